Source: an optimization exercise on an open RTL-to-GDS flow (aim: small area). Production flows keep margins and buffers that such runs may drop. The RTL was checked by simulation tests, not by an equivalence proof against the original design. The runs stand in the order in which they began. Some may have run side by side, so a run need not build on the results above it, and the first need not be the original design. The series may have gaps, and a smaller design here may also do less where the tests do not look. Power and IR drop assume default switching activity.

<file path="design/flow/design.v">
`default_nettype none
package mem_pkg;
    typedef enum logic [1:0] {
        bus_none  = 2'd0,
        bus_load  = 2'd1,
        bus_store = 2'd2
    } bus_cmd_t;
    typedef enum logic {
        mem_read  = 1'b0,
        mem_write = 1'b1
    } mem_op_t;
    typedef logic [32-1:0]           mem_addr_t;
    typedef logic [4-1:0]   mem_tag_t;
    typedef logic [8*8-1:0]  mem_block_t;   
endpackage
`default_nettype wire
`default_nettype none
package dcache_pkg;
    typedef logic [32-1:0]           dc_addr_t;
    localparam int offset_bits = $clog2(8);
    localparam int index_bits  = $clog2(16);
    localparam int tag_bits    = 32 - index_bits - offset_bits;
    typedef enum logic [1:0] {
        size_byte = 2'd0,
        size_half = 2'd1,
        size_word = 2'd2
    } access_size_t;
    typedef enum logic [1:0] {
        st_ready     = 2'd0,
        st_wait_mshr = 2'd1,   
        st_wait      = 2'd2    
    } dc_state_t;
    typedef logic [offset_bits-1:0] block_offset_t;
    typedef logic [index_bits-1:0]  line_index_t;
    typedef logic [tag_bits-1:0]    line_tag_t;
    typedef struct packed {
        logic                valid;
        logic                dirty;
        line_tag_t           tag;
        logic [8*8-1:0] block;
    } cache_line_t;
    typedef struct packed {
        logic                valid;
        logic                op;
        logic [32-1:0] line_addr;
        logic [4-1:0] tag;         
        logic [8*8-1:0] block;
    } mshr_entry_t;
    typedef struct packed {
        logic                valid;
        logic [32-1:0] line_addr;
        logic [8*8-1:0] block;
    } fill_t;
    function automatic logic [8*8-1:0] merge_store(
        input logic [8*8-1:0] block,
        input block_offset_t           offset,
        input access_size_t            size,
        input logic [32-1:0]     wdata
    );
        logic [8*8-1:0] merged;
        merged = block;
        case (size)
            2'd0: merged[8*offset +: 8] = wdata[7:0];
            2'd1: merged[8*{offset[offset_bits-1:1], 1'b0} +: 16] = wdata[15:0];
            default:   merged[8*{offset[offset_bits-1:2], 2'b00} +: 32] = wdata[31:0];
        endcase
        merge_store = merged;
    endfunction
    function automatic logic [32-1:0] load_field(
        input logic [8*8-1:0] block,
        input block_offset_t       offset,
        input access_size_t        size
    );
        logic [32-1:0] field;
        field = '0;
        case (size)
            2'd0: field[7:0]  = block[8*offset +: 8];
            2'd1: field[15:0] = block[8*{offset[offset_bits-1:1], 1'b0} +: 16];
            default:   field[31:0] = block[8*{offset[offset_bits-1:2], 2'b00} +: 32];
        endcase
        load_field = field;
    endfunction
endpackage
`default_nettype wire
`timescale 1ns/1ns
`default_nettype none
module dcache
(
    input  wire logic                     clock,
    input  wire logic                     reset,
    input  wire logic                     req_valid,
    input  wire mem_pkg::mem_op_t         req_op,
    input  wire dcache_pkg::access_size_t req_size,
    input  wire mem_pkg::mem_addr_t       req_addr,
    input  wire logic [32-1:0]      req_wdata,
    output logic                          stall,
    output logic                          resp_valid,
    output logic [32-1:0]           resp_data,
    output mem_pkg::bus_cmd_t             mem_command,
    output mem_pkg::mem_addr_t            mem_addr,
    output mem_pkg::mem_block_t           mem_wdata,
    input  wire mem_pkg::mem_tag_t        mem_accept_tag,
    input  wire mem_pkg::mem_block_t      mem_rdata,
    input  wire mem_pkg::mem_tag_t        mem_resp_tag
);
    localparam int NL = 16;
    localparam int NB = 3;    
    logic        wt_q;        
    logic        wm_q;        
    logic        rd_acc_q;    
    logic [1:0]  rd_slot_q;   
    logic        held_op;
    logic [1:0]  held_size;
    logic [31:0] held_addr;
    logic [31:0] held_wdata;
    logic [NL-1:0]        lv_q;      
    logic [NL-1:0]        ld_q;      
    logic [NL-1:0][24:0]  lt_q;      
    logic [NL-1:0][63:0]  lb_q;      
    logic [NB-1:0]        bv_q;      
    logic [NB-1:0][1:0]   bs_q;      
    logic [NB-1:0][28:0]  ba_q;      
    logic [NB-1:0][63:0]  bd_q;      
    logic        ready;
    logic        w_op;
    logic [1:0]  w_size;
    logic [31:0] w_addr;
    logic [31:0] w_wdata;
    logic [3:0]  w_idx;
    logic [24:0] w_tag;
    logic [2:0]  w_off;
    assign ready   = !wt_q && !wm_q;
    assign stall   = !ready;
    assign w_op    = ready ? req_op    : held_op;
    assign w_size  = ready ? req_size  : held_size;
    assign w_addr  = ready ? req_addr  : held_addr;
    assign w_wdata = ready ? req_wdata : held_wdata;
    assign w_idx   = w_addr[6:3];
    assign w_tag   = w_addr[31:7];
    assign w_off   = w_addr[2:0];
    logic [NL-1:0] dec;
    always_comb begin
        for (int l = 0; l < NL; l++) dec[l] = (w_idx == 4'(l));
    end
    logic        r_valid, r_dirty;
    logic [24:0] r_tag;
    logic [63:0] r_block;
    always_comb begin
        r_valid = 1'b0;
        r_dirty = 1'b0;
        r_tag   = '0;
        r_block = '0;
        for (int l = 0; l < NL; l++) begin
            r_valid = r_valid | (dec[l] & lv_q[l]);
            r_dirty = r_dirty | (dec[l] & ld_q[l]);
            r_tag   = r_tag   | ({25{dec[l]}} & lt_q[l]);
            r_block = r_block | ({64{dec[l]}} & lb_q[l]);
        end
    end
    logic hit;
    assign hit = r_valid && (r_tag == w_tag);
    logic [NB-1:0] fm;
    logic          fwd_hit;
    logic [63:0]   fwd_block;
    always_comb begin
        fwd_block = '0;
        for (int k = 0; k < NB; k++) begin
            fm[k] = bv_q[k] && (ba_q[k] == req_addr[31:3]);
            fwd_block = fwd_block | ({64{fm[k]}} & bd_q[k]);
        end
        fwd_hit = |fm;
    end
    logic [NB-1:0] first;
    always_comb begin
        for (int k = 0; k < NB; k++) begin
            first[k] = bv_q[k];
            for (int j = 0; j < NB; j++)
                if (j != k && bv_q[j] && bs_q[j] < bs_q[k]) first[k] = 1'b0;
        end
    end
    logic any_wb, all_wb, issue_rd, acc;
    assign any_wb   = |bv_q;
    assign all_wb   = &bv_q;
    assign issue_rd = wt_q && !rd_acc_q;
    assign acc      = (mem_accept_tag != 4'd0);
    always_comb begin
        mem_wdata = '0;
        mem_addr  = '0;
        for (int k = 0; k < NB; k++) begin
            mem_wdata       = mem_wdata | ({64{first[k]}} & bd_q[k]);
            mem_addr[31:3]  = mem_addr[31:3] | ({29{first[k]}} & ba_q[k]);
        end
        if (!any_wb) mem_addr[31:3] = held_addr[31:3];
        mem_command = any_wb ? mem_pkg::bus_store : (issue_rd ? mem_pkg::bus_load : mem_pkg::bus_none);
    end
    logic take, fill, write_hit, fwd_install, miss, inst, evict;
    assign take        = ready && req_valid;
    assign write_hit   = take && hit && (req_op == mem_pkg::mem_write);
    assign fwd_install = take && !hit && fwd_hit;
    assign miss        = take && !hit && !fwd_hit;
    assign fill        = wt_q && rd_acc_q && (mem_resp_tag != 4'd0);
    assign inst        = fill || fwd_install;
    assign evict       = inst && r_valid && r_dirty;
    logic alloc;    
    assign alloc = (miss && !all_wb) || (wm_q && !all_wb);
    logic [NB-1:0] bv_keep;
    always_comb begin
        for (int k = 0; k < NB; k++)
            bv_keep[k] = bv_q[k] && !(first[k] && acc) && !(fm[k] && fwd_install);
    end
    logic [3:0] occ;
    logic [1:0] free_slot;
    always_comb begin
        for (int i = 0; i < 4; i++) begin
            occ[i] = wt_q && !fill && (rd_slot_q == 2'(i));
            for (int k = 0; k < NB; k++)
                if (bv_keep[k] && bs_q[k] == 2'(i)) occ[i] = 1'b1;
        end
        free_slot = !occ[0] ? 2'd0 : !occ[1] ? 2'd1 : !occ[2] ? 2'd2 : 2'd3;
    end
    logic [NB-1:0] nb;
    always_comb begin
        nb[0] = !bv_keep[0];
        nb[1] = bv_keep[0] && !bv_keep[1];
        nb[2] = bv_keep[0] && bv_keep[1];
    end
    logic [7:0]  st_be;
    logic [31:0] st_word;
    always_comb begin
        st_be = '0;
        case (w_size)
            2'd0: st_be[w_off] = 1'b1;
            2'd1: st_be[{w_off[2:1], 1'b0} +: 2] = 2'b11;
            default: st_be[{w_off[2], 2'b00} +: 4] = 4'b1111;
        endcase
        if (w_op != mem_pkg::mem_write) st_be = '0;
        case (w_size)
            2'd0: st_word = {4{w_wdata[7:0]}};
            2'd1: st_word = {2{w_wdata[15:0]}};
            default: st_word = w_wdata;
        endcase
    end
    logic [63:0] base, wbus;
    assign base = fill ? mem_rdata : fwd_block;
    always_comb begin
        for (int b = 0; b < 8; b++)
            wbus[8*b +: 8] = st_be[b] ? st_word[8*(b%4) +: 8] : base[8*b +: 8];
    end
    logic [7:0] be;
    always_comb begin
        for (int b = 0; b < 8; b++) be[b] = inst || (write_hit && st_be[b]);
    end
    logic dirty_new;
    assign dirty_new = !fill || (w_op == mem_pkg::mem_write);
    always_ff @(posedge clock) begin
        for (int l = 0; l < NL; l++) begin
            if (reset) lv_q[l] <= 1'b0;
            else if (inst && dec[l]) lv_q[l] <= 1'b1;
            if (inst && dec[l]) lt_q[l] <= w_tag;
            if ((inst || write_hit) && dec[l]) ld_q[l] <= dirty_new;
            for (int b = 0; b < 8; b++)
                if (be[b] && dec[l]) lb_q[l][8*b +: 8] <= wbus[8*b +: 8];
        end
    end
    always_ff @(posedge clock) begin
        for (int k = 0; k < NB; k++) begin
            if (reset) bv_q[k] <= 1'b0;
            else bv_q[k] <= bv_keep[k] || (evict && nb[k]);
            if (evict && nb[k]) begin
                bs_q[k] <= free_slot;
                ba_q[k] <= {r_tag, w_idx};
                bd_q[k] <= r_block;
            end
        end
    end
    always_ff @(posedge clock) begin
        if (reset) begin
            wt_q <= 1'b0;
            wm_q <= 1'b0;
        end else begin
            wt_q <= alloc || (wt_q && !fill);
            wm_q <= (miss && all_wb) || (wm_q && all_wb);
        end
        if (alloc) begin
            rd_slot_q <= free_slot;
            rd_acc_q  <= 1'b0;
        end else if (issue_rd && !any_wb && acc) begin
            rd_acc_q  <= 1'b1;
        end
    end
    always_ff @(posedge clock) begin
        if (ready) begin
            held_op    <= req_op;
            held_size  <= req_size;
            held_addr  <= req_addr;
            held_wdata <= req_wdata;
        end
    end
    logic [63:0] rblk;
    logic [31:0] rword;
    logic [31:0] field;
    assign rblk  = (ready && hit) ? r_block : base;
    assign rword = w_off[2] ? rblk[63:32] : rblk[31:0];
    always_comb begin
        field = '0;
        case (w_size)
            2'd0: field[7:0]  = rword[8*w_off[1:0] +: 8];
            2'd1: field[15:0] = rword[16*w_off[1] +: 16];
            default: field = rword;
        endcase
    end
    always_ff @(posedge clock) begin
        if (reset) resp_valid <= 1'b0;
        else       resp_valid <= (take && (hit || fwd_hit)) || fill;
        resp_data <= (w_op == mem_pkg::mem_write) ? '0 : field;
    end
endmodule
`default_nettype wire
</file>
<file path="design/flow/run.sh">
#!/bin/bash
# synth_recipe.tcl (not shown) runs the flow's synth.tcl, then flattens the netlist and writes it again
# the make line also repeats each setting of config.mk as NAME=value (left out here)
make -C /OpenROAD-flow-scripts/flow DESIGN_CONFIG=/design/flow/config.mk WORK_HOME=/design/flow/orfs CLKGATE_MAP_FILE= SYNTH_SCRIPT=/design/flow/synth_recipe.tcl finish
</file>
<file path="design/flow/config.mk">
export PLATFORM = sky130hd
export DESIGN_NAME = dcache
export DESIGN_NICKNAME = dcache
export VERILOG_FILES = /design/flow/design.v
export SDC_FILE = /design/flow/constraint.sdc
export NUM_CORES = 8
export LEC_CHECK = 0
export CAP_MARGIN = 20
export CORE_MARGIN = 2
export CORE_UTILIZATION = 30
export PLACE_DENSITY = 0.45
export SLEW_MARGIN = 20
</file>
<file path="design/flow/constraint.sdc">
create_clock -name core_clock -period 10.0 [get_ports {clock}]
set_input_delay 2.0000 -clock core_clock [delete_from_list [all_inputs] [get_ports {clock}]]
set_output_delay 2.0000 -clock core_clock [all_outputs]
set_load 0.01 [all_outputs]
</file>
==> reports/metrics.csv, run 1 <==
stage,metric,value,unit
synthesis,simple-gate area share of the yosys netlist,7.324,%
worst_setup_path,Critical Path Source,req_addr[3],
timing,Max Clock Freq,0.1238,GHz
synthesis,Synth area leader,edfxtp_1,
power_and_ir_drop,Tot Pwr,0.01776,W
grt,vias in the first global route,46520,
route,via/cell ratio,5.627,
finish,Layout Cells excl Fill,8537,
timing,skew final,43.23,ps
synthesis,Yosys reg bits,1849,
die,die width,497.6,um
route,total wire length,281.5,mm
synthesis,synth warn,1,
grt,"Remaining Overflow, GRT",0,
synthesis,Mapped Area,0.07308,sq mm
worst_setup_path,Critical Path Source Type,primary input,
timing,Fin. Hold Viols,0,
run,max_cap viols,0,
timing,fin crit period,8075,ps
grt,first-pass GRT wire length,386.5,mm
die,core area,0.2428,sq mm
hold_path,Hold Crit Class,register to register,
timing,Fin Hold WS,446.9,ps
route,DRT antenna net count,0,
synthesis,"Top FF cell, synth",edfxtp_1,
synthesis,post-synthesis compound-gate area fraction,13.22,%
route,wire per inst,32.98,um
placement,PortBufs,270,
timing,max-slew violation count,0,
synthesis,Mean Syn Cell Area,14.92,sq um
clock_network,# resized after CTS,0,
worst_setup_path,CP max FO,76,
route,drt first pass iters,7,
synthesis,share of flip-flops with an asynchronous set or reset,0,%
finish,fin nets,5320,
synthesis,main combinational cell family by area after synthesis,compound AO/OA/AOI/OAI gates,
die,io pins,274,
clock_network,Root Driver,clkbuf_16,
placement,RD Place Congestion,0.9054,
synthesis,Post-Syn Instances,4899,
power_and_ir_drop,PwrDens,204.9,mW/mm^2
worst_setup_path,crit path capture,lb_q[834],
clock_network,buffer count from post-CTS setup fixing,0,
worst_setup_path,Critical Path RT,10470,ps
worst_setup_path,Worst Reg-to-Reg Cells,14,
clock_network,Longest Clk Path Bufs,3,
die,Rows,181,
power_and_ir_drop,Pleak,28.32,nW
timing,slew at the pin with the worst max-slew slack,1346,ps
synthesis,top post-synthesis cells by area,"edfxtp_1 71%, a22oi_1 6.2%, dfxtp_1 3.3%",
clock_network,CTS tree,built,
worst_setup_path,CP Data Arrival Time,8550,ps
clock_network,# hold bufs at CTS,0,
clock_network,clk latency of the worst-skew pair,870,ps
worst_setup_path,crit path capture type,register,
clock_network,"CTS clk-pin slew, worst paths",60,ps
worst_setup_path,Crit Reg-Reg Startpoint,wt_q,
hold_path,Hold Path Depth,2,
finish,layout cell share with drive strength beyond 1,11.14,%
power_and_ir_drop,maximum vdd drop,0.2109,mV
route,Initial DRC Count,6586,
die,Initial Utilization,30.10,%
die,total die area,0.2476,sq mm
finish,area grow syn2layout,18.61,%
route,vias,48040,
grt,initial antenna violation count,8,
timing,RSZ-0062 raised after global routing,no,
synthesis,XOR/XNOR Fraction of Synth Area,1.342,%
hold_path,HP Start,held_wdata[23],
timing,fin crit share,80.75,%
clock_network,cts bufs inserted,190,
worst_setup_path,reg-to-reg endpoint,lb_q[834],
die,overall die height,497.6,um
clock_network,CTS H-tree lvls,4,
synthesis,Adder-Cell Fraction of Synth Area,0.1541,%
synthesis,register area share after synthesis,74.30,%
timing,setup_tns,0,ps
placement,hpwl dp,190.0,mm
synthesis,mux contribution to synthesized area,1.137,%
placement,Post-Place Cells,8178,
status,status,timing/DRC/antenna clean,
synthesis,number of enable flip-flop cells after synthesis,1727,
grt,pin count of the biggest net entering global routing,77,
synthesis,share of the synthesized area in the top cell type,70.96,%
timing,relative slew slack,9.700,%
route,DRC,0,
synthesis,Cell variety after synth,71,
clock_network,clk sinks,1849,
placement,DP Worst Slack,1196,ps
worst_setup_path,critical path class,primary input to register,
timing,worst setup margin,1925,ps
timing,endpoints failing setup,0,
grt,GRT Overall Usage,22.06,%
worst_setup_path,reg2reg setup slack,2640,ps
==> report_power, final <==
group | switching (W) | total [W] | internal [W]
Clock | 0.00309 | 0.00711 | 0.00403
Sequential | 0.0000332 | 0.00875 | 0.00872
Combinational | 0.00145 | 0.00189 | 0.000447
==> stage by stage <==
stage / util (%) / area, sq um
3_5_place_dp: 33.11 / 80390
5_1_grt: 35.70 / 86670
6_report: 35.70 / 86680
2_1_floorplan: - / 73100
3_3_place_gp: 33.04 / 80220
4_1_cts: 35.67 / 86590
==> critical path, stage by stage <==
cell and delay (ps):
clkdlybuf4s50_1 740, or4b_1 250, o21a_2 560, nor2_4 200, buf_12 270, a222oi_1 340
nor4b_1 770, xnor2_1 100, or4_1 630, nor4_4 230, nand2_1 370, o21a_2 680
buf_4 420, nor3_1 900
==> layout make-up <==
type,count,area (sq um)
Antenna cell,4,10.01
Clock buffer,249,5110
Clock inverter,105,1085
Fill cell,23110,156100
Inverter,115,434.2
Multi-Input combinational cell,2591,17590
Sequential cell,1849,54300
Tap cell,3202,4006
Timing Repair Buffer,422,4146
==> sequential cells by signal, indices dropped and copies added, names as in the netlist, 3 cells and up <==
name / flops
ba_q: 87
lt_q: 400
lv_q: 16
held_wdata: 32
lb_q: 1024
resp_data: 32
bv_q: 3
ld_q: 16
held_addr: 32
bd_q: 192
bs_q: 6
==> cell usage after synthesis (47+ instances only) <==
master	number
a21oi_1	173
a221oi_1	81
a222oi_1	143
a22o_1	92
a22oi_1	599
and3_1	83
buf_2	51
clkbuf_1	241
dfxtp_1	122
edfxtp_1	1727
inv_1	109
mux2_2	48
nand2_1	430
nand3_1	49
nand4_1	93
nor2_1	246
nor3_1	73
xnor2_1	47
xor2_1	65
==> layout by cell type (no fill, tap or decap), types with 46 or more instances in the layout <==
master	count
edfxtp_1	1727
a22oi_1	599
nand2_1	430
clkdlybuf4s50_1	270
nor2_1	212
clkbuf_16	193
a21oi_1	172
a222oi_1	143
buf_4	129
dfxtp_1	122
inv_1	109
nand4_1	93
a22o_1	92
and3_1	83
a221oi_1	81
xor2_1	65
nand3_1	49
clkbuf_1	49
mux2_2	48
xnor2_1	47
clkinv_1	46
==> kinds of logic (layout without fill, tap and decap cells) <==
group                      after synthesis  after routing
xor gates and xnor gates               112            112
AOI/OAI and AO/OA                     1281           1281
other                                    1              7
adders and majority gates                9              9
muxes                                   77             77
buffers and inverters                  461            891
DFF                                   1849           1849
and+or+nand+nor                       1109           1109
==> metal layers <==
layer	routed length [um]	up-vias	GRT usage (%)
met5	0	-	0
met4	11510	0	8.403
met3	22370	388	4.053
met2	129800	2556	34.96
met1	117800	24930	30.03
li1	-	20160	-
==> worst min path at each step <==
stage	end	slack (ps)
2_1_floorplan	held_wdata[16]	420
3_3_place_gp	held_wdata[16]	430
3_5_place_dp	held_wdata[23]	430
4_1_cts	held_wdata[23]	450
5_1_grt	held_wdata[20]	470
6_report	held_wdata[23]	450
==> inputs of run 2 (changes only) <==
--- a/design/flow/config.mk
+++ b/design/flow/config.mk
@@ -9,4 +9,6 @@
 export CORE_MARGIN = 2
-export CORE_UTILIZATION = 30
-export PLACE_DENSITY = 0.45
+export CORE_UTILIZATION = 60
+export CTS_BUF_LIST = sky130_fd_sc_hd__clkbuf_8
+export CTS_CLUSTER_SIZE = 30
+export PLACE_DENSITY = 0.7
 export SLEW_MARGIN = 20
==> reports/metrics.csv, run 2 <==
stage,metric,value,unit,change
status,status,timing/DRC/antenna clean,,unchanged
placement,RD Place Congestion,1.023,,was 0.9054
worst_setup_path,CP cell instances,"clkdlybuf4s50_1, or4_4, o31a_4, nor2_4, buf_4, a222oi_1, nor4b_2, xnor2_1, or4_1, nor3_1, a211oi_1, nor2_4, o21a_4, nor3_1, clkbuf_2",,"was clkdlybuf4s50_1, or4b_1, o21a_2, nor2_4, buf_12, a222oi_1, nor4b_1, xnor2_1, or4_1, nor4_4, nand2_1, o21a_2, buf_4, nor3_1"
power_and_ir_drop,Sw Share,26.63,%,was 25.72%
route,DRC,0,,unchanged
finish,area grow syn2layout,14.27,%,was 18.61%
timing,max-slew violation count,0,,unchanged
clock_network,# resized after CTS,0,,unchanged
grt,vias in the first global route,47300,,"was 46,520"
synthesis,Yosys reg bits,1849,,unchanged
finish,layout cell share with drive strength beyond 1,11.90,%,was 11.14%
worst_setup_path,reg-to-reg endpoint,lb_q[274],,was lb_q[834]
route,Initial DRC Count,10200,,"was 6,586"
worst_setup_path,slowest CP cell,o21a_4,,was nor3_1
synthesis,Cell variety after synth,71,,unchanged
synthesis,"Top FF cell, synth",edfxtp_1,,unchanged
timing,setup_tns,0,ps,unchanged
timing,relative slew slack,22.54,%,was 9.700%
synthesis,synth warn,1,,unchanged
grt,pin count of the biggest net entering global routing,96,,was 77
die,core area,0.1214,sq mm,was 0.2428 sq mm
worst_setup_path,Critical Path Source,req_addr[5],,was req_addr[3]
power_and_ir_drop,PwrDens,199.0,mW/mm^2,was 204.9 mW/mm^2
timing,Fin. Hold Viols,0,,unchanged
clock_network,Root Driver,clkbuf_8,,was clkbuf_16
synthesis,"count leader, synth",edfxtp_1,,unchanged
grt,M2 GR Usage,56.38,%,was 34.96%
clock_network,buffer count from post-CTS setup fixing,0,,unchanged
die,total die area,0.1246,sq mm,was 0.2476 sq mm
synthesis,Synth area leader,edfxtp_1,,unchanged
worst_setup_path,critical path class,primary input to register,,unchanged
placement,hpwl dp,167.2,mm,was 190.0 mm
die,overall die height,353.0,um,was 497.6 um
power_and_ir_drop,Combinational Power Share,11.6,%,was 10.7%
worst_setup_path,crit-path max cell delay,940,ps,was 900 ps
finish,"commonest non-fill, non-tap cells in the layout","1,727 x edfxtp_1, 599 x a22oi_1, 430 x nand2_1",,unchanged
power_and_ir_drop,internal power,0.01220,W,was 0.01319 W
timing,Max Clock Freq,0.1226,GHz,was 0.1238 GHz
grt,GRT Overall Usage,39.83,%,was 22.06%
power_and_ir_drop,Sw Pwr,0.004426,W,was 0.004568 W
route,drt first pass iters,11,,was 7
finish,largest register by flop count,lb_q,,unchanged
synthesis,Post-Syn Instances,4899,,unchanged
worst_setup_path,Worst Reg-to-Reg Cells,15,,was 14
hold_path,Hold Crit Class,register to register,,unchanged
clock_network,Longest Clk Path Bufs,4,,was 3
worst_setup_path,Critical Path Source Type,primary input,,unchanged
finish,"most common cell after layout, fill and taps aside",edfxtp_1,,unchanged
clock_network,clk latency of the worst-skew pair,1010,ps,was 870 ps
synthesis,Mapped Area,0.07308,sq mm,unchanged
clock_network,CTS H-tree lvls,5,,was 4
finish,Largest register FFs,1024,,unchanged
worst_setup_path,Crit Reg-Reg Startpoint,wt_q,,unchanged
timing,slew at the pin with the worst max-slew slack,1162,ps,was 1346 ps
grt,first-pass GRT wire length,350.6,mm,was 386.5 mm
clock_network,# hold bufs at CTS,0,,unchanged
grt,Global Route met1 Usage,54.31,%,was 30.03%
placement,DP Worst Slack,1158,ps,was 1196 ps
placement,PortBufs,270,,unchanged
grt,initial antenna violation count,16,,was 8
worst_setup_path,reg2reg setup slack,2580,ps,was 2640 ps
finish,fin nets,5411,,"was 5,320"
route,vias,50510,,"was 48,040"
synthesis,share of the synthesized area in the top cell type,70.96,%,unchanged
timing,endpoints failing setup,0,,unchanged
die,io pins,274,,unchanged
grt,Top Usage Layer GRT,met2,,unchanged
power_and_ir_drop,Tot Pwr,0.01662,W,was 0.01776 W
clock_network,"CTS clk-pin slew, worst paths",60,ps,about the same
synthesis,share of flip-flops with an asynchronous set or reset,0,%,unchanged
timing,Fin Hold WS,446.8,ps,was 446.9 ps
power_and_ir_drop,Pleak,28.32,nW,about the same
route,total wire length,252.6,mm,was 281.5 mm
synthesis,Mean Syn Cell Area,14.92,sq um,unchanged
finish,largest registers,"lb_q x1024, lt_q x400, bd_q x192",,unchanged
power_and_ir_drop,sequential share of power,52.6,%,was 49.3%
timing,skew final,84.31,ps,was 43.23 ps
route,via/cell ratio,7.097,,was 5.627
synthesis,number of enable flip-flop cells after synthesis,1727,,unchanged
synthesis,top post-synthesis cells by area,"edfxtp_1 71%, a22oi_1 6.2%, dfxtp_1 3.3%",,unchanged
placement,"Cell Area, Placed",0.07803,sq mm,was 0.08039 sq mm
finish,fin area,0.08351,sq mm,was 0.08668 sq mm
die,Initial Utilization,60.20,%,was 30.10%
clock_network,CTS tree,built,,unchanged
clock_network,clk sinks,1849,,unchanged
timing,RSZ-0062 raised after global routing,no,,unchanged
synthesis,register area share after synthesis,74.30,%,unchanged
power_and_ir_drop,maximum vdd drop,0.1528,mV,was 0.2109 mV
route,wire per inst,35.50,um,was 32.98 um
worst_setup_path,crit path capture type,register,,unchanged
timing,fin crit share,81.54,%,was 80.75%
run,max_cap viols,0,,unchanged
worst_setup_path,Critical Path RT,10740,ps,"was 10,470 ps"
synthesis,top post-synthesis cells by count,"1,727 x edfxtp_1, 599 x a22oi_1, 430 x nand2_1",,unchanged
power_and_ir_drop,Clock power frac,35.8,%,was 40.1%
route,DRT antenna net count,0,,unchanged
timing,worst setup margin,1846,ps,was 1925 ps
grt,"Remaining Overflow, GRT",0,,unchanged
die,die width,353.0,um,was 497.6 um
grt,GR Layer Usage met3,17.31,%,was 4.053%
timing,fin crit period,8154,ps,was 8075 ps
clock_network,cts bufs inserted,301,,was 190
worst_setup_path,CP max FO,64,,was 76
die,Rows,128,,was 181
worst_setup_path,crit path capture,lb_q[274],,was lb_q[834]
worst_setup_path,CP Data Arrival Time,8890,ps,was 8550 ps
-- run 2: cell counts after synthesis --
Identical to the previous run, type by type.
-- run 2: power groups by stage --
stage	clock network, W	logic (W)	registers (W)
floorplan	0	0.000842	0.00890
global placement	0	0.00179	0.00891
detailed placement	0	0.00180	0.00891
CTS	0.00596	0.00180	0.00875
global route	0.00629	0.00194	0.00875
finish	0.00595	0.00192	0.00875
-- run 2: through the flow --
stage / instances / util, %
global placement: 6578 / 64.27
global route: 7105 / 68.77
CTS: 7100 / 68.67
finish: 7117 / 68.79
detailed placement: 6578 / 64.27
floorplan: 4901 / -
-- run 2: cell families after synthesis --
family | share of synthesized area [%]
flip-flops | 74.30
AO/OA/AOI/OAI | 13.22
AND/OR/NAND/NOR | 7.324
buffers and inverters | 2.517
XOR/XNOR | 1.342
multiplexers | 1.137
adder cells (fa/ha/maj) | 0.1541
other | 0.005131
-- run 2: final cells by class --
class / instances / area, sq um
repair buffers: 402 / 3894
diodes: 13 / 32.53
clock inverters: 204 / 959.7
multi-input cells: 2591 / 17480
inverters: 115 / 432.9
fillers: 8305 / 37880
clock buffers: 318 / 4377
flip-flops and latches: 1849 / 54300
well taps: 1625 / 2033
-- run 2: worst max-delay path, delay by kind of cell --
family | cells | cell delay (ps)
compound gates | 4 | 1600
xor+xnor | 1 | 130
simple gates | 7 | 3650
buf+inv | 3 | 1340
-- run 2: metal layers --
layer  part of all wire (%)  up-vias  wire (um)
li1                       -    20390          -
met1                     35    24740      88970
met4                    4.8       16      12010
met3                     17      693      43830
met2                     43     4672     107700
met5                  0.044        -        111
-- run 2: worst min path at each step --
stage,start,to,slack (ps),depth (start not counted)
2_1_floorplan,held_wdata[16],held_wdata[16],420,2
3_3_place_gp,held_wdata[23],held_wdata[23],430,2
3_5_place_dp,held_wdata[23],held_wdata[23],430,2
4_1_cts,held_wdata[23],held_wdata[23],450,2
5_1_grt,held_wdata[18],held_wdata[18],470,2
6_report,held_wdata[18],held_wdata[18],450,2
==> inputs of run 3 (changes only) <==
--- a/design/flow/config.mk
+++ b/design/flow/config.mk
@@ -10,4 +10,4 @@
 export CORE_UTILIZATION = 60
-export CTS_BUF_LIST = sky130_fd_sc_hd__clkbuf_8
-export CTS_CLUSTER_SIZE = 30
+export CTS_BUF_LIST = sky130_fd_sc_hd__clkbuf_4
+export CTS_CLUSTER_SIZE = 20
 export PLACE_DENSITY = 0.7
==> reports/metrics.csv, run 3 <==
stage,metric,value,unit,change
grt,initial antenna violation count,11,,was 16
timing,setup_tns,0,ps,unchanged
grt,vias in the first global route,48810,,"was 47,300"
finish,largest register by flop count,lb_q,,unchanged
synthesis,share of flip-flops with an asynchronous set or reset,0,%,unchanged
finish,Largest register FFs,1024,,unchanged
clock_network,CTS tree,built,,unchanged
route,via/cell ratio,6.979,,was 7.097
timing,RSZ-0062 raised after global routing,no,,unchanged
timing,fin crit period,7725,ps,was 8154 ps
finish,area grow syn2layout,14.76,%,was 14.27%
timing,endpoints failing setup,0,,unchanged
synthesis,"Top FF cell, synth",edfxtp_1,,unchanged
clock_network,cts bufs inserted,452,,was 301
die,die width,353.0,um,unchanged
route,wire per inst,34.34,um,was 35.50 um
synthesis,synth warn,1,,unchanged
grt,M2 GR Usage,56.78,%,was 56.38%
worst_setup_path,CP max FO,24,,was 64
synthesis,share of the synthesized area in the top cell type,70.96,%,unchanged
run,max_cap viols,0,,unchanged
grt,pin count of the biggest net entering global routing,96,,unchanged
synthesis,register area share after synthesis,74.30,%,unchanged
power_and_ir_drop,maximum vdd drop,0.1340,mV,was 0.1528 mV
worst_setup_path,Critical Path RT,10960,ps,"was 10,740 ps"
clock_network,# hold bufs at CTS,0,,unchanged
synthesis,Cell variety after synth,71,,unchanged
clock_network,CTS H-tree lvls,5,,unchanged
clock_network,buffer count from post-CTS setup fixing,0,,unchanged
die,overall die height,353.0,um,unchanged
timing,Max Clock Freq,0.1294,GHz,was 0.1226 GHz
worst_setup_path,crit path capture type,register,,unchanged
die,total die area,0.1246,sq mm,unchanged
status,status,timing/DRC/antenna clean,,unchanged
route,vias,51530,,"was 50,510"
clock_network,"CTS clk-pin slew, worst paths",70,ps,was 60 ps
grt,GR Layer Usage met3,17.94,%,was 17.31%
finish,layout cell share with drive strength beyond 1,17.19,%,was 11.90%
clock_network,Root Driver,clkbuf_4,,was clkbuf_8
route,Initial DRC Count,9975,,"was 10,200"
grt,"Remaining Overflow, GRT",0,,unchanged
synthesis,Mean Syn Cell Area,14.92,sq um,unchanged
die,io pins,274,,unchanged
grt,GRT Overall Usage,40.10,%,was 39.83%
grt,first-pass GRT wire length,353.3,mm,was 350.6 mm
finish,"commonest non-fill, non-tap cells in the layout","1,727 x edfxtp_1, 663 x clkbuf_4, 599 x a22oi_1",,"was 1,727 x edfxtp_1, 599 x a22oi_1, 430 x nand2_1"
clock_network,Longest Clk Path Bufs,4,,unchanged
timing,Fin. Hold Viols,0,,unchanged
clock_network,clk sinks,1849,,unchanged
synthesis,Post-Syn Instances,4899,,unchanged
synthesis,top post-synthesis cells by area,"edfxtp_1 71%, a22oi_1 6.2%, dfxtp_1 3.3%",,unchanged
synthesis,number of enable flip-flop cells after synthesis,1727,,unchanged
placement,hpwl dp,167.2,mm,unchanged
timing,relative slew slack,21.97,%,was 22.54%
synthesis,top post-synthesis cells by count,"1,727 x edfxtp_1, 599 x a22oi_1, 430 x nand2_1",,unchanged
synthesis,Mapped Area,0.07308,sq mm,unchanged
die,Rows,128,,unchanged
timing,max-slew violation count,0,,unchanged
synthesis,"count leader, synth",edfxtp_1,,unchanged
route,DRC,0,,unchanged
clock_network,# resized after CTS,0,,unchanged
die,core area,0.1214,sq mm,unchanged
synthesis,Yosys reg bits,1849,,unchanged
placement,RD Place Congestion,1.023,,unchanged
grt,Top Usage Layer GRT,met2,,unchanged
finish,Layout Cells excl Fill,7384,,"was 7,117"
timing,slew at the pin with the worst max-slew slack,1170,ps,was 1162 ps
power_and_ir_drop,Pleak,28.63,nW,was 28.32 nW
finish,"most common cell after layout, fill and taps aside",edfxtp_1,,unchanged
power_and_ir_drop,PwrDens,201.4,mW/mm^2,was 199.0 mW/mm^2
worst_setup_path,CP Data Arrival Time,8690,ps,was 8890 ps
timing,fin crit share,77.25,%,was 81.54%
route,drt first pass iters,14,,was 11
finish,largest registers,"lb_q x1024, lt_q x400, bd_q x192",,unchanged
worst_setup_path,critical path class,primary input to register,,unchanged
clock_network,clk latency of the worst-skew pair,1420,ps,was 1010 ps
die,Initial Utilization,60.20,%,unchanged
route,total wire length,253.6,mm,was 252.6 mm
timing,skew final,177.3,ps,was 84.31 ps
synthesis,Synth area leader,edfxtp_1,,unchanged
grt,Global Route met1 Usage,53.93,%,was 54.31%
placement,PortBufs,270,,unchanged
hold_path,Hold Crit Class,register to register,,unchanged
finish,fin nets,5561,,"was 5,411"
worst_setup_path,Critical Path Source Type,primary input,,unchanged
placement,Post-Place Cells,6578,,unchanged
route,DRT antenna net count,0,,unchanged
==> run 3: cell counts after synthesis <==
No cell type changed its count.
==> run 3: worst max-delay path: stages <==
cell             delay [ps]
clkdlybuf4s50_1         720
or4_4                   660
o31a_4                  270
nor2_4                  490
buf_4                   390
a222oi_1                160
nor4b_2                 230
xnor2_1                 130
or4_1                   670
nor3_1                  470
a211oi_1                220
nor2_4                  830
buf_4                   370
nand2_1                 460
and3_1                  540
==> run 3: per-stage QoR <==
stage          power [W]  instance area, sq um  hold slack (ps)  setup WS (ps)  utilization, %
2_1_floorplan   0.009738                 73100            417.1          644.9               -
3_3_place_gp     0.01070                 78030            426.2           1311           64.27
3_5_place_dp     0.01071                 78030            432.9           1158           64.27
4_1_cts          0.01679                 83750            450.4           2517           68.99
5_1_grt          0.01732                 83870            473.7           2177           69.08
6_report         0.01689                 83870            451.6           2275           69.09
==> run 3: path summary, 6_finish.rpt <==
| check | start | cells after the start | to | slack, ps |
|---|---|---|---|---|
| worst max-delay path | req_addr[5] | 15 | lb_q[59] | 2270 |
| worst min-delay path | held_wdata[16] | 2 | held_wdata[16] | 450 |
| worst max register to register | wt_q | 15 | lb_q[59] | 2620 |
| worst min register to register | held_wdata[16] | 2 | held_wdata[16] | 450 |
==> run 3: layer usage <==
layer  share of wire (%)  wire length (um)
met5               0.030                75
met4                 4.9             12350
met3                  18             45080
met2                  43            108000
met1                  35             88040
==> run 3: report_power, final <==
group	internal [W]	total, W	leakage, nW	switching (W)
logic	0.000440	0.00192	8.55	0.00148
clock network	0.00323	0.00623	3.43	0.00299
registers	0.00872	0.00874	16.6	0.0000282
total	0.0124	0.0169	28.6	0.00450
==> run 3: cells by family after synthesis <==
kind of cell | Yosys count | synth area share [%]
AND/OR/NAND/NOR | 1109 | 7.324
other | 1 | 0.005131
buffers and inverters | 461 | 2.517
XOR/XNOR | 112 | 1.342
multiplexers | 77 | 1.137
flip-flops | 1849 | 74.30
adder cells (fa/ha/maj) | 9 | 0.1541
AO/OA/AOI/OAI | 1281 | 13.22
==> run 3: layout make-up <==
cell class | instances | area [sq um]
clock buffer | 663 | 4977
multi-input combinational | 2591 | 17480
timing repair buffer | 401 | 3881
tap | 1625 | 2033
fill | 8445 | 37530
antenna | 7 | 17.52
inverter | 115 | 432.9
sequential | 1849 | 54300
clock inverter | 133 | 748.2
==> inputs of run 4 (changes only) <==
--- a/design/flow/design.v
+++ b/design/flow/design.v
@@ -114,3 +114,2 @@
     logic [31:0] held_addr;
-    logic [31:0] held_wdata;
     logic [NL-1:0]        lv_q;      
@@ -136,3 +135,3 @@
     assign w_addr  = ready ? req_addr  : held_addr;
-    assign w_wdata = ready ? req_wdata : held_wdata;
+    assign w_wdata = ready ? req_wdata : resp_data;   
     assign w_idx   = w_addr[6:3];
@@ -295,3 +294,2 @@
             held_addr  <= req_addr;
-            held_wdata <= req_wdata;
         end
@@ -314,3 +312,5 @@
         else       resp_valid <= (take && (hit || fwd_hit)) || fill;
-        resp_data <= (w_op == mem_pkg::mem_write) ? '0 : field;
+        if (ready || fill)
+            resp_data <= (w_op != mem_pkg::mem_write) ? field :
+                         (ready && !hit && !fwd_hit) ? req_wdata : '0;
     end
==> design/flow/flow/run.sh (new file) <==
#!/bin/bash
# Standard ORFS flow (standard.sh, unchanged synthesis), with:
#  - port buffers of the smallest buffer cell instead of the tool's pick
#  - clock tree: no dummy loads, explicit leaf clustering
set -euo pipefail
export BUFFER_PORTS_ARGS="-buffer_cell sky130_fd_sc_hd__buf_1"
export CTS_ARGS="-sink_clustering_enable -repair_clock_nets -dont_use_dummy_load -buf_list sky130_fd_sc_hd__clkbuf_8 -sink_clustering_size 14 -sink_clustering_max_diameter 60"
bash standard.sh > standard.log 2>&1
==> design/flow/standard.sh (new file) <==
#!/bin/bash
# synth_recipe.tcl (not shown) runs the flow's synth.tcl, then flattens the netlist and writes it again
# the make line also repeats each setting of config.mk as NAME=value (left out here)
make -C /OpenROAD-flow-scripts/flow DESIGN_CONFIG=/design/flow/config.mk WORK_HOME=/design/flow/orfs CLKGATE_MAP_FILE= SYNTH_SCRIPT=/design/flow/synth_recipe.tcl "${@:-finish}"
--- a/design/flow/config.mk
+++ b/design/flow/config.mk
@@ -10,4 +10,2 @@
 export CORE_UTILIZATION = 60
-export CTS_BUF_LIST = sky130_fd_sc_hd__clkbuf_4
-export CTS_CLUSTER_SIZE = 20
 export PLACE_DENSITY = 0.7
removed: design/flow/run.sh
==> reports/metrics.csv, run 4 <==
stage,metric,value,unit,change
status,status,timing/DRC/antenna clean,,unchanged
finish,largest register by flop count,lb_q,,unchanged
finish,area grow syn2layout,7.617,%,was 14.76%
placement,PortBufs,270,,unchanged
worst_setup_path,Critical Path Source Type,primary input,,unchanged
power_and_ir_drop,maximum vdd drop,0.1458,mV,was 0.1340 mV
timing,slew at the pin with the worst max-slew slack,1259,ps,was 1170 ps
timing,Fin Hold WS,482.2,ps,was 451.6 ps
synthesis,share of the synthesized area in the top cell type,72.52,%,was 70.96%
synthesis,top post-synthesis cells by area,"edfxtp_1 73%, a22oi_1 6.0%, a222oi_1 2.0%",,"was edfxtp_1 71%, a22oi_1 6.2%, dfxtp_1 3.3%"
synthesis,Mean Syn Cell Area,15.08,sq um,was 14.92 sq um
synthesis,Post-Syn Instances,4830,,"was 4,899"
finish,Fillers,8473,,"was 8,445"
die,core area,0.1201,sq mm,was 0.1214 sq mm
timing,Max Clock Freq,0.1212,GHz,was 0.1294 GHz
worst_setup_path,crit path capture type,register,,unchanged
finish,Largest register FFs,1024,,unchanged
finish,largest registers,"lb_q x1024, lt_q x400, bd_q x192",,unchanged
timing,endpoints failing setup,0,,unchanged
grt,GRT Overall Usage,37.80,%,was 40.10%
route,drt first pass iters,14,,unchanged
clock_network,# hold bufs at CTS,0,,unchanged
synthesis,"count leader, synth",edfxtp_1,,unchanged
clock_network,clk latency of the worst-skew pair,940,ps,was 1420 ps
timing,fin crit period,8251,ps,was 7725 ps
synthesis,Cell variety after synth,84,,was 71
clock_network,CTS H-tree lvls,4,,was 5
die,die width,352.4,um,was 353.0 um
grt,vias in the first global route,45460,,"was 48,810"
route,DRT antenna net count,0,,unchanged
finish,fin nets,5233,,"was 5,561"
clock_network,buffer count from post-CTS setup fixing,0,,unchanged
synthesis,Mapped Area,0.07283,sq mm,was 0.07308 sq mm
route,Initial DRC Count,9705,,"was 9,975"
synthesis,Synth area leader,edfxtp_1,,unchanged
synthesis,top post-synthesis cells by count,"1,759 x edfxtp_1, 579 x a22oi_1, 380 x nand2_1",,"was 1,727 x edfxtp_1, 599 x a22oi_1, 430 x nand2_1"
worst_setup_path,CP Data Arrival Time,8790,ps,was 8690 ps
worst_setup_path,Critical Path RT,10540,ps,"was 10,960 ps"
grt,"Remaining Overflow, GRT",0,,unchanged
worst_setup_path,CP max FO,16,,was 24
power_and_ir_drop,PwrDens,180.5,mW/mm^2,was 201.4 mW/mm^2
placement,hpwl dp,156.8,mm,was 167.2 mm
timing,skew final,93.03,ps,was 177.3 ps
clock_network,"CTS clk-pin slew, worst paths",90,ps,was 70 ps
finish,Register Area,0.05398,sq mm,was 0.05430 sq mm
placement,RD Place Congestion,0.9861,,was 1.023
timing,Fin. Hold Viols,0,,unchanged
clock_network,CTS tree,built,,unchanged
die,Rows,127,,was 128
route,total wire length,237.8,mm,was 253.6 mm
timing,RSZ-0062 raised after global routing,no,,unchanged
die,overall die height,352.4,um,was 353.0 um
route,DRC,0,,unchanged
route,wire per inst,35.51,um,was 34.34 um
run,max_cap viols,0,,unchanged
hold_path,Hold Crit Class,register to register,,unchanged
worst_setup_path,critical path class,primary input to register,,unchanged
worst_setup_path,slowest CP cell,nor4bb_1,,was nor2_4
synthesis,Yosys reg bits,1817,,"was 1,849"
power_and_ir_drop,Pleak,25.23,nW,was 28.63 nW
synthesis,register area share after synthesis,74.12,%,was 74.30%
route,via/cell ratio,7.270,,was 6.979
timing,setup_tns,0,ps,unchanged
synthesis,share of flip-flops with an asynchronous set or reset,0,%,unchanged
finish,"commonest non-fill, non-tap cells in the layout","1,759 x edfxtp_1, 579 x a22oi_1, 378 x nand2_1",,"was 1,727 x edfxtp_1, 663 x clkbuf_4, 599 x a22oi_1"
die,io pins,274,,unchanged
finish,final core area utilization,65.25,%,was 69.09%
clock_network,# resized after CTS,0,,unchanged
worst_setup_path,crit-path max cell delay,980,ps,was 830 ps
timing,fin crit share,82.51,%,was 77.25%
synthesis,"Top FF cell, synth",edfxtp_1,,unchanged
finish,Multi-input gate area,0.01760,sq mm,was 0.01748 sq mm
die,total die area,0.1242,sq mm,was 0.1246 sq mm
route,vias,48680,,"was 51,530"
grt,first-pass GRT wire length,334.9,mm,was 353.3 mm
clock_network,Longest Clk Path Bufs,3,,was 4
grt,pin count of the biggest net entering global routing,88,,was 96
finish,"most common cell after layout, fill and taps aside",edfxtp_1,,unchanged
clock_network,clk sinks,1817,,"was 1,849"
clock_network,Root Driver,clkbuf_8,,was clkbuf_4
clock_network,cts bufs inserted,153,,was 452
timing,relative slew slack,16.06,%,was 21.97%
synthesis,number of enable flip-flop cells after synthesis,1759,,"was 1,727"
grt,initial antenna violation count,9,,was 11
worst_setup_path,CP cell instances,"buf_1, or4b_1, o21a_1, buf_4, nor2_4, a222oi_1, nor4bb_1, o22ai_1, or4_1, nor2_1, nand3_2, a21o_1, o21ai_4, nand2_1, buf_4, nor2_1",,"was clkdlybuf4s50_1, or4_4, o31a_4, nor2_4, buf_4, a222oi_1, nor4b_2, xnor2_1, or4_1, nor3_1, a211oi_1, nor2_4, buf_4, nand2_1, and3_1"
synthesis,synth warn,1,,unchanged
die,Initial Utilization,60.63,%,was 60.20%
finish,layout cell share with drive strength beyond 1,9.449,%,was 17.19%
timing,max-slew violation count,0,,unchanged
-- run 4: cell types whose count changed in the layout (fill, tap and decap cells not counted), moves of 29 or more --
cell / before / now
and3_1: 83 / 3
buf_1: 0 / 270
clkbuf_4: 663 / 0
clkbuf_8: 0 / 153
clkdlybuf4s50_1: 270 / 0
clkinv_1: 97 / 2
clkinv_2: 29 / 0
dfxtp_1: 122 / 58
edfxtp_1: 1727 / 1759
nand2_1: 430 / 378
nor2_1: 212 / 320
nor3_1: 54 / 7
o21ai_0: 28 / 93
-- run 4: path summary, 6_finish.rpt --
path / slack, ps / end / from / cells after the start
setup / recovery: 1750 / lb_q[763] / req_addr[4] / 16
setup reg to reg: 1790 / lb_q[763] / wt_q / 16
hold / removal: 480 / lv_q[11] / lv_q[11] / 2
hold reg to reg: 480 / lv_q[11] / lv_q[11] / 2
-- run 4: stage by stage --
| step | std cells | cell area (sq um) | setup slack [ps] | power [W] |
|---|---|---|---|---|
| 5_1_grt | 6696 | 78380 | 1654 | 0.01443 |
| 3_5_place_dp | 6537 | 76170 | 1221 | 0.01053 |
| 2_1_floorplan | 4832 | 72850 | 674.4 | 0.009654 |
| 4_1_cts | 6690 | 78280 | 2070 | 0.01401 |
| 3_3_place_gp | 6535 | 76110 | 1310 | 0.01050 |
| 6_report | 6696 | 78380 | 1749 | 0.01414 |
-- run 4: worst max-delay path: cells and delay by family --
kind / cells / cell delay, ps
AO/OA/AOI/OAI: 5 / 2040
buffers and inverters: 3 / 1210
AND/OR/NAND/NOR: 8 / 3500
-- run 4: layout make-up --
type | instances | area share, %
multi-input combinational | 2576 | 22.45
antenna | 4 | 0.01277
sequential | 1817 | 68.87
inverter | 115 | 0.5539
tap | 1612 | 2.573
clock buffer | 153 | 2.687
timing repair buffer | 419 | 2.846
-- run 4: logic make-up (layout without fill, tap and decap cells) --
family / after synthesis / in the layout / share of synthesized area (%)
adders and majority gates: 9 / 9 / 0.1546
other: 1 / 7 / 0.005149
AOI/OAI and AO/OA: 1354 / 1354 / 13.90
DFF: 1817 / 1817 / 74.12
and+or+nand+nor: 1010 / 1010 / 6.559
muxes: 96 / 96 / 1.501
xor gates and xnor gates: 104 / 104 / 1.251
buffers and inverters: 439 / 687 / 2.510
-- run 4: power breakdown --
group	internal (W)	total, W	switching [W]
sequential	0.00860	0.00865	0.0000470
combinational	0.000396	0.00184	0.00144
clock	0.00137	0.00366	0.00229
-- run 4: routing by layer --
layer,global-route usage [%],up-vias,share of wire (%)
li1,-,19660,-
met1,54.60,24070,36
met2,51.98,4430,42
met3,15.69,511,18
met4,12.76,4,3.6
met5,0.6154,-,0.049
==> inputs of run 5 (changes only) <==
==> design/flow/flow/run.sh (replaced) <==
#!/bin/bash
# The standard flow (standard.sh) with three changes:
#  - synthesis is the standard one, except that the final ABC technology
#    mapping uses an area-oriented script (flow/area.abc); registers are
#    mapped before ABC runs, so they are the standard synthesis's
#  - port buffers use the smallest buffer cell
#  - clock tree: no dummy loads, explicit leaf clustering
set -euo pipefail
W=$(pwd)
cat > my_synth.tcl <<T
proc abc {args} {
  set i [lsearch -exact \$args -script]
  if { \$i >= 0 } { lset args [expr {\$i + 1}] $W/flow/area.abc }
  yosys abc {*}\$args
}
source $W/synth_recipe.tcl
T
sed "s#SYNTH_SCRIPT=[^ ]*#SYNTH_SCRIPT=$W/my_synth.tcl#" standard.sh > my_standard.sh
grep -q "SYNTH_SCRIPT=$W/my_synth.tcl" my_standard.sh
export BUFFER_PORTS_ARGS="-buffer_cell sky130_fd_sc_hd__buf_1"
export CTS_ARGS="-sink_clustering_enable -repair_clock_nets -dont_use_dummy_load -buf_list sky130_fd_sc_hd__clkbuf_8 -sink_clustering_size 14 -sink_clustering_max_diameter 60"
bash my_standard.sh > standard.log 2>&1
==> design/flow/flow/area.abc (new file) <==
&get -n
&st
&dch -f
&nf -a -p -R 1000
&st
&dch -f
&nf -a -p -R 1000
&put
topo
stime -c
==> reports/metrics.csv, run 5 <==
stage,metric,value,unit,change
status,status,timing/DRC/antenna clean,,unchanged
synthesis,main combinational cell family by area after synthesis,compound AO/OA/AOI/OAI gates,,unchanged
placement,Post-Place Cells,6142,,"was 6,537"
clock_network,buffer count from post-CTS setup fixing,0,,unchanged
route,DRC,0,,unchanged
grt,GRT Overall Usage,38.41,%,was 37.80%
synthesis,"count leader, synth",edfxtp_1,,unchanged
worst_setup_path,critical path class,register to register,,was primary input to register
grt,"Remaining Overflow, GRT",0,,unchanged
worst_setup_path,CP cell instances,"nor2_4, clkinv_8, nand2_1, a21boi_2, nand2_1, nor2_4, buf_4, a22oi_1, and4_1, nand4_1, nand2_1, o21ai_0, a2111oi_0, nand4_1, and3_1, a21o_1, o211ai_1, nor2_1, and2_4, buf_12",,"was buf_1, or4b_1, o21a_1, buf_4, nor2_4, a222oi_1, nor4bb_1, o22ai_1, or4_1, nor2_1, nand3_2, a21o_1, o21ai_4, nand2_1, buf_4, nor2_1"
clock_network,CTS H-tree lvls,4,,unchanged
clock_network,CTS tree,built,,unchanged
worst_setup_path,CP max FO,70,,was 16
power_and_ir_drop,PwrDens,181.7,mW/mm^2,was 180.5 mW/mm^2
worst_setup_path,CP Data Arrival Time,9280,ps,was 8790 ps
timing,fin crit share,87.52,%,was 82.51%
die,Initial Utilization,60.65,%,was 60.63%
die,core area,0.1147,sq mm,was 0.1201 sq mm
worst_setup_path,crit path capture type,register,,unchanged
route,vias,46910,,"was 48,680"
power_and_ir_drop,Pleak,23.36,nW,was 25.23 nW
timing,Max Clock Freq,0.1143,GHz,was 0.1212 GHz
finish,"commonest non-fill, non-tap cells in the layout","1,759 x edfxtp_1, 373 x a222oi_1, 335 x nand2_1",,"was 1,759 x edfxtp_1, 579 x a22oi_1, 378 x nand2_1"
hold_path,Hold Crit Class,register to register,,unchanged
synthesis,number of enable flip-flop cells after synthesis,1759,,unchanged
run,max_cap viols,0,,unchanged
synthesis,Mean Syn Cell Area,16.63,sq um,was 15.08 sq um
placement,DP Worst Slack,661.9,ps,was 1221 ps
route,via/cell ratio,7.448,,was 7.270
synthesis,Mapped Area,0.06953,sq mm,was 0.07283 sq mm
route,DRT antenna net count,0,,unchanged
synthesis,post-synthesis compound-gate area fraction,12.95,%,was 13.90%
die,die width,344.4,um,was 352.4 um
grt,pin count of the biggest net entering global routing,71,,was 88
power_and_ir_drop,maximum vdd drop,0.1429,mV,was 0.1458 mV
timing,skew final,100.3,ps,was 93.03 ps
clock_network,clk latency of the worst-skew pair,910,ps,was 940 ps
synthesis,simple-gate area share of the yosys netlist,6.014,%,was 6.559%
clock_network,cts bufs inserted,153,,unchanged
worst_setup_path,slowest CP cell,nor2_4,,was nor4bb_1
timing,fin crit period,8752,ps,was 8251 ps
timing,Fin Hold WS,481.1,ps,was 482.2 ps
finish,Layout Cells excl Fill,6299,,"was 6,696"
timing,worst setup margin,1248,ps,was 1749 ps
timing,relative slew slack,19.34,%,was 16.06%
grt,first-pass GRT wire length,320.1,mm,was 334.9 mm
power_and_ir_drop,Tot Pwr,0.01389,W,was 0.01414 W
clock_network,clk sinks,1817,,unchanged
finish,Largest register FFs,1024,,unchanged
placement,hpwl dp,147.6,mm,was 156.8 mm
route,total wire length,229.5,mm,was 237.8 mm
finish,fin nets,4936,,"was 5,233"
synthesis,"Top FF cell, synth",edfxtp_1,,unchanged
route,drt first pass iters,15,,was 14
clock_network,Root Driver,clkbuf_8,,unchanged
synthesis,Synth area leader,edfxtp_1,,unchanged
timing,setup_tns,0,ps,unchanged
synthesis,top post-synthesis cells by count,"1,759 x edfxtp_1, 373 x a222oi_1, 337 x nand2_1",,"was 1,759 x edfxtp_1, 579 x a22oi_1, 380 x nand2_1"
timing,slew at the pin with the worst max-slew slack,1197,ps,was 1259 ps
die,total die area,0.1186,sq mm,was 0.1242 sq mm
placement,PortBufs,270,,unchanged
die,Rows,124,,was 127
synthesis,top post-synthesis cells by area,"edfxtp_1 76%, a222oi_1 5.4%, a22oi_1 2.5%",,"was edfxtp_1 73%, a22oi_1 6.0%, a222oi_1 2.0%"
timing,endpoints failing setup,0,,unchanged
finish,largest registers,"lb_q x1024, lt_q x400, bd_q x192",,unchanged
synthesis,Cell variety after synth,48,,was 84
worst_setup_path,Critical Path Source Type,register,,was primary input
timing,max-slew violation count,0,,unchanged
finish,largest register by flop count,lb_q,,unchanged
route,wire per inst,36.43,um,was 35.51 um
placement,RD Place Congestion,0.9806,,was 0.9861
finish,layout cell share with drive strength beyond 1,8.509,%,was 9.449%
synthesis,Post-Syn Instances,4180,,"was 4,830"
finish,area grow syn2layout,9.951,%,was 7.617%
synthesis,Yosys reg bits,1817,,unchanged
synthesis,XOR/XNOR Fraction of Synth Area,0.4409,%,was 1.251%
synthesis,mux contribution to synthesized area,1.907,%,was 1.501%
synthesis,Adder-Cell Fraction of Synth Area,0.1619,%,was 0.1546%
route,Initial DRC Count,9324,,"was 9,705"
worst_setup_path,Critical Path RT,10520,ps,"was 10,540 ps"
synthesis,share of the synthesized area in the top cell type,75.96,%,was 72.52%
grt,vias in the first global route,43850,,"was 45,460"
timing,Fin. Hold Viols,0,,unchanged
timing,RSZ-0062 raised after global routing,no,,unchanged
clock_network,# hold bufs at CTS,0,,unchanged
die,overall die height,344.4,um,was 352.4 um
die,io pins,274,,unchanged
synthesis,share of flip-flops with an asynchronous set or reset,0,%,unchanged
worst_setup_path,crit-path max cell delay,920,ps,was 980 ps
worst_setup_path,most numerous cell on the critical path,nand2_1,,
clock_network,Longest Clk Path Bufs,3,,unchanged
synthesis,synth warn,1,,unchanged
synthesis,register area share after synthesis,77.63,%,was 74.12%
clock_network,"CTS clk-pin slew, worst paths",80,ps,was 90 ps
grt,initial antenna violation count,4,,was 9
finish,"most common cell after layout, fill and taps aside",edfxtp_1,,unchanged
clock_network,# resized after CTS,0,,unchanged
## run 5: cell count changes after synthesis, moves of 74 or more
| cell | before | now |
|---|---|---|
| a21oi_1 | 174 | 60 |
| a222oi_1 | 145 | 373 |
| a22oi_1 | 579 | 236 |
| clkbuf_1 | 199 | 0 |
| clkinv_1 | 3 | 156 |
| inv_1 | 100 | 0 |
| nor2_1 | 344 | 261 |
| o21ai_0 | 103 | 187 |
| xor2_1 | 84 | 10 |
## run 5: critical path: cells and delay by family (launching register included)
family,cells,cell delay (ps)
AND/OR/NAND/NOR,11,4490
buffers and inverters,3,1120
flip-flops,1,400
AO/OA/AOI/OAI,6,2200
## run 5: routing by layer
layer  routed length [um]  track usage (%)  vias to the layer above
met5                   13                0                        -
met4                 9550            13.85                        2
met3                38410            11.96                      546
met2               100300            56.19                     4341
met1                81180            54.99                    23170
li1                     -                -                    18850
## run 5: layout make-up
cell class	instances	area (sq um)
Fill cell	7860	38200
Timing Repair Buffer	452	2506
Multi-Input combinational cell	2205	15360
Antenna cell	4	10.01
Clock buffer	153	2106
Inverter	156	598.1
Tap cell	1512	1892
Sequential cell	1817	53980
## run 5: final timing paths
kind	from	end	slack [ps]	depth (start not counted)
max	wm_q	bd_q[155]	1250	20
min	lv_q[7]	lv_q[7]	480	2
max reg2reg	wm_q	bd_q[155]	1250	20
min reg2reg	lv_q[7]	lv_q[7]	480	2
## run 5: through the flow
step / area, sq um / utilization [%]
3_3_place_gp: 74280 / 64.78
2_1_floorplan: 69750 / -
6_report: 76450 / 66.68
3_5_place_dp: 74280 / 64.79
4_1_cts: 76390 / 66.62
5_1_grt: 76450 / 66.67
## run 5: power by group
group          leakage (nW)  switching [W]  internal [W]
Sequential             16.6      0.0000393       0.00861
Clock                  1.10        0.00227       0.00137
Combinational          5.61        0.00122      0.000389
Total                  23.4        0.00353        0.0104
## run 5: logic make-up after synthesis
group | count (synthesis)
AO/OA/AOI/OAI | 1131
XOR/XNOR | 35
adder cells (fa/ha/maj) | 9
buffers and inverters | 160
flip-flops | 1817
multiplexers | 127
other | 1
AND/OR/NAND/NOR | 900
==> inputs of run 6 (changes only) <==
--- a/design/flow/design.v
+++ b/design/flow/design.v
@@ -159,3 +159,3 @@
     logic hit;
-    assign hit = r_valid && (r_tag == w_tag);
+    assign hit = r_valid && (r_tag == req_addr[31:7]);   
     logic [NB-1:0] fm;
==> reports/metrics.csv, run 6 <==
stage,metric,value,unit,change
clock_network,cts bufs inserted,153,,unchanged
die,Initial Utilization,60.58,%,was 60.65%
synthesis,Synth area leader,edfxtp_1,,unchanged
synthesis,top post-synthesis cells by area,"edfxtp_1 76%, a222oi_1 5.2%, a22oi_1 2.1%",,"was edfxtp_1 76%, a222oi_1 5.4%, a22oi_1 2.5%"
timing,skew final,97.41,ps,was 100.3 ps
finish,"most common cell after layout, fill and taps aside",edfxtp_1,,unchanged
synthesis,Mapped Area,0.06936,sq mm,was 0.06953 sq mm
power_and_ir_drop,Clock power frac,26.2,%,about the same
timing,setup_tns,0,ps,unchanged
route,DRC,0,,unchanged
timing,Fin. Hold Viols,0,,unchanged
die,die width,344.0,um,was 344.4 um
synthesis,Cell variety after synth,53,,was 48
power_and_ir_drop,maximum vdd drop,0.1177,mV,was 0.1429 mV
status,status,timing/DRC/antenna clean,,unchanged
placement,RD Place Congestion,0.9988,,was 0.9806
route,total wire length,234.2,mm,was 229.5 mm
power_and_ir_drop,Sw Pwr,0.003636,W,was 0.003533 W
route,DRT antenna net count,0,,unchanged
synthesis,Yosys reg bits,1817,,unchanged
clock_network,CTS tree,built,,unchanged
worst_setup_path,CP max FO,26,,was 70
grt,first-pass GRT wire length,325.4,mm,was 320.1 mm
synthesis,"Top FF cell, synth",edfxtp_1,,unchanged
die,core area,0.1145,sq mm,was 0.1147 sq mm
synthesis,"count leader, synth",edfxtp_1,,unchanged
die,overall die height,344.0,um,was 344.4 um
route,via/cell ratio,7.525,,was 7.448
grt,"Remaining Overflow, GRT",0,,unchanged
timing,endpoints failing setup,0,,unchanged
finish,"commonest non-fill, non-tap cells in the layout","1,759 x edfxtp_1, 360 x a222oi_1, 323 x nand2_1",,"was 1,759 x edfxtp_1, 373 x a222oi_1, 335 x nand2_1"
synthesis,share of the synthesized area in the top cell type,76.15,%,was 75.96%
placement,PortBufs,270,,unchanged
timing,fin crit period,8514,ps,was 8752 ps
timing,max-slew violation count,0,,unchanged
clock_network,# hold bufs at CTS,0,,unchanged
worst_setup_path,slowest CP cell,nor2_4,,unchanged
worst_setup_path,Critical Path Source Type,primary input,,was register
worst_setup_path,crit path capture type,register,,unchanged
timing,fin crit share,85.14,%,was 87.52%
timing,slew at the pin with the worst max-slew slack,1211,ps,was 1197 ps
finish,area grow syn2layout,10.31,%,was 9.951%
power_and_ir_drop,Sw Share,25.93,%,was 25.42%
power_and_ir_drop,Pleak,23.65,nW,was 23.36 nW
synthesis,register area share after synthesis,77.83,%,was 77.63%
synthesis,Post-Syn Instances,4163,,"was 4,180"
worst_setup_path,CP cell instances,"buf_1, a21boi_2, nand2_1, nor2_4, buf_4, a222oi_1, and4_1, nand3_1, xnor2_1, nand2_1, or4_1, nor3_4, buf_4, a21oi_1, buf_4, nand2b_1, buf_4, nor2_1",,"was nor2_4, clkinv_8, nand2_1, a21boi_2, nand2_1, nor2_4, buf_4, a22oi_1, and4_1, nand4_1, nand2_1, o21ai_0, a2111oi_0, nand4_1, and3_1, a21o_1, o211ai_1, nor2_1, and2_4, buf_12"
clock_network,Root Driver,clkbuf_8,,unchanged
die,io pins,274,,unchanged
die,total die area,0.1183,sq mm,was 0.1186 sq mm
placement,hpwl dp,153.3,mm,was 147.6 mm
grt,GRT Overall Usage,39.24,%,was 38.41%
synthesis,number of enable flip-flop cells after synthesis,1759,,unchanged
power_and_ir_drop,internal power,0.01039,W,was 0.01036 W
power_and_ir_drop,Combinational Power Share,12.1,%,was 11.6%
finish,largest registers,"lb_q x1024, lt_q x400, bd_q x192",,unchanged
timing,Max Clock Freq,0.1175,GHz,was 0.1143 GHz
grt,initial antenna violation count,15,,was 4
route,wire per inst,37.12,um,was 36.43 um
finish,fin nets,4938,,"was 4,936"
worst_setup_path,reg2reg setup slack,1530,ps,was 1250 ps
route,Initial DRC Count,10870,,"was 9,324"
hold_path,Hold Crit Class,register to register,,unchanged
timing,relative slew slack,16.97,%,was 19.34%
synthesis,share of flip-flops with an asynchronous set or reset,0,%,unchanged
synthesis,top post-synthesis cells by count,"1,759 x edfxtp_1, 360 x a222oi_1, 324 x nand2_1",,"was 1,759 x edfxtp_1, 373 x a222oi_1, 337 x nand2_1"
finish,Largest register FFs,1024,,unchanged
clock_network,CTS H-tree lvls,4,,unchanged
finish,layout cell share with drive strength beyond 1,8.840,%,was 8.509%
timing,RSZ-0062 raised after global routing,no,,unchanged
clock_network,# resized after CTS,0,,unchanged
grt,pin count of the biggest net entering global routing,91,,was 71
worst_setup_path,CP Data Arrival Time,9010,ps,was 9280 ps
clock_network,buffer count from post-CTS setup fixing,0,,unchanged
worst_setup_path,critical path class,primary input to register,,was register to register
route,drt first pass iters,11,,was 15
clock_network,clk sinks,1817,,unchanged
synthesis,synth warn,1,,unchanged
worst_setup_path,most numerous cell on the critical path,buf_4,,was nand2_1
finish,largest register by flop count,lb_q,,unchanged
die,Rows,124,,unchanged
synthesis,Mean Syn Cell Area,16.66,sq um,was 16.63 sq um
power_and_ir_drop,PwrDens,183.3,mW/mm^2,was 181.7 mW/mm^2
run,max_cap viols,0,,unchanged
clock_network,Longest Clk Path Bufs,3,,unchanged
grt,vias in the first global route,43880,,"was 43,850"
route,vias,47470,,"was 46,910"
finish,final core area utilization,66.82,%,was 66.68%
clock_network,"CTS clk-pin slew, worst paths",80,ps,about the same
clock_network,clk latency of the worst-skew pair,890,ps,was 910 ps
worst_setup_path,Critical Path RT,10500,ps,"was 10,520 ps"
worst_setup_path,crit-path max cell delay,970,ps,was 920 ps
power_and_ir_drop,sequential share of power,61.8,%,was 62.2%
## run 6: cell count changes after synthesis, sizes merged, moves of 17 or more
cell	delta
nand2b	+17
and4	-25
a22o	+25
a221oi	+29
a22oi	-39
nand3	-36
a21oi	+26
mux2i	-23
and3	+34
## run 6: final cells by class
cell class / instances / area, sq um
flip-flops and latches: 1817 / 53980
fillers: 7882 / 37990
multi-input cells: 2187 / 15200
repair buffers: 471 / 2698
clock buffers: 153 / 2106
well taps: 1512 / 1892
inverters: 157 / 599.3
diodes: 12 / 30.03
## run 6: logic make-up after synthesis
group                    share of synthesized area [%]
multiplexers                                     1.402
AND/OR/NAND/NOR                                  5.886
XOR/XNOR                                        0.5682
flip-flops                                       77.83
AO/OA/AOI/OAI                                    13.26
other                                         0.005406
adder cells (fa/ha/maj)                         0.1624
buffers and inverters                           0.8929
## run 6: routing by layer
| layer | track usage [%] | up-vias | wire length [um] |
|---|---|---|---|
| met4 | 16.98 | 14 | 12280 |
| li1 | - | 18840 | - |
| met1 | 54.92 | 23160 | 79430 |
| met5 | 0 | - | 124 |
| met3 | 11.77 | 732 | 39110 |
| met2 | 57.85 | 4727 | 103300 |
## run 6: metrics by stage
| stage | hold slack, ps | power (W) | area (sq um) | setup WS [ps] | instances |
|---|---|---|---|---|---|
| after floorplan | 439.2 | 0.009588 | 69580 | 17.70 | 4165 |
| after global placement | 451.4 | 0.01042 | 74360 | 1094 | 6144 |
| after detailed placement | 462.7 | 0.01043 | 74370 | 946.9 | 6144 |
| after CTS | 483.4 | 0.01390 | 76470 | 1871 | 6297 |
| after global routing | 498.7 | 0.01427 | 76500 | 1576 | 6304 |
| final | 479.2 | 0.01402 | 76510 | 1486 | 6309 |
## run 6: worst paths after layout
| check | from | end | cells past startpoint |
|---|---|---|---|
| hold reg to reg | lv_q[1] | lv_q[1] | 2 |
| setup reg to reg | wt_q | lb_q[242] | 20 |
| hold / removal | lv_q[1] | lv_q[1] | 2 |
| setup / recovery | req_addr[4] | lb_q[242] | 18 |
## run 6: power groups by stage
stage | Combinational (W) | Clock (W) | Sequential [W]
6_report | 0.00169 | 0.00367 | 0.00866
5_1_grt | 0.00172 | 0.00389 | 0.00866
4_1_cts | 0.00161 | 0.00364 | 0.00866
3_5_place_dp | 0.00160 | 0 | 0.00883
3_3_place_gp | 0.00159 | 0 | 0.00883
2_1_floorplan | 0.000761 | 0 | 0.00883
## run 6: worst max-delay path: cells and delay by family
family          cells  cell delay [ps]
compound gates      3              820
xor+xnor            1              210
buf+inv             5             1490
simple gates        9             4450
==> inputs of run 7 (changes only) <==
--- a/design/flow/design.v
+++ b/design/flow/design.v
@@ -132,6 +132,6 @@
     assign stall   = !ready;
-    assign w_op    = ready ? req_op    : held_op;
-    assign w_size  = ready ? req_size  : held_size;
-    assign w_addr  = ready ? req_addr  : held_addr;
-    assign w_wdata = ready ? req_wdata : resp_data;   
+    assign w_op    = (ready & req_op)               | (!ready & held_op);
+    assign w_size  = ({2{ready}} & req_size)        | ({2{!ready}} & held_size);
+    assign w_addr  = ({32{ready}} & req_addr)       | ({32{!ready}} & held_addr);
+    assign w_wdata = ({32{ready}} & req_wdata)      | ({32{!ready}} & resp_data);   
     assign w_idx   = w_addr[6:3];
@@ -290,7 +290,5 @@
     always_ff @(posedge clock) begin
-        if (ready) begin
-            held_op    <= req_op;
-            held_size  <= req_size;
-            held_addr  <= req_addr;
-        end
+        held_op    <= w_op;
+        held_size  <= w_size;
+        held_addr  <= w_addr;
     end
@@ -309,2 +307,4 @@
     end
+    logic resp_keep;    
+    assign resp_keep = ready ? ((w_op == mem_pkg::mem_write) && !hit && !fwd_hit) : !fill;
     always_ff @(posedge clock) begin
@@ -312,5 +312,4 @@
         else       resp_valid <= (take && (hit || fwd_hit)) || fill;
-        if (ready || fill)
-            resp_data <= (w_op != mem_pkg::mem_write) ? field :
-                         (ready && !hit && !fwd_hit) ? req_wdata : '0;
+        resp_data <= ({32{resp_keep}} & w_wdata) |
+                     ({32{!resp_keep && (w_op != mem_pkg::mem_write)}} & field);
     end
--- a/design/flow/flow/run.sh
+++ b/design/flow/flow/run.sh
@@ -2,5 +2,6 @@
 # The standard flow (standard.sh) with three changes:
-#  - synthesis is the standard one, except that the final ABC technology
-#    mapping uses an area-oriented script (flow/area.abc); registers are
-#    mapped before ABC runs, so they are the standard synthesis's
+#  - synthesis is the standard one, except for the final ABC technology
+#    mapping: it is run with each of the area-oriented scripts flow/*.abc
+#    and the smallest result is kept (registers are mapped before ABC runs,
+#    so they are the standard synthesis's)
 #  - port buffers use the smallest buffer cell
@@ -12,3 +13,18 @@
   set i [lsearch -exact \$args -script]
-  if { \$i >= 0 } { lset args [expr {\$i + 1}] $W/flow/area.abc }
+  yosys design -save pre_abc
+  set best ""
+  set best_area 1e30
+  foreach s [lsort [glob $W/flow/*.abc]] {
+    yosys design -load pre_abc
+    lset args [expr {\$i + 1}] \$s
+    yosys abc {*}\$args
+    yosys opt_clean -purge
+    set st [tee -q -s result.string stat {*}\$::lib_args]
+    regexp {Chip area for module [^:]*: ([0-9.]+)} \$st -> area
+    puts "ABC script \$s: area \$area"
+    if { \$area < \$best_area } { set best_area \$area; set best \$s }
+  }
+  puts "ABC script chosen: \$best (area \$best_area)"
+  yosys design -load pre_abc
+  lset args [expr {\$i + 1}] \$best
   yosys abc {*}\$args
==> design/flow/flow/b11.abc (new file) <==
&get -n
&st
&dc2
&st
&dch -f
&nf -a -p -R 1000
&st
&dch -f
&nf -a -p -R 1000
&put
topo
stime -c
==> design/flow/flow/b13.abc (new file) <==
&get -n
&st
&dch
&nf -a -p -R 1000
&st
&dch
&nf -a -p -R 1000
&put
topo
stime -c
==> design/flow/flow/b6.abc (new file) <==
&get -n
&st
&dch -f
&nf -a -p -R 1000
&st
&dch -f
&nf -a -p -R 1000
&put
topo
stime -c
==> design/flow/flow/b7.abc (new file) <==
&get -n
&st
&dch -f
&nf -a -p -R 1000
&st
&dch -f
&nf -a -p -R 1000
&st
&dch -f
&nf -a -p -R 1000
&put
topo
stime -c
removed: design/flow/flow/area.abc
==> reports/metrics.csv, run 7 <==
stage,metric,value,unit,change
power_and_ir_drop,Pleak,23.24,nW,was 23.65 nW
clock_network,buffer count from post-CTS setup fixing,0,,unchanged
finish,"commonest non-fill, non-tap cells in the layout","1,727 x edfxtp_1, 371 x a222oi_1, 311 x nor2_1",,"was 1,759 x edfxtp_1, 360 x a222oi_1, 323 x nand2_1"
timing,setup_tns,0,ps,unchanged
power_and_ir_drop,sequential share of power,61.8,%,about the same
synthesis,"count leader, synth",edfxtp_1,,unchanged
synthesis,Synth area leader,edfxtp_1,,unchanged
synthesis,Mapped Area,0.06900,sq mm,was 0.06936 sq mm
die,overall die height,343.1,um,was 344.0 um
power_and_ir_drop,Clock power frac,26.3,%,was 26.2%
finish,fin nets,4966,,"was 4,938"
synthesis,share of flip-flops with an asynchronous set or reset,0,%,unchanged
die,Initial Utilization,60.43,%,was 60.58%
clock_network,# resized after CTS,0,,unchanged
die,die width,343.1,um,was 344.0 um
synthesis,register area share after synthesis,77.77,%,was 77.83%
run,max_cap viols,0,,unchanged
timing,skew final,82.67,ps,was 97.41 ps
timing,RSZ-0062 raised after global routing,no,,unchanged
timing,fin crit share,89.93,%,was 85.14%
timing,slew at the pin with the worst max-slew slack,1250,ps,was 1211 ps
clock_network,CTS H-tree lvls,4,,unchanged
worst_setup_path,Critical Path Source,req_addr[5],,was req_addr[4]
finish,"most common cell after layout, fill and taps aside",edfxtp_1,,unchanged
finish,largest registers,"lb_q x1024, lt_q x400, bd_q x192",,unchanged
clock_network,CTS tree,built,,unchanged
grt,"Remaining Overflow, GRT",0,,unchanged
synthesis,Post-Syn Instances,4179,,"was 4,163"
finish,Layout Cells excl Fill,6328,,"was 6,309"
clock_network,clk latency of the worst-skew pair,910,ps,was 890 ps
power_and_ir_drop,internal power,0.01036,W,was 0.01039 W
worst_setup_path,Crit Reg-Reg Startpoint,wm_q,,was wt_q
hold_path,HP Start,lv_q[4],,was lv_q[1]
status,status,timing/DRC/antenna clean,,unchanged
power_and_ir_drop,PwrDens,183.1,mW/mm^2,was 183.3 mW/mm^2
timing,relative slew slack,16.64,%,was 16.97%
route,via/cell ratio,7.428,,was 7.525
grt,GRT Overall Usage,40.11,%,was 39.24%
power_and_ir_drop,Sw Share,25.82,%,was 25.93%
clock_network,"CTS clk-pin slew, worst paths",90,ps,was 80 ps
synthesis,synth warn,1,,unchanged
worst_setup_path,CP cell instances,"buf_1, nor2_1, or2_0, clkinv_1, nand2_1, nor2_4, buf_4, a221oi_1, nand4_1, o2bb2ai_1, nor4_1, nand4_1, nor4_1, nand4_1, buf_4, nor2_4, buf_4, mux2i_1, nor2_1, a21oi_1, nand2_1, nand2_1, o21ai_0",,"was buf_1, a21boi_2, nand2_1, nor2_4, buf_4, a222oi_1, and4_1, nand3_1, xnor2_1, nand2_1, or4_1, nor3_4, buf_4, a21oi_1, buf_4, nand2b_1, buf_4, nor2_1"
worst_setup_path,slowest CP cell,nor2_4,,unchanged
synthesis,top post-synthesis cells by area,"edfxtp_1 75%, a222oi_1 5.4%, a22oi_1 2.7%",,"was edfxtp_1 76%, a222oi_1 5.2%, a22oi_1 2.1%"
die,io pins,274,,unchanged
finish,Largest register FFs,1024,,unchanged
worst_setup_path,sum of buffers and inverters on the critical path,5,,unchanged
grt,pin count of the biggest net entering global routing,126,,was 91
route,wire per inst,37.57,um,was 37.12 um
finish,layout cell share with drive strength beyond 1,9.620,%,was 8.840%
finish,largest register by flop count,lb_q,,unchanged
synthesis,Cell variety after synth,51,,was 53
worst_setup_path,Critical Path Source Type,primary input,,unchanged
placement,RD Place Congestion,0.9731,,was 0.9988
timing,Max Clock Freq,0.1112,GHz,was 0.1175 GHz
clock_network,clk sinks,1817,,unchanged
finish,area grow syn2layout,10.53,%,was 10.31%
placement,PortBufs,270,,unchanged
route,drt first pass iters,13,,was 11
worst_setup_path,critical path class,primary input to register,,unchanged
worst_setup_path,CP max FO,21,,was 26
worst_setup_path,Critical Path RT,10560,ps,"was 10,500 ps"
route,DRC,0,,unchanged
synthesis,Yosys reg bits,1817,,unchanged
synthesis,"Top FF cell, synth",edfxtp_1,,unchanged
worst_setup_path,"CP delay by family, top",simple AND/OR/NAND/NOR gates,,unchanged
clock_network,# hold bufs at CTS,0,,unchanged
placement,Post-Place Cells,6165,,"was 6,144"
timing,Fin Hold WS,479.4,ps,was 479.2 ps
power_and_ir_drop,maximum vdd drop,0.1204,mV,was 0.1177 mV
power_and_ir_drop,Sw Pwr,0.003606,W,was 0.003636 W
synthesis,top post-synthesis cells by count,"1,727 x edfxtp_1, 371 x a222oi_1, 340 x nor2_1",,"was 1,759 x edfxtp_1, 360 x a222oi_1, 324 x nand2_1"
grt,first-pass GRT wire length,329.8,mm,was 325.4 mm
timing,endpoints failing setup,0,,unchanged
worst_setup_path,crit path capture type,register,,unchanged
grt,vias in the first global route,44080,,"was 43,880"
clock_network,Root Driver,clkbuf_8,,unchanged
worst_setup_path,CP Data Arrival Time,9550,ps,was 9010 ps
synthesis,Mean Syn Cell Area,16.51,sq um,was 16.66 sq um
route,total wire length,237.7,mm,was 234.2 mm
die,total die area,0.1177,sq mm,was 0.1183 sq mm
grt,initial antenna violation count,9,,was 15
clock_network,Longest Clk Path Bufs,3,,unchanged
timing,max-slew violation count,0,,unchanged
die,Rows,124,,unchanged
synthesis,number of enable flip-flop cells after synthesis,1727,,"was 1,759"
timing,Fin. Hold Viols,0,,unchanged
timing,fin crit period,8993,ps,was 8514 ps
die,core area,0.1142,sq mm,was 0.1145 sq mm
worst_setup_path,crit-path max cell delay,820,ps,was 970 ps
route,Initial DRC Count,10420,,"was 10,870"
synthesis,share of the synthesized area in the top cell type,75.16,%,was 76.15%
power_and_ir_drop,Combinational Power Share,11.9,%,was 12.1%
route,vias,47010,,"was 47,470"
placement,hpwl dp,154.9,mm,was 153.3 mm
clock_network,cts bufs inserted,154,,was 153
route,DRT antenna net count,0,,unchanged
hold_path,Hold Crit Class,register to register,,unchanged
==> run 7: cell count changes in the layout (fill, tap and decap cells not counted), sizes merged, moves of 33 or more <==
cell   delta
and3     -33
a22oi    +54
o21ai    -33
nor2     +88
==> run 7: metrics by stage <==
step / area [sq um] / power, W / setup WS, ps / util (%)
CTS: 76120 / 0.01385 / 1541 / 66.66
global placement: 73900 / 0.01034 / 629.8 / 64.72
detailed placement: 74000 / 0.01037 / 650.2 / 64.80
finish: 76260 / 0.01397 / 1007 / 66.79
global route: 76260 / 0.01423 / 952.6 / 66.79
floorplan: 69190 / 0.009555 / -59.59 / -
==> run 7: cell type report <==
| type | count | area, sq um |
|---|---|---|
| clock buffer | 154 | 2120 |
| timing repair buffer | 482 | 2791 |
| fill | 7947 | 37930 |
| multi-input combinational | 2214 | 15240 |
| tap | 1512 | 1892 |
| inverter | 146 | 549.3 |
| antenna | 3 | 7.507 |
| sequential | 1817 | 53660 |
==> run 7: power groups by stage <==
| stage | clock network, W | registers, W | logic (W) |
|---|---|---|---|
| finish | 0.00367 | 0.00863 | 0.00166 |
| floorplan | 0 | 0.00879 | 0.000767 |
| global placement | 0 | 0.00880 | 0.00154 |
| global route | 0.00389 | 0.00864 | 0.00170 |
| detailed placement | 0 | 0.00880 | 0.00157 |
| CTS | 0.00365 | 0.00863 | 0.00157 |
==> run 7: final timing paths <==
| check | to | slack [ps] | cells past startpoint |
|---|---|---|---|
| max | resp_data[12] | 1010 | 23 |
| min | lv_q[4] | 480 | 2 |
| max reg2reg | resp_data[12] | 1320 | 24 |
| min reg2reg | lv_q[4] | 480 | 2 |
==> run 7: cell families (layout without fill, tap and decap cells) <==
| group | after synthesis | count (layout) | share of synthesized area (%) |
|---|---|---|---|
| AO/OA/AOI/OAI | 1114 | 1114 | 12.86 |
| XOR/XNOR | 38 | 38 | 0.4823 |
| adder cells (fa/ha/maj) | 9 | 9 | 0.1632 |
| buffers and inverters | 150 | 782 | 0.8378 |
| flip-flops | 1817 | 1817 | 77.77 |
| multiplexers | 101 | 101 | 1.500 |
| other | 1 | 6 | 0.005435 |
| AND/OR/NAND/NOR | 949 | 949 | 6.383 |
==> run 7: worst min-delay path, delay by kind of cell (launching register included) <==
| kind | cells | cell delay [ps] |
|---|---|---|
| flops | 1 | 340 |
| simple gates | 2 | 120 |
==> run 7: per-layer routing <==
layer  vias up  track usage, %  part of all wire (%)
met5         -               0                 0.019
met4         6           18.50                   5.4
met3       641           12.49                    17
met2      4501           57.74                    43
met1     23050           56.58                    35
li1      18800               -                     -
==> inputs of run 8 (changes only) <==
--- a/design/flow/flow/run.sh
+++ b/design/flow/flow/run.sh
@@ -36,3 +36,3 @@
 export BUFFER_PORTS_ARGS="-buffer_cell sky130_fd_sc_hd__buf_1"
-export CTS_ARGS="-sink_clustering_enable -repair_clock_nets -dont_use_dummy_load -buf_list sky130_fd_sc_hd__clkbuf_8 -sink_clustering_size 14 -sink_clustering_max_diameter 60"
+export CTS_ARGS="-sink_clustering_enable -repair_clock_nets -dont_use_dummy_load -buf_list sky130_fd_sc_hd__clkbuf_8 -sink_clustering_size 16 -sink_clustering_max_diameter 60"
 bash my_standard.sh > standard.log 2>&1
--- a/design/flow/config.mk
+++ b/design/flow/config.mk
@@ -9,4 +9,4 @@
 export CORE_MARGIN = 2
-export CORE_UTILIZATION = 60
-export PLACE_DENSITY = 0.7
+export CORE_UTILIZATION = 70
+export PLACE_DENSITY = 0.8
 export SLEW_MARGIN = 20
==> reports/metrics.csv, run 8 <==
stage,metric,value,unit,change
die,core area,0.09799,sq mm,was 0.1142 sq mm
worst_setup_path,crit path capture type,register,,unchanged
timing,setup_tns,0,ps,unchanged
worst_setup_path,CP max FO,18,,was 21
placement,hpwl dp,151.5,mm,was 154.9 mm
timing,RSZ-0062 raised after global routing,no,,unchanged
worst_setup_path,Critical Path RT,10470,ps,"was 10,560 ps"
die,Initial Utilization,70.42,%,was 60.43%
worst_setup_path,Critical Path Source Type,primary input,,unchanged
finish,Fillers,5622,,"was 7,947"
power_and_ir_drop,PwrDens,181.5,mW/mm^2,was 183.1 mW/mm^2
placement,RD Place Congestion,0.9966,,was 0.9731
grt,"Remaining Overflow, GRT",0,,unchanged
die,overall die height,318.0,um,was 343.1 um
finish,Largest register FFs,1024,,unchanged
finish,largest register by flop count,lb_q,,unchanged
finish,largest registers,"lb_q x1024, lt_q x400, bd_q x192",,unchanged
placement,DP Worst Slack,828.6,ps,was 650.2 ps
die,Rows,115,,was 124
clock_network,CTS tree,built,,unchanged
timing,max-slew violation count,0,,unchanged
grt,initial antenna violation count,6,,was 9
hold_path,Worst Hold End,lv_q[7],,was lv_q[4]
synthesis,Mean Syn Cell Area,16.51,sq um,unchanged
clock_network,# resized after CTS,0,,unchanged
die,io pins,274,,unchanged
timing,slew at the pin with the worst max-slew slack,1328,ps,was 1250 ps
grt,pin count of the biggest net entering global routing,79,,was 126
synthesis,top post-synthesis cells by area,"edfxtp_1 75%, a222oi_1 5.4%, a22oi_1 2.7%",,unchanged
grt,GRT Overall Usage,45.94,%,was 40.11%
die,total die area,0.1011,sq mm,was 0.1177 sq mm
finish,"most common cell after layout, fill and taps aside",edfxtp_1,,unchanged
grt,first-pass GRT wire length,326.3,mm,was 329.8 mm
power_and_ir_drop,Tot Pwr,0.01373,W,was 0.01397 W
clock_network,buffer count from post-CTS setup fixing,0,,unchanged
synthesis,Mapped Area,0.06900,sq mm,unchanged
synthesis,Post-Syn Instances,4179,,unchanged
synthesis,share of the synthesized area in the top cell type,75.16,%,unchanged
worst_setup_path,critical path class,primary input to register,,unchanged
power_and_ir_drop,maximum vdd drop,0.1587,mV,was 0.1204 mV
clock_network,clk sinks,1817,,unchanged
clock_network,CTS H-tree lvls,4,,unchanged
synthesis,"Top FF cell, synth",edfxtp_1,,unchanged
grt,vias in the first global route,45440,,"was 44,080"
die,die width,318.0,um,was 343.1 um
worst_setup_path,Crit Reg-Reg Startpoint,wt_q,,was wm_q
finish,layout cell share with drive strength beyond 1,9.178,%,was 9.620%
worst_setup_path,Worst Reg-to-Reg Cells,20,,was 24
synthesis,synth warn,1,,unchanged
finish,final core area utilization,77.18,%,was 66.79%
finish,"commonest non-fill, non-tap cells in the layout","1,727 x edfxtp_1, 371 x a222oi_1, 306 x nand2_1",,"was 1,727 x edfxtp_1, 371 x a222oi_1, 311 x nor2_1"
clock_network,"CTS clk-pin slew, worst paths",100,ps,was 90 ps
hold_path,Hold Crit Class,register to register,,unchanged
run,max_cap viols,0,,unchanged
timing,endpoints failing setup,0,,unchanged
placement,"Cell Area, Placed",0.07364,sq mm,was 0.07400 sq mm
clock_network,Longest Clk Path Bufs,3,,unchanged
timing,worst setup margin,1476,ps,was 1007 ps
route,Initial DRC Count,12470,,"was 10,420"
timing,fin crit period,8524,ps,was 8993 ps
worst_setup_path,reg2reg setup slack,1730,ps,was 1320 ps
power_and_ir_drop,Pleak,23.07,nW,was 23.24 nW
finish,area grow syn2layout,9.607,%,was 10.53%
synthesis,Cell variety after synth,51,,unchanged
hold_path,HP Start,lv_q[7],,was lv_q[4]
synthesis,top post-synthesis cells by count,"1,727 x edfxtp_1, 371 x a222oi_1, 340 x nor2_1",,unchanged
clock_network,Root Driver,clkbuf_8,,unchanged
hold_path,Hold Path Depth,2,,unchanged
synthesis,number of enable flip-flop cells after synthesis,1727,,unchanged
placement,PortBufs,270,,unchanged
timing,fin crit share,85.24,%,was 89.93%
clock_network,cts bufs inserted,135,,was 154
synthesis,register area share after synthesis,77.77,%,unchanged
synthesis,Yosys reg bits,1817,,unchanged
timing,Max Clock Freq,0.1173,GHz,was 0.1112 GHz
route,drt first pass iters,13,,unchanged
timing,Fin. Hold Viols,0,,unchanged
route,via/cell ratio,7.877,,was 7.428
clock_network,# hold bufs at CTS,0,,unchanged
clock_network,clk latency of the worst-skew pair,890,ps,was 910 ps
timing,skew final,70.85,ps,was 82.67 ps
worst_setup_path,CP Data Arrival Time,9000,ps,was 9550 ps
route,DRC,0,,unchanged
synthesis,"count leader, synth",edfxtp_1,,unchanged
timing,relative slew slack,11.44,%,was 16.64%
finish,fin area,0.07563,sq mm,was 0.07626 sq mm
synthesis,share of flip-flops with an asynchronous set or reset,0,%,unchanged
route,wire per inst,38.39,um,was 37.57 um
route,DRT antenna net count,0,,unchanged
route,total wire length,233.8,mm,was 237.7 mm
worst_setup_path,reg-to-reg endpoint,lb_q[543],,was resp_data[12]
synthesis,Synth area leader,edfxtp_1,,unchanged
status,status,timing/DRC/antenna clean,,unchanged
finish,fin nets,4947,,"was 4,966"
route,vias,47960,,"was 47,010"
[run 8: cell counts after synthesis]
Identical to the previous run, type by type.
[run 8: cells by family (layout without fill, tap and decap cells)]
kind of cell	count (synthesis)	after routing	share of synthesized area (%)
AOI/OAI and AO/OA	1114	1114	12.86
xor gates and xnor gates	38	38	0.4823
adders and majority gates	9	9	0.1632
buffers and inverters	150	763	0.8378
DFF	1817	1817	77.77
muxes	101	101	1.500
other	1	11	0.005435
and+or+nand+nor	949	949	6.383
[run 8: how the worst max path moves through the flow]
| stage | start | endpoint | slack (ps) | cells after the start |
|---|---|---|---|---|
| 2_1_floorplan | wt_q | lt_q[50] | -60 | 18 |
| 3_3_place_gp | req_addr[5] | lb_q[491] | 1060 | 20 |
| 3_5_place_dp | req_addr[5] | lb_q[107] | 830 | 19 |
| 4_1_cts | req_addr[5] | lb_q[109] | 1710 | 18 |
| 5_1_grt | req_addr[5] | lb_q[867] | 1400 | 19 |
| 6_report | req_addr[5] | lb_q[543] | 1480 | 19 |
[run 8: through the flow]
| step | hold WS, ps | cells |
|---|---|---|
| floorplan | 439.2 | 4181 |
| global placement | 449.1 | 5939 |
| detailed placement | 459.6 | 5945 |
| CTS | 481.8 | 6080 |
| global route | 499.4 | 6085 |
| finish | 481.5 | 6089 |
[run 8: worst max-delay path, stage by stage]
cell	delay [ps]
buf_1	290
nor2_1	80
or2_0	480
clkinv_1	200
nand2_1	330
nor3_4	780
buf_4	490
buf_4	350
a22oi_1	110
and4_1	220
nand4_1	270
o22ai_1	130
nor4_1	290
nand4_1	400
and3_1	460
a21oi_2	210
o21a_1	610
nand2b_1	740
nor2_1	500
[run 8: cell type report]
class | instances | area [sq um] | area share (%)
sequential | 1817 | 53660 | 70.95
timing repair buffer | 482 | 2703 | 3.573
inverter | 146 | 549.3 | 0.7263
multi-input combinational | 2214 | 15230 | 20.13
tap | 1287 | 1610 | 2.129
antenna | 8 | 20.02 | 0.02647
clock buffer | 135 | 1858 | 2.457
[run 8: report_power, final]
part	internal [W]	switching [W]	total, W	leakage (nW)
registers	0.00858	0.0000615	0.00864	16.3
clock network	0.00121	0.00221	0.00343	0.971
logic	0.000401	0.00125	0.00166	5.81
total	0.0102	0.00353	0.0137	23.1
[run 8: routing by layer]
| metal | share of wire (%) | global-route usage, % |
|---|---|---|
| met3 | 19 | 18.00 |
| met4 | 6.6 | 24.37 |
| met1 | 31 | 61.49 |
| met2 | 43 | 65.81 |
| met5 | 0.011 | 0.1418 |
==> inputs of run 9 (changes only) <==
--- a/design/flow/flow/run.sh
+++ b/design/flow/flow/run.sh
@@ -36,3 +36,3 @@
 export BUFFER_PORTS_ARGS="-buffer_cell sky130_fd_sc_hd__buf_1"
-export CTS_ARGS="-sink_clustering_enable -repair_clock_nets -dont_use_dummy_load -buf_list sky130_fd_sc_hd__clkbuf_8 -sink_clustering_size 16 -sink_clustering_max_diameter 60"
+export CTS_ARGS="-sink_clustering_enable -repair_clock_nets -dont_use_dummy_load -buf_list sky130_fd_sc_hd__clkbuf_8 -sink_clustering_size 14 -sink_clustering_max_diameter 60"
 bash my_standard.sh > standard.log 2>&1
==> reports/metrics.csv, run 9 <==
stage,metric,value,unit,change
status,status,timing/DRC/antenna clean,,unchanged
hold_path,Hold Crit Class,register to register,,unchanged
finish,"commonest non-fill, non-tap cells in the layout","1,727 x edfxtp_1, 371 x a222oi_1, 306 x nand2_1",,unchanged
placement,hpwl dp,151.5,mm,unchanged
finish,Layout Cells excl Fill,6105,,"was 6,089"
timing,relative slew slack,16.45,%,was 11.44%
synthesis,Cell variety after synth,51,,unchanged
die,io pins,274,,unchanged
timing,RSZ-0062 raised after global routing,no,,unchanged
route,vias,48350,,"was 47,960"
clock_network,CTS tree,built,,unchanged
placement,Post-Place Cells,5945,,unchanged
hold_path,HP Start,lv_q[7],,unchanged
synthesis,share of flip-flops with an asynchronous set or reset,0,%,unchanged
synthesis,Yosys reg bits,1817,,unchanged
timing,max-slew violation count,0,,unchanged
route,DRT antenna net count,0,,unchanged
route,total wire length,234.7,mm,was 233.8 mm
synthesis,number of enable flip-flop cells after synthesis,1727,,unchanged
finish,area grow syn2layout,9.913,%,was 9.607%
worst_setup_path,crit path capture type,register,,unchanged
power_and_ir_drop,Sw Share,25.77,%,was 25.71%
synthesis,share of the synthesized area in the top cell type,75.16,%,unchanged
clock_network,# resized after CTS,0,,unchanged
clock_network,"CTS clk-pin slew, worst paths",90,ps,was 100 ps
synthesis,synth warn,1,,unchanged
synthesis,Mean Syn Cell Area,16.51,sq um,unchanged
worst_setup_path,Critical Path RT,10480,ps,"was 10,470 ps"
clock_network,buffer count from post-CTS setup fixing,0,,unchanged
finish,layout cell share with drive strength beyond 1,9.482,%,was 9.178%
synthesis,"Top FF cell, synth",edfxtp_1,,unchanged
finish,"most common cell after layout, fill and taps aside",edfxtp_1,,unchanged
die,overall die height,318.0,um,unchanged
power_and_ir_drop,internal power,0.01032,W,was 0.01020 W
placement,PortBufs,270,,unchanged
route,Initial DRC Count,11850,,"was 12,470"
die,core area,0.09799,sq mm,unchanged
synthesis,Mapped Area,0.06900,sq mm,unchanged
worst_setup_path,CP Data Arrival Time,8840,ps,was 9000 ps
run,max_cap viols,0,,unchanged
power_and_ir_drop,Tot Pwr,0.01391,W,was 0.01373 W
route,wire per inst,38.45,um,was 38.39 um
worst_setup_path,Worst Reg-to-Reg Cells,21,,was 20
placement,"Cell Area, Placed",0.07364,sq mm,unchanged
route,via/cell ratio,7.920,,was 7.877
finish,fin area,0.07584,sq mm,was 0.07563 sq mm
grt,GRT Overall Usage,46.08,%,was 45.94%
clock_network,Longest Clk Path Bufs,3,,unchanged
clock_network,Root Driver,clkbuf_8,,unchanged
timing,Max Clock Freq,0.1197,GHz,was 0.1173 GHz
synthesis,top post-synthesis cells by area,"edfxtp_1 75%, a222oi_1 5.4%, a22oi_1 2.7%",,unchanged
hold_path,Worst Hold End,lv_q[7],,unchanged
grt,"Remaining Overflow, GRT",0,,unchanged
timing,worst setup margin,1646,ps,was 1476 ps
die,Rows,115,,unchanged
timing,slew at the pin with the worst max-slew slack,1249,ps,was 1328 ps
synthesis,register area share after synthesis,77.77,%,unchanged
grt,pin count of the biggest net entering global routing,79,,unchanged
power_and_ir_drop,maximum vdd drop,0.1735,mV,was 0.1587 mV
grt,vias in the first global route,45600,,"was 45,440"
worst_setup_path,reg2reg setup slack,1880,ps,was 1730 ps
synthesis,Synth area leader,edfxtp_1,,unchanged
worst_setup_path,Crit Reg-Reg Startpoint,wt_q,,unchanged
clock_network,CTS H-tree lvls,4,,unchanged
hold_path,Hold Path Depth,2,,unchanged
synthesis,Post-Syn Instances,4179,,unchanged
finish,largest register by flop count,lb_q,,unchanged
grt,first-pass GRT wire length,327.9,mm,was 326.3 mm
worst_setup_path,reg-to-reg endpoint,lb_q[650],,was lb_q[543]
timing,fin crit share,83.54,%,was 85.24%
die,die width,318.0,um,unchanged
finish,fin nets,4962,,"was 4,947"
clock_network,clk latency of the worst-skew pair,900,ps,was 890 ps
synthesis,top post-synthesis cells by count,"1,727 x edfxtp_1, 371 x a222oi_1, 340 x nor2_1",,unchanged
worst_setup_path,Critical Path Source Type,primary input,,unchanged
die,total die area,0.1011,sq mm,unchanged
placement,RD Place Congestion,0.9966,,unchanged
timing,fin crit period,8354,ps,was 8524 ps
route,DRC,0,,unchanged
die,Initial Utilization,70.42,%,unchanged
timing,Fin. Hold Viols,0,,unchanged
clock_network,# hold bufs at CTS,0,,unchanged
timing,skew final,80.71,ps,was 70.85 ps
worst_setup_path,critical path class,primary input to register,,unchanged
timing,endpoints failing setup,0,,unchanged
worst_setup_path,CP max FO,18,,unchanged
grt,initial antenna violation count,10,,was 6
power_and_ir_drop,Sw Pwr,0.003584,W,was 0.003529 W
route,drt first pass iters,13,,unchanged
power_and_ir_drop,Combinational Power Share,11.9,%,was 12.1%
clock_network,cts bufs inserted,150,,was 135
finish,Largest register FFs,1024,,unchanged
power_and_ir_drop,Clock power frac,25.9,%,was 25.0%
synthesis,"count leader, synth",edfxtp_1,,unchanged
finish,largest registers,"lb_q x1024, lt_q x400, bd_q x192",,unchanged
placement,DP Worst Slack,828.6,ps,unchanged
power_and_ir_drop,sequential share of power,62.1,%,was 63.0%
clock_network,clk sinks,1817,,unchanged
power_and_ir_drop,PwrDens,183.4,mW/mm^2,was 181.5 mW/mm^2
power_and_ir_drop,Pleak,23.18,nW,was 23.07 nW
-- run 9: stage by stage --
step | util, % | TNS [ps] | hold WS, ps
3_3_place_gp | 75.05 | 0 | 449.1
6_report | 77.40 | 0 | 482.0
4_1_cts | 77.26 | 0 | 479.1
3_5_place_dp | 75.15 | 0 | 459.6
5_1_grt | 77.38 | 0 | 504.2
2_1_floorplan | - | -17620 | 439.2
-- run 9: cell type report --
cell class | count | area, sq um
diodes | 9 | 22.52
clock buffers | 150 | 2064
fillers | 5571 | 22150
inverters | 146 | 549.3
multi-input cells | 2214 | 15230
flip-flops and latches | 1817 | 53660
well taps | 1287 | 1610
repair buffers | 482 | 2703
-- run 9: critical path, stage by stage --
cell and delay (ps):
buf_1 280, nor2_1 80, or2_0 470, clkinv_1 200, nand2_1 320, nor3_4 790, buf_4 500, buf_4 350
a22oi_1 110, and4_1 220, nand4_1 260, a22o_1 190, nor4_1 60, nand4_1 290, and3_1 410, a21oi_2 120
o21a_1 410, nand2b_1 570, buf_4 370, nor2_1 770
-- run 9: power groups by stage --
stage                     registers, W  logic [W]  clock network, W
after detailed placement       0.00881    0.00154                 0
after global placement         0.00880    0.00149                 0
after global routing           0.00864    0.00167           0.00381
after CTS                      0.00863    0.00154           0.00355
final                          0.00864    0.00166           0.00360
after floorplan                0.00879   0.000767                 0
-- run 9: worst max path at each step --
stage	from	to	slack, ps
2_1_floorplan	wt_q	lt_q[50]	-60
3_3_place_gp	req_addr[5]	lb_q[491]	1060
3_5_place_dp	req_addr[5]	lb_q[107]	830
4_1_cts	req_addr[5]	lb_q[936]	1720
5_1_grt	req_addr[5]	lb_q[871]	1410
6_report	req_addr[5]	lb_q[650]	1650
-- run 9: cell families after synthesis --
kind of cell               share of synthesized area (%)
AOI/OAI and AO/OA                                  12.86
xor gates and xnor gates                          0.4823
adders and majority gates                         0.1632
buffers and inverters                             0.8378
DFF                                                77.77
muxes                                              1.500
other                                           0.005435
and+or+nand+nor                                    6.383
-- run 9: per-layer routing --
metal	vias up	track usage [%]	part of all wire [%]	wire length, um
met5	-	0.1891	0.11	255
met4	18	23.68	6.6	15500
met3	960	18.32	19	44870
met2	5405	66.33	43	100900
met1	23170	61.51	31	73190
li1	18800	-	-	-

-- static timing again, ports no longer ideal --
The results above use ideal ports. As a check the final layouts listed here were re-extracted and re-timed, cells and wires unchanged.
Step 1 assumes that a clkbuf_16 drives the clock port and a buf_2 every other input.
Step 2 adds t to the input delays and takes it off the output delays; t is the mean of the earliest and latest rising clock arrival at the registers after step 1. Input paths then give back, and output paths get back, about the clock's delay inside the block.
a / b / c = ideal ports / drivers / drivers and shift; a / b = the first two.
| run | t (ns) | setup WS [ns] | hold WS [ns] | latest minus earliest clock arrival (ns) | slew at the worst register clock pin (ns) |
|---|---|---|---|---|---|
| run 1 | 0.934 | 1.925 / 1.978 / 1.044 | 0.447 / 0.447 / 0.447 | 0.044 / 0.044 | 0.07 / 0.07 |
| run 2 | 1.036 | 1.846 / 1.888 / 0.852 | 0.447 / 0.447 / 0.447 | 0.095 / 0.095 | 0.08 / 0.08 |
| run 3 | 1.407 | 2.275 / 2.321 / 0.913 | 0.452 / 0.452 / 0.452 | 0.177 / 0.177 | 0.08 / 0.08 |
| run 4 | 0.968 | 1.749 / 1.786 / 0.828 | 0.482 / 0.482 / 0.482 | 0.093 / 0.093 | 0.10 / 0.10 |
| run 5 | 0.931 | 1.248 / 1.248 / 0.382 | 0.481 / 0.481 / 0.481 | 0.101 / 0.100 | 0.10 / 0.10 |
| run 6 | 0.926 | 1.486 / 1.525 / 0.615 | 0.479 / 0.479 / 0.479 | 0.098 / 0.099 | 0.10 / 0.10 |
| run 7 | 0.948 | 1.007 / 1.055 / 0.107 | 0.479 / 0.479 / 0.479 | 0.084 / 0.084 | 0.10 / 0.10 |
| run 8 | 0.934 | 1.476 / 1.526 / 0.592 | 0.481 / 0.481 / 0.481 | 0.071 / 0.071 | 0.11 / 0.11 |
| run 9 | 0.939 | 1.646 / 1.696 / 0.758 | 0.482 / 0.482 / 0.482 | 0.081 / 0.081 | 0.10 / 0.10 |
After both steps every run listed still meets setup and hold. For run 3, which loses most, drivers alone change the setup slack by +0.046 ns; drivers and shift together by -1.362 ns.
